Background: an optimization exercise with open tools, aiming at small area, a short achievable clock period and few clock cycles per item. Do not read the settings as production practice. Function was checked by simulation only, so behaviour that the tests miss may differ from the original. The runs stand in the order in which they began. Some may have run side by side, so a run need not build on the results above it, and the first need not be the original design. Some runs may be left out. An edit can pass the tests and still lose a function that they never use. No activity file was given, so power comes from the tool's default toggle rates.

==> design.v <==
package snn_pkg;
  localparam int WEIGHT_W = 8;
  localparam int ADDR_W   = 8;
  typedef logic [WEIGHT_W-1:0]        weight_t;
  typedef logic [ADDR_W-1:0]          addr_t;
  typedef logic signed [WEIGHT_W-1:0] delta_t;
  typedef enum logic [1:0] {
    ST_IDLE  = 2'd0,
    ST_READ  = 2'd1,
    ST_WRITE = 2'd2
  } upd_state_t;
  typedef struct packed {
    addr_t  addr;
    delta_t delta;
  } upd_req_t;
  localparam int REQ_W = ADDR_W + WEIGHT_W;   
  function automatic logic signed [WEIGHT_W+1:0] weight_sum(weight_t w, delta_t d);
    weight_sum = $signed({2'b00, w}) + $signed({{2{d[WEIGHT_W-1]}}, d});
  endfunction
endpackage
module stdp_update_fifo (
  input  logic       clk,
  input  logic       rst_n,
  input  logic       i_push,
  input  logic [7:0] i_addr,
  input  logic [7:0] i_delta,
  output logic       o_app,
  output logic       o_oor,
  output logic [5:0] o_addr,
  output logic [7:0] o_delta
);
  always_ff @(posedge clk or negedge rst_n) begin
    if (!rst_n) begin
      o_app <= 1'b0;
      o_oor <= 1'b0;
    end else begin
      o_app <= i_push && (i_addr[7:6] == 2'b00);
      o_oor <= i_push && (i_addr[7:6] != 2'b00);
    end
  end
  always_ff @(posedge clk) begin
    o_addr  <= i_addr[5:0];
    o_delta <= i_delta;
  end
endmodule
module synapse_weight_updater #(
  parameter int      N_SYN       = 64,
  parameter int      FIFO_DEPTH  = 4,
  parameter logic [snn_pkg::WEIGHT_W-1:0] INIT_WEIGHT = 8'd128,
  parameter logic [snn_pkg::WEIGHT_W-1:0] W_MIN       = 8'd0,
  parameter logic [snn_pkg::WEIGHT_W-1:0] W_MAX       = 8'd255
) (
  input  logic                           clk,
  input  logic                           rst_n,
  input  logic                           upd_valid,
  output logic                           upd_ready,
  input  snn_pkg::addr_t                 upd_addr,
  input  snn_pkg::delta_t                upd_delta,
  input  snn_pkg::addr_t                 rd_addr,
  output snn_pkg::weight_t               rd_data,
  output logic                           busy,
  output logic [31:0]                    applied_count,
  output logic [31:0]                    sat_count,
  output logic [31:0]                    oor_count
);
  snn_pkg::weight_t r_mem [N_SYN];
  logic             r_app;
  logic             r_oor;
  logic [5:0]       r_addr;
  logic [7:0]       r_delta;
  logic [7:0]       w_old;
  logic [8:0]       w_sum;
  logic [7:0]       w_newW;
  logic             w_satHi;
  stdp_update_fifo u_fifo (
    .clk     (clk),
    .rst_n   (rst_n),
    .i_push  (upd_valid),
    .i_addr  (upd_addr),
    .i_delta (upd_delta),
    .o_app   (r_app),
    .o_oor   (r_oor),
    .o_addr  (r_addr),
    .o_delta (r_delta)
  );
  assign upd_ready = 1'b1;
  assign busy      = r_app || r_oor;
  assign w_old = r_mem[r_addr];
  assign w_sum = {1'b0, w_old} + {1'b0, r_delta};
  always_comb begin
    w_newW  = w_sum[7:0];
    w_satHi = 1'b0;
    if (r_delta[7]) begin
      if (!w_sum[8]) w_newW = W_MIN;
    end else if (w_sum[8]) begin
      w_newW  = W_MAX;
      w_satHi = 1'b1;
    end
  end
  always_ff @(posedge clk or negedge rst_n) begin
    if (!rst_n) begin
      applied_count <= '0;
      sat_count     <= '0;
      oor_count     <= '0;
    end else begin
      if (r_app) applied_count <= applied_count + 32'd1;
      if (r_app && w_satHi) sat_count <= sat_count + 32'd1;
      if (r_oor) oor_count <= oor_count + 32'd1;
    end
  end
  always_ff @(posedge clk or negedge rst_n) begin
    if (!rst_n) begin
      for (int i = 0; i < N_SYN; i++) r_mem[i] <= INIT_WEIGHT;
      rd_data <= '0;
    end else begin
      if (r_app) r_mem[r_addr] <= w_newW;
      rd_data <= (rd_addr[7:6] == 2'b00) ? r_mem[rd_addr[5:0]] : '0;
    end
  end
endmodule
==> run.sh <==
#!/bin/bash
# synth_recipe.tcl (not shown) runs the flow's synth.tcl, then flattens the netlist and writes it again
# the make line also repeats each setting of config.mk as NAME=value (left out here)
make -C /OpenROAD-flow-scripts/flow DESIGN_CONFIG=/design/flow/config.mk WORK_HOME=/design/flow/orfs CLKGATE_MAP_FILE= SYNTH_SCRIPT=/design/flow/synth_recipe.tcl finish
==> config.mk <==
export PLATFORM = sky130hd
export DESIGN_NAME = synapse_weight_updater
export DESIGN_NICKNAME = synapse_weight_updater
export VERILOG_FILES = /design/flow/design.v
export SDC_FILE = /design/flow/constraint.sdc
export NUM_CORES = 4
export LEC_CHECK = 0
export CAP_MARGIN = 20
export CORE_MARGIN = 2
export CORE_UTILIZATION = 30
export SLEW_MARGIN = 20
==> constraint.sdc <==
create_clock -name core_clock -period 6.0 [get_ports {clk}]
set_input_delay 1.2000 -clock core_clock [delete_from_list [all_inputs] [get_ports {clk}]]
set_output_delay 1.2000 -clock core_clock [all_outputs]
set_load 0.01 [all_outputs]
==> flow_summary_export.csv, run 1 <==
group,metric,value,unit
logic_synthesis,synth_common_cells,"nand2_1, dfrtp_1, o21ai_0",
critical_path,crit_family,"compound AO/OA/AOI/OAI gates",
clock_tree,cts_setup_buffers,0,
power,clkPwrFrac,0.466,
logic_synthesis,syn_avg_cell_area,9.13,um^2
floorplanning,start_util,0.302,
global_route,grt_overflow,0,
route,firstDrtPassIters,10,
power,combPwrFrac,0.103,
route,wire_per_inst,48.1,um
global_route,grt_pass1_wl,325,mm
clock_tree,htree_levels,3,
final_layout,syn_to_final_growth,26.5,%
logic_synthesis,postSynthNetCount,3518,
critical_path,path_max_fanout,39,
power,powerDensity,274,nW/um^2
route,vias_per_cell,6.63,
route,drtIter0Drc,6130,
timing,hold_viol_final,0,
power,p_sw,0.00320,W
clock_tree,cts.path.max_buffers,3,
logic_synthesis,synth_comb_area_leader,"simple AND/OR/NAND/NOR gates",
route,post-route-drc-count,0,
place,place_inst,5073,
critical_path,crit_type,"reg -> reg",
clock_tree,cts-resized-gates,0,
logic_synthesis,synth_xor_area_frac,0.0265,
floorplanning,fp-row-count,119,
logic_synthesis,ys_ff_latch,632,
job,drv_cap,0,
power,pwr-share-seq,0.431,
clock_tree,cts_buffers,78,
global_route,grt_pass1_vias,31400,
route,antenna_left,0,
timing,maxSlewViolCount,0,
floorplanning,dieArea,108000,um^2
final_layout,nets,3802,
critical_path,path_cells,"nand2b_1 > buf_12 > nor2_1 > buf_4 > a32oi_1 > nand4_1 > nor4_1 > buf_4 > a21oi_1 > buf_4 > ha_1 > o21ai_0 > a21oi_1 > o21a_1 > o21ai_1 > buf_4 > maj3_2 > buf_12 > o21ai_0",
logic_synthesis,syn_inst,3479,
timing,clock.fmax,171,MHz
logic_synthesis,synth_compound_area_frac,0.192,
global_route,antenna_found_initial,37,
place,place.gp.congestion,1.13,
timing,tightest_slew,1340,ps
clock_tree,hold_buffers,0,
timing,maxSlewHeadroom,0.106,
logic_synthesis,synth-seq-area-share,0.498,
final_layout,n_fill_cell,10700,
timing,clock-skew-final,45.0,ps
floorplanning,core,105000,um^2
logic_synthesis,yosysUniqueCellTypes,82,
logic_synthesis,synthTopCellsByArea,"dfrtp_1, nand2_1, o21ai_0, dfstp_2, nand3_1",
clock_tree,root_buffer,"clkbuf_16",
final_layout,drive_above_1_share,0.177,
logic_synthesis,yosys.area_share.adder,0.00686,
route,vias,34700,
timing,rsz0062_at_grt,"no",
critical_path,critPathLaunchType,"flop",
timing,timing.final.crit_share,0.973,
route,routed_wl,252,mm
place,dp_hpwl,196,mm
logic_synthesis,yosys.area_share.simple,0.222,
final_layout,final_cells,5237,
power,p_leak,16.8,nW
critical_path,worstPathBufferInverterCount,6,
clock_tree,clock_latency,700,ps
logic_synthesis,muxShareOfSynthArea,0.00958,
timing,finalSetupViolCount,0,
floorplanning,die_y,329,um
outcome,status,"finished clean",
critical_path,slowest_stage,"nor4_1",
place,portBuffers,131,
critical_path,crit_path_max_incr_delay,750,ps
floorplanning,ios,133,
critical_path,cp.required,6570,ps
power,peakVddDrop,0.238,mV
logic_synthesis,yosysMostFrequentCell,"nand2_1",
critical_path,crit_top_cell,"buf_4",
critical_path,cp_data_arrival_time,6410,ps
power,internal_power,0.00780,W
global_route,grt_max_degree,145,
logic_synthesis,synth_edf_count,0,
clock_tree,cts.clk_slew.worst_paths,60,ps
power,p_sw_frac,0.291,
timing,period_needed,5840,ps
logic_synthesis,syn_area,31800,um^2
logic_synthesis,yosysTopAreaCellShare,0.437,
logic_synthesis,synthArstFlopShare,0.978,
timing,fin_tns_setup,0,ps
critical_path,endpoint_kind,"flop",
logic_synthesis,yosysWarnings,3,
clock_tree,cts_tree,"built",
floorplanning,die_w,329,um
logic_synthesis,ys_dominant_reg_cell,"dfrtp_1",
worst_hold_path,worstHoldPathType,"reg -> reg",
logic_synthesis,synth_top_area_cell,"dfrtp_1",
global_route,grt_use_total,0.458,
clock_tree,clock_sinks,632,
## metal layers
metal,part of all wire,routed length (um),vias to the layer above,GRT usage
met2,0.39,98900,2701,0.620
met3,0.12,30300,718,0.169
li1,-,-,13400,-
met4,0.075,18800,12,0.270
met1,0.41,104000,17900,0.618
met5,0.00031,79,-,0
## path summary, 6_finish.rpt
kind | to | depth (start not counted) | slack [ps] | start
max in group asynchronous | r_mem[27][2]$_DFFE_PN0P_ | 2 | 4090 | rst_n
setup / recovery | r_mem[32][1]$_DFFE_PN0P_ | 19 | 160 | u_fifo.o_addr[5]$_DFF_P_
hold / removal | oor_count[31]$_DFFE_PN0P_ | 1 | 470 | oor_count[31]$_DFFE_PN0P_
setup reg to reg | r_mem[32][1]$_DFFE_PN0P_ | 19 | 160 | u_fifo.o_addr[5]$_DFF_P_
min in group asynchronous | applied_count[13]$_DFFE_PN0P_ | 1 | 520 | rst_n
hold reg to reg | oor_count[31]$_DFFE_PN0P_ | 1 | 470 | oor_count[31]$_DFFE_PN0P_
## power by group through the flow
stage / combinational [W] / sequential, W / clock [W]
floorplan: 0.000391 / 0.00462 / 0
global placement: 0.00110 / 0.00478 / 0
detailed placement: 0.00110 / 0.00478 / 0
CTS: 0.00110 / 0.00471 / 0.00515
global route: 0.00117 / 0.00473 / 0.00531
finish: 0.00114 / 0.00474 / 0.00512
## flip-flops by register name (all words and copies together) (netlist names)
name            cells
r_mem             512
applied_count      32
rd_data             8
u_fifo.o_addr       6
u_fifo.o_oor        1
u_fifo.o_app        1
oor_count          32
u_fifo.o_delta      8
sat_count          32
## area by class of cell
class	instances	area [um^2]	share of cell area
tap	1391	1740	0.0433
clock inverter	37	495	0.0123
sequential	632	15800	0.394
antenna	20	50.0	0.00125
multi-input combinational	2515	14900	0.371
timing repair buffer	521	4900	0.122
clock buffer	106	2200	0.0547
inverter	15	56.3	0.00140
## layout by cell type, fill, tap and decap left out, drive strengths merged, types with 11 or more instances in the layout
cell type      synthesis  layout
buf                   84     391
nand2                636     636
diode                  0      20
and4                  16      16
or4                   11      11
xor2                  28      28
ha                    11      11
mux2                  19      19
a22o                  14      14
xnor2                 68      68
inv                   15      18
dfrtp                554     554
a31oi                 28      28
a32oi                146     146
and2                  30      30
clkdlybuf4s50          0     130
a22oi                110     110
nand3                310     310
o21ai                466     466
nor4                  33      33
dfxtp                 14      14
clkinv                 0      18
a21oi                 22      22
nand4                132     132
o31ai                 64      64
clkbuf               233     106
nor3                  27      27
and3                  96      96
nor2                  74      74
dfstp                 64      64
a2111oi               20      20
## per-stage QoR
step                      area, um^2  hold WS [ps]  power [W]   util  setup slack (ps)
after floorplan                31800           455    0.00502      -              1750
after global placement         37400           456    0.00588  0.356               217
after detailed placement       37400           463    0.00588  0.356               416
after CTS                      40100           471     0.0110  0.381               390
after global routing           40100           492     0.0112  0.382               151
final                          40200           471     0.0110  0.382               165
## logic make-up after synthesis
group / after synthesis
AOI/OAI and AO/OA: 937
xor gates and xnor gates: 96
adders and majority gates: 18
buffers and inverters: 332
DFF: 632
muxes: 28
other: 1
and+or+nand+nor: 1435
Testbench counts, summed over its fixed seeds: cycles 4,808, items 4,800.
==> run 2, diff against run 1 <==
--- a/design.v
+++ b/design.v
@@ -66,7 +66,11 @@
   snn_pkg::weight_t r_mem [N_SYN];
-  logic             r_app;
-  logic             r_oor;
-  logic [5:0]       r_addr;
-  logic [7:0]       r_delta;
-  logic [7:0]       w_old;
+  logic             r1_app;
+  logic             r1_oor;
+  logic [5:0]       r1_addr;
+  logic [7:0]       r1_delta;
+  logic             r2_app;
+  logic             r2_oor;
+  logic [5:0]       r2_addr;
+  logic [7:0]       r2_delta;
+  logic [7:0]       r2_old;
   logic [8:0]       w_sum;
@@ -80,11 +84,10 @@
     .i_delta (upd_delta),
-    .o_app   (r_app),
-    .o_oor   (r_oor),
-    .o_addr  (r_addr),
-    .o_delta (r_delta)
+    .o_app   (r1_app),
+    .o_oor   (r1_oor),
+    .o_addr  (r1_addr),
+    .o_delta (r1_delta)
   );
   assign upd_ready = 1'b1;
-  assign busy      = r_app || r_oor;
-  assign w_old = r_mem[r_addr];
-  assign w_sum = {1'b0, w_old} + {1'b0, r_delta};
+  assign busy      = r1_app || r1_oor || r2_app || r2_oor;
+  assign w_sum = {1'b0, r2_old} + {1'b0, r2_delta};
   always_comb begin
@@ -92,3 +95,3 @@
     w_satHi = 1'b0;
-    if (r_delta[7]) begin
+    if (r2_delta[7]) begin
       if (!w_sum[8]) w_newW = W_MIN;
@@ -101,2 +104,16 @@
     if (!rst_n) begin
+      r2_app <= 1'b0;
+      r2_oor <= 1'b0;
+    end else begin
+      r2_app <= r1_app;
+      r2_oor <= r1_oor;
+    end
+  end
+  always_ff @(posedge clk) begin
+    r2_addr  <= r1_addr;
+    r2_delta <= r1_delta;
+    r2_old   <= (r2_app && (r2_addr == r1_addr)) ? w_newW : r_mem[r1_addr];
+  end
+  always_ff @(posedge clk or negedge rst_n) begin
+    if (!rst_n) begin
       applied_count <= '0;
@@ -105,5 +122,5 @@
     end else begin
-      if (r_app) applied_count <= applied_count + 32'd1;
-      if (r_app && w_satHi) sat_count <= sat_count + 32'd1;
-      if (r_oor) oor_count <= oor_count + 32'd1;
+      if (r2_app) applied_count <= applied_count + 32'd1;
+      if (r2_app && w_satHi) sat_count <= sat_count + 32'd1;
+      if (r2_oor) oor_count <= oor_count + 32'd1;
     end
@@ -115,3 +132,3 @@
     end else begin
-      if (r_app) r_mem[r_addr] <= w_newW;
+      if (r2_app) r_mem[r2_addr] <= w_newW;
       rd_data <= (rd_addr[7:6] == 2'b00) ? r_mem[rd_addr[5:0]] : '0;
==> run 2 against run 1 <==
  * Still clean on timing, DRC and antenna
  * Routed wire length fell by 13%
  * Clock power barely moved
  * Sequential power rose by 2%
  * Non-clock buffer count fell by 212
  * Synthesized area rose by 3.0%
  * Global-route usage fell by 7.1 points
  * Synthesized cell count rose by 3.4%
  * Clock-buffer cell count fell by 2
  * First-iteration DRC count fell by 10%
  * Clock skew fell by 1.1 ps
  * Combinational power fell by 23%
  * Flip-flop and latch count rose by 24
  * Largest cell class unchanged
==> flow_summary_export.csv, run 2 <==
group,metric,value,unit
clock_tree,cts_setup_buffers,0,
clock_tree,hold_buffers,0,
final_layout,max_flop_register,"r_mem",
critical_path,path_max_fanout,16,
logic_synthesis,yosysUniqueCellTypes,69,
power,powerDensity,278,nW/um^2
timing,hold_viol_final,0,
critical_path,path_cells,"clkdlybuf4s50_1 > buf_4 > and4b_2 > and3_1 > a2111oi_0 > nand3_1 > nor4_1 > a21oi_1",
critical_path,worstPathBufferInverterCount,2,
critical_path,worstReg2RegStart,"u_fifo.o_addr[2]$_DFF_P_",
logic_synthesis,synthArstFlopShare,0.945,
route,highest_layer,"met5",
critical_path,slowest_stage,"a2111oi_0",
logic_synthesis,syn_inst,3599,
logic_synthesis,yosysTopAreaCellShare,0.425,
route,wl_met2,85.2,mm
route,drtIter0Drc,5515,
timing,period_needed,4420,ps
logic_synthesis,syn_avg_cell_area,9.09,um^2
final_layout,nets,3698,
clock_tree,root_buffer,"clkbuf_16",
timing,tightest_slew,1260,ps
final_layout,syn_to_final_growth,19.5,%
clock_tree,cts_tree,"built",
outcome,status,"finished clean",
place,dp_hpwl,159,mm
global_route,grt_overflow,0,
timing,clock-skew-final,43.9,ps
timing,fin_tns_setup,0,ps
critical_path,crit_type,"in -> reg",
worst_hold_path,hold_start,"u_fifo.o_delta[3]$_DFF_P_",
global_route,grt_max_degree,146,
route,routed_wl,220,mm
worst_hold_path,worstHoldPathType,"reg -> reg",
route,post-route-drc-count,0,
logic_synthesis,synth_edf_count,0,
place,place.gp.congestion,1.07,
critical_path,crit_path_max_incr_delay,920,ps
floorplanning,fp-row-count,121,
timing,clock.fmax,226,MHz
clock_tree,clock_latency,700,ps
floorplanning,ios,133,
global_route,grt_pass1_wl,291,mm
timing,maxSlewHeadroom,0.158,
global_route,grt_use_total,0.386,
clock_tree,cts-resized-gates,0,
critical_path,cp_data_arrival_time,4870,ps
floorplanning,start_util,0.301,
floorplanning,dieArea,112000,um^2
floorplanning,die_w,334,um
route,antenna_left,0,
timing,rsz0062_at_grt,"no",
logic_synthesis,postSynthNetCount,3638,
logic_synthesis,ys_dominant_reg_cell,"dfrtp_1",
logic_synthesis,syn_area,32700,um^2
final_layout,largest_reg_flops,512,
logic_synthesis,yosysMostFrequentCell,"nand2_1",
critical_path,crit_start,"rd_addr[2]",
critical_path,critPathLaunchType,"primary input",
final_layout,drive_above_1_share,0.120,
critical_path,endpoint_kind,"flop",
route,wl_met1,91.9,mm
job,drv_cap,0,
route,firstDrtPassIters,8,
logic_synthesis,ys_ff_latch,656,
route,met3WireLength,28.6,mm
final_layout,layout_commonest_cell,"nand2_1",
clock_tree,cts.path.max_buffers,3,
timing,maxSlewViolCount,0,
clock_tree,cts_buffers,79,
final_layout,n_fill_cell,11000,
timing,timing.final.crit_share,0.737,
clock_tree,clock_sinks,656,
floorplanning,die_y,334,um
logic_synthesis,synthTopCellsByArea,"dfrtp_1, o21ai_0, nand2_1, dfstp_2, and3_1",
route,vias,33200,
timing,finalSetupViolCount,0,
final_layout,mostFrequentLayoutCells,"nand2_1, dfrtp_1, o21ai_0",
route,wire_per_inst,42.6,um
route,vias_per_cell,6.45,
logic_synthesis,yosysWarnings,3,
logic_synthesis,synth_common_cells,"nand2_1, dfrtp_1, o21ai_0",
logic_synthesis,synth_top_area_cell,"dfrtp_1",
clock_tree,htree_levels,3,
logic_synthesis,synth-seq-area-share,0.499,
place,portBuffers,131,
floorplanning,core,109000,um^2
power,p_leak,16.7,nW
global_route,antenna_found_initial,19,
power,peakVddDrop,0.254,mV
critical_path,cp.required,6450,ps
power,power.total,0.0109,W
global_route,grt_pass1_vias,30600,
critical_path,crit_family,"simple AND/OR/NAND/NOR gates",
clock_tree,cts.clk_slew.worst_paths,60,ps
-- run 2: cell count changes in the layout (fill, tap and decap cells not counted), moves of 18 or more --
cell / before / now
a221oi_1: 9 / 47
a32o_1: 5 / 44
buf_4: 337 / 162
buf_12: 52 / 10
a32oi_1: 146 / 103
o21ai_0: 465 / 528
dfxtp_1: 12 / 32
and3_1: 94 / 260
o31ai_1: 64 / 0
a31oi_1: 28 / 10
a22oi_1: 110 / 37
a2111oi_0: 12 / 64
-- run 2: path summary, 6_finish.rpt --
path                                                endpoint  slack (ps)  depth (start not counted)
worst min-delay path                     r2_delta[3]$_DFF_P_         330                          0
worst max register to register             r2_old[6]$_DFF_P_        1610                          7
max in group asynchronous           r_mem[54][3]$_DFFE_PN0P_        4150                          2
worst min register to register           r2_delta[3]$_DFF_P_         330                          0
min in group asynchronous       applied_count[7]$_DFFE_PN0P_         530                          1
worst max-delay path                    rd_data[6]$_DFF_PN0_        1580                          8
-- run 2: through the flow --
stage | area, um^2 | hold WS [ps] | setup WS (ps) | utilization | std cells
after detailed placement | 36200 | 314 | 1150 | 0.334 | 4987
final | 39100 | 326 | 1580 | 0.360 | 5149
after CTS | 38900 | 328 | 1770 | 0.359 | 5130
after global placement | 36200 | 313 | 1120 | 0.333 | 4986
after global routing | 39100 | 338 | 1520 | 0.360 | 5136
after floorplan | 32700 | 310 | 3100 | - | 3599
-- run 2: cells by family after synthesis --
family	share of synthesized area
AND/OR/NAND/NOR	0.250
AO/OA/AOI/OAI	0.173
flip-flops	0.499
buffers and inverters	0.0425
XOR/XNOR	0.0281
adder cells (fa/ha/maj)	0.00696
multiplexers	0.000689
other	0.000115
-- run 2: layer usage --
| metal | track usage | vias to the layer above |
|---|---|---|
| li1 | - | 13300 |
| met1 | 0.526 | 16800 |
| met2 | 0.516 | 2475 |
| met3 | 0.159 | 607 |
| met4 | 0.204 | 12 |
| met5 | 0.00782 | - |
-- run 2: area by class of cell --
cell class	count	area (um^2)	area share
Antenna cell	14	35.0	0.000896
Clock buffer	104	2190	0.0561
Clock inverter	39	534	0.0137
Inverter	9	33.8	0.000864
Multi-Input combinational cell	2604	15300	0.393
Sequential cell	656	16300	0.418
Tap cell	1414	1770	0.0453
Timing Repair Buffer	309	2850	0.0729
-- run 2: worst reg2reg max path, delay by kind of cell (launching register included) --
family / cells / cell delay (ps)
AND/OR/NAND/NOR: 4 / 2280
buffers and inverters: 1 / 310
flip-flops: 1 / 1070
AO/OA/AOI/OAI: 2 / 560
-- run 2: power breakdown --
part	internal, W	switching [W]
combinational	0.000250	0.000632
sequential	0.00458	0.000264
clock	0.00303	0.00211
total	0.00785	0.00301
Testbench counts for the RTL of run 2, summed over its fixed seeds: cycles 4,816, items 4,800.
==> run 3, diff against run 2 <==
--- a/design.v
+++ b/design.v
@@ -26,5 +26,13 @@
   input  logic [7:0] i_delta,
+  input  logic [7:0] i_hiA,      
+  input  logic [7:0] i_loA,
+  input  logic       i_appA,
+  input  logic [5:0] i_addrB,    
+  input  logic       i_appB,
   output logic       o_app,
   output logic       o_oor,
-  output logic [5:0] o_addr,
+  output logic [7:0] o_hi,
+  output logic [7:0] o_lo,
+  output logic       o_hitA,
+  output logic       o_hitB,
   output logic [7:0] o_delta
@@ -41,3 +49,8 @@
   always_ff @(posedge clk) begin
-    o_addr  <= i_addr[5:0];
+    for (int j = 0; j < 8; j++) begin
+      o_hi[j] <= (i_addr[5:3] == 3'(j));
+      o_lo[j] <= (i_addr[2:0] == 3'(j));
+    end
+    o_hitA  <= i_appA && i_hiA[i_addr[5:3]] && i_loA[i_addr[2:0]];
+    o_hitB  <= i_appB && (i_addrB == i_addr[5:0]);
     o_delta <= i_delta;
@@ -68,3 +81,6 @@
   logic             r1_oor;
-  logic [5:0]       r1_addr;
+  logic [7:0]       r1_hi;
+  logic [7:0]       r1_lo;
+  logic             r1_hit2;    
+  logic             r1_hit3;    
   logic [7:0]       r1_delta;
@@ -75,2 +91,11 @@
   logic [7:0]       r2_old;
+  logic             r3_app;
+  logic             r3_oor;
+  logic             r3_sat;
+  logic [7:0]       r3_hi;      
+  logic [7:0]       r3_lo;
+  logic [7:0]       r3_new;
+  logic             r_busy;
+  logic [5:0]       w_addr1;
+  logic [7:0]       w_old1;
   logic [8:0]       w_sum;
@@ -84,5 +109,13 @@
     .i_delta (upd_delta),
+    .i_hiA   (r1_hi),
+    .i_loA   (r1_lo),
+    .i_appA  (r1_app),
+    .i_addrB (r2_addr),
+    .i_appB  (r2_app),
     .o_app   (r1_app),
     .o_oor   (r1_oor),
-    .o_addr  (r1_addr),
+    .o_hi    (r1_hi),
+    .o_lo    (r1_lo),
+    .o_hitA  (r1_hit2),
+    .o_hitB  (r1_hit3),
     .o_delta (r1_delta)
@@ -90,3 +123,17 @@
   assign upd_ready = 1'b1;
-  assign busy      = r1_app || r1_oor || r2_app || r2_oor;
+  assign busy      = r_busy;
+  always_comb begin
+    w_old1 = '0;
+    for (int j = 0; j < 8; j++) begin
+      logic [7:0] row;
+      row = '0;
+      for (int k = 0; k < 8; k++) row |= {8{r1_lo[k]}} & r_mem[8*j+k];
+      w_old1 |= {8{r1_hi[j]}} & row;
+    end
+    w_addr1 = '0;
+    for (int j = 0; j < 8; j++) begin
+      w_addr1[5:3] |= {3{r1_hi[j]}} & 3'(j);
+      w_addr1[2:0] |= {3{r1_lo[j]}} & 3'(j);
+    end
+  end
   assign w_sum = {1'b0, r2_old} + {1'b0, r2_delta};
@@ -106,2 +153,5 @@
       r2_oor <= 1'b0;
+      r3_app <= 1'b0;
+      r3_oor <= 1'b0;
+      r_busy <= 1'b0;
     end else begin
@@ -109,2 +159,5 @@
       r2_oor <= r1_oor;
+      r3_app <= r2_app;
+      r3_oor <= r2_oor;
+      r_busy <= upd_valid || r1_app || r1_oor || r2_app || r2_oor;
     end
@@ -112,5 +165,13 @@
   always_ff @(posedge clk) begin
-    r2_addr  <= r1_addr;
+    r2_addr  <= w_addr1;
     r2_delta <= r1_delta;
-    r2_old   <= (r2_app && (r2_addr == r1_addr)) ? w_newW : r_mem[r1_addr];
+    if (r1_hit2)      r2_old <= w_newW;
+    else if (r1_hit3) r2_old <= r3_new;
+    else              r2_old <= w_old1;
+    for (int j = 0; j < 8; j++) begin
+      r3_hi[j] <= r2_app && (r2_addr[5:3] == 3'(j));
+      r3_lo[j] <= (r2_addr[2:0] == 3'(j));
+    end
+    r3_new   <= w_newW;
+    r3_sat   <= w_satHi;
   end
@@ -122,5 +183,5 @@
     end else begin
-      if (r2_app) applied_count <= applied_count + 32'd1;
-      if (r2_app && w_satHi) sat_count <= sat_count + 32'd1;
-      if (r2_oor) oor_count <= oor_count + 32'd1;
+      if (r3_app) applied_count <= applied_count + 32'd1;
+      if (r3_app && r3_sat) sat_count <= sat_count + 32'd1;
+      if (r3_oor) oor_count <= oor_count + 32'd1;
     end
@@ -132,3 +193,4 @@
     end else begin
-      if (r2_app) r_mem[r2_addr] <= w_newW;
+      for (int i = 0; i < N_SYN; i++)
+        if (r3_hi[i/8] && r3_lo[i%8]) r_mem[i] <= r3_new;
       rd_data <= (rd_addr[7:6] == 2'b00) ? r_mem[rd_addr[5:0]] : '0;
--- a/config.mk
+++ b/config.mk
@@ -9,3 +9,4 @@
 export CORE_MARGIN = 2
-export CORE_UTILIZATION = 30
+export CORE_UTILIZATION = 50
+export SETUP_SLACK_MARGIN = 3.6
 export SLEW_MARGIN = 20
==> run 3 against run 2 <==
  * Critical endpoint is now r2_old[0]$_DFF_P_
  * Sequential power rose by 26%
  * Largest cell class unchanged
  * First-iteration DRC count increased by 16%
  * Sequential share of layout area rose by 1.3 points
  * Critical path depth decreased by 1
  * Combinational power rose by 130%
  * Largest power group is now registers
  * Utilization increased by 26 points
  * Global-route usage up 11 points
  * Synthesized cell count fell by 8.7%
==> flow_summary_export.csv, run 3 <==
group,metric,value,unit
floorplanning,fp-row-count,93,
final_layout,mostFrequentLayoutCells,"dfrtp_1, nand2_1, o21ai_0",
logic_synthesis,syn_area,32400,um^2
logic_synthesis,syn_avg_cell_area,9.86,um^2
clock_tree,clock_sinks,696,
route,firstDrtPassIters,13,
route,post-route-drc-count,0,
critical_path,cp_data_arrival_time,3310,ps
timing,worst_slack,3230,ps
timing,tightest_slew,1230,ps
timing,maxSlewViolCount,0,
route,wl_met2,71.5,mm
logic_synthesis,yosysMostFrequentCell,"dfrtp_1",
place,portBuffers,131,
power,power.total,0.0130,W
power,internal_power,0.00876,W
power,clkPwrFrac,0.378,
logic_synthesis,syn_inst,3287,
route,antenna_left,0,
floorplanning,dieArea,66900,um^2
global_route,grt_pass1_wl,233,mm
timing,rsz0062_at_grt,"yes",
logic_synthesis,postSynthNetCount,3326,
timing,clock-skew-final,21.7,ps
power,p_sw,0.00422,W
route,vias,32200,
route,met3WireLength,22.7,mm
logic_synthesis,synth_common_cells,"dfrtp_1, nand2_1, o21ai_0",
floorplanning,ios,133,
timing,clock.fmax,360,MHz
logic_synthesis,yosysUniqueCellTypes,63,
clock_tree,cts_tree,"built",
floorplanning,die_y,259,um
global_route,antenna_found_initial,5,
clock_tree,cts.clk_slew.worst_paths,60,ps
logic_synthesis,synth-seq-area-share,0.528,
logic_synthesis,yosysWarnings,3,
clock_tree,root_buffer,"clkbuf_16",
power,combPwrFrac,0.153,
final_layout,largest_reg_flops,512,
route,wl_met1,57.8,mm
route,vias_per_cell,7.33,
final_layout,nets,3511,
power,p_leak,18.2,nW
logic_synthesis,ys_ff_latch,696,
floorplanning,core,64200,um^2
worst_hold_path,whs_path_depth,0,
floorplanning,start_util,0.505,
outcome,status,"finished clean",
power,powerDensity,326,nW/um^2
logic_synthesis,synth_top_area_cell,"dfrtp_1",
critical_path,critPathLaunchType,"flop",
timing,hold_ws,330,ps
critical_path,endpoint_kind,"flop",
clock_tree,hold_buffers,0,
critical_path,path_max_fanout,18,
clock_tree,cts.path.max_buffers,3,
timing,fin_tns_setup,0,ps
route,highest_layer,"met5",
global_route,grt_overflow,0,
place,dp_hpwl,112,mm
global_route,grt_pass1_vias,30600,
timing,maxSlewHeadroom,0.173,
clock_tree,cts_buffers,75,
final_layout,syn_to_final_growth,22.9,%
place,place_inst,4021,
place,place.gp.congestion,1.10,
clock_tree,clock_latency,650,ps
logic_synthesis,synth_edf_count,0,
global_route,grt_max_degree,128,
worst_hold_path,worstHoldPathType,"reg -> reg",
timing,timing.final.crit_share,0.462,
critical_path,rr_worst_depth,7,
final_layout,drive_above_1_share,0.256,
clock_tree,htree_levels,3,
logic_synthesis,ys_dominant_reg_cell,"dfrtp_1",
floorplanning,die_w,259,um
final_layout,max_flop_register,"r_mem",
critical_path,crit_type,"reg -> reg",
final_layout,layout_commonest_cell,"dfrtp_1",
logic_synthesis,yosysTopAreaCellShare,0.431,
power,peakVddDrop,0.344,mV
job,drv_cap,0,
route,drtIter0Drc,6415,
route,wire_per_inst,39.2,um
timing,period_needed,2770,ps
logic_synthesis,synthTopCellsByArea,"dfrtp_1, a22oi_1, o21ai_0, nand2_1, dfstp_2",
route,routed_wl,172,mm
global_route,grt_use_total,0.497,
place,pre_cts_slack,1350,ps
power,pwr-share-seq,0.469,
critical_path,cp.required,6530,ps
power,p_sw_frac,0.325,
timing,hold_viol_final,0,
final_layout,final_cells,4392,
timing,finalSetupViolCount,0,
logic_synthesis,synthArstFlopShare,0.895,
==> run 3: worst max-delay path: stages, from the launching register on <==
cell and delay [ps]:
dfxtp_4 360, buf_4 170, clkbuf_16 230, a22oi_1 240, nand4_1 590, a22oi_2 540
nand4_1 260, a22o_1 250
==> run 3: what timing repair did <==
action	4_1_cts	5_1_grt
pin swaps	27	55
resized for setup	632	124
setup buffers	145	61
gates cloned	12	10
setup endpoints to repair	135	48
==> run 3: power groups by stage <==
stage	Sequential [W]	Combinational (W)	Clock [W]
2_1_floorplan	0.00563	0.00101	0
3_3_place_gp	0.00609	0.00159	0
3_5_place_dp	0.00609	0.00166	0
4_1_cts	0.00599	0.00182	0.00492
5_1_grt	0.00605	0.00211	0.00511
6_report	0.00609	0.00199	0.00491
==> run 3: layout make-up <==
type / instances / area, um^2
well taps: 855 / 1070
clock inverters: 32 / 403
flip-flops and latches: 696 / 17200
fillers: 5063 / 24400
inverters: 18 / 67.6
clock buffers: 106 / 2190
diodes: 4 / 10.0
repair buffers: 418 / 3990
multi-input cells: 2263 / 14900
==> run 3: cells by family after synthesis <==
family	Yosys count	share of synthesized area
multiplexers	137	0.0489
adder cells (fa/ha/maj)	12	0.00486
AO/OA/AOI/OAI	882	0.176
XOR/XNOR	105	0.0284
other	1	0.000116
flip-flops	696	0.528
buffers and inverters	333	0.0404
AND/OR/NAND/NOR	1121	0.173
==> run 3: final timing paths <==
kind / startpoint / endpoint / slack (ps)
setup reg to reg: u_fifo.o_lo[7]$_DFF_P_ / r2_old[0]$_DFF_P_ / 3230
hold reg to reg: u_fifo.o_delta[6]$_DFF_P_ / r2_delta[6]$_DFF_P_ / 330
min in group asynchronous: rst_n / oor_count[23]$_DFFE_PN0P_ / 660
max in group asynchronous: rst_n / applied_count[0]$_DFFE_PN0P_ / 3930
setup / recovery: u_fifo.o_lo[7]$_DFF_P_ / r2_old[0]$_DFF_P_ / 3230
hold / removal: u_fifo.o_delta[6]$_DFF_P_ / r2_delta[6]$_DFF_P_ / 330
==> run 3: stage by stage <==
stage | cell area (um^2) | utilization
2_1_floorplan | 32700 | -
3_3_place_gp | 34300 | 0.535
3_5_place_dp | 34300 | 0.535
4_1_cts | 38500 | 0.599
5_1_grt | 39800 | 0.620
6_report | 39800 | 0.620
==> run 3: layer usage <==
metal,vias up,GRT usage
met3,1090,0.191
met1,15700,0.571
met5,-,0.0164
li1,12500,-
met2,2892,0.726
met4,6,0.432
Testbench counts for the RTL of run 3, summed over its fixed seeds: cycles 4,824, items 4,800.
==> run 4, diff against run 3 <==
--- a/config.mk
+++ b/config.mk
@@ -10,2 +10,4 @@
 export CORE_UTILIZATION = 50
+export CTS_CLUSTER_DIAMETER = 100
+export CTS_CLUSTER_SIZE = 25
 export SETUP_SLACK_MARGIN = 3.6
==> run 4 against run 3 <==
  * Clock skew increased by 8.0 ps
  * Cell count decreased by 0.84%
  * Synthesized area unchanged
  * Largest cell class unchanged
==> flow_summary_export.csv, run 4 <==
group,metric,value,unit
critical_path,cp.required,6510,ps
logic_synthesis,synthTopCellsByArea,"dfrtp_1, a22oi_1, o21ai_0, nand2_1, dfstp_2",
place,portBuffers,131,
timing,period_needed,2740,ps
final_layout,multi_input_area,15000,um^2
clock_tree,root_buffer,"clkbuf_16",
final_layout,regArea,17200,um^2
critical_path,cp_data_arrival_time,3250,ps
logic_synthesis,synth_edf_count,0,
critical_path,critPathLaunchType,"flop",
floorplanning,ios,133,
route,antenna_left,0,
route,routed_wl,174,mm
timing,rsz0062_at_grt,"yes",
logic_synthesis,ys_dominant_reg_cell,"dfrtp_1",
floorplanning,fp-row-count,93,
logic_synthesis,yosysMostFrequentCell,"dfrtp_1",
route,wire_per_inst,40.0,um
global_route,grt_use_total,0.490,
clock_tree,cts_tree,"built",
logic_synthesis,ys_ff_latch,696,
final_layout,max_flop_register,"r_mem",
logic_synthesis,synth-seq-area-share,0.528,
clock_tree,clock_latency,620,ps
logic_synthesis,yosysUniqueCellTypes,63,
final_layout,drive_above_1_share,0.246,
power,p_leak,17.7,nW
global_route,grt_max_degree,128,
place,dp_hpwl,112,mm
timing,hold_viol_final,0,
clock_tree,cts.path.max_buffers,3,
timing,maxSlewHeadroom,0.325,
critical_path,r2r_setup_slack,3260,ps
logic_synthesis,syn_area,32400,um^2
timing,clock-skew-final,29.8,ps
timing,finalSetupViolCount,0,
critical_path,crit_type,"reg -> reg",
floorplanning,core,64200,um^2
final_layout,largest_reg_flops,512,
route,vias_per_cell,7.42,
global_route,antenna_found_initial,11,
timing,maxSlewViolCount,0,
logic_synthesis,syn_inst,3287,
final_layout,nets,3502,
clock_tree,cts_buffers,36,
final_layout,mostFrequentLayoutCells,"dfrtp_1, nand2_1, o21ai_0",
logic_synthesis,synthArstFlopShare,0.895,
final_layout,n_fill_cell,5228,
global_route,grt_overflow,0,
logic_synthesis,synth_common_cells,"dfrtp_1, nand2_1, o21ai_0",
logic_synthesis,synth_top_area_cell,"dfrtp_1",
route,firstDrtPassIters,12,
floorplanning,start_util,0.505,
route,vias,32300,
logic_synthesis,yosysTopAreaCellShare,0.431,
logic_synthesis,yosysWarnings,3,
floorplanning,die_y,259,um
worst_hold_path,worstHoldPathType,"reg -> reg",
final_layout,layout_commonest_cell,"dfrtp_1",
place,place.gp.congestion,1.10,
route,drtIter0Drc,6188,
global_route,grt_pass1_vias,30000,
floorplanning,dieArea,66900,um^2
global_route,grt_pass1_wl,230,mm
outcome,status,"finished clean",
power,powerDensity,284,nW/um^2
timing,clock.fmax,365,MHz
timing,timing.final.crit_share,0.457,
timing,worst_slack,3260,ps
job,drv_cap,0,
final_layout,syn_to_final_growth,19.7,%
clock_tree,htree_levels,2,
timing,tightest_slew,1010,ps
floorplanning,die_w,259,um
clock_tree,cts.clk_slew.worst_paths,100,ps
logic_synthesis,postSynthNetCount,3326,
logic_synthesis,syn_avg_cell_area,9.86,um^2
power,peakVddDrop,0.300,mV
timing,fin_tns_setup,0,ps
place,pre_cts_slack,1350,ps
critical_path,path_max_fanout,9,
critical_path,endpoint_kind,"flop",
route,post-route-drc-count,0,
clock_tree,clock_sinks,696,
[run 4: power by group]
part           total [W]  internal, W  switching, W
logic            0.00202     0.000677       0.00135
registers        0.00609      0.00523      0.000860
clock network    0.00290      0.00121       0.00169
[run 4: routing by layer]
| metal | global-route usage | share of wire |
|---|---|---|
| met5 | 0.0128 | 0.0015 |
| met4 | 0.399 | 0.11 |
| met3 | 0.178 | 0.13 |
| met2 | 0.725 | 0.41 |
| met1 | 0.572 | 0.34 |
[run 4: cells by family after synthesis]
| family | after synthesis | share of synthesized area |
|---|---|---|
| AOI/OAI and AO/OA | 882 | 0.176 |
| other | 1 | 0.000116 |
| adders and majority gates | 12 | 0.00486 |
| muxes | 137 | 0.0489 |
| DFF | 696 | 0.528 |
| xor gates and xnor gates | 105 | 0.0284 |
| buffers and inverters | 333 | 0.0404 |
| and+or+nand+nor | 1121 | 0.173 |
[run 4: metrics by stage]
stage               hold WS, ps  power [W]   util  instances  area (um^2)
detailed placement          314    0.00775  0.535       4021        34300
floorplan                   310    0.00664      -       3287        32700
CTS                         341     0.0107  0.579       4250        37200
global placement            311    0.00768  0.535       4021        34300
finish                      339     0.0110  0.604       4355        38800
global route                345     0.0112  0.604       4347        38800
[run 4: cell type report]
type | count | area share
inverter | 18 | 0.00174
multi-input combinational | 2264 | 0.386
clock buffer | 57 | 0.0258
clock inverter | 9 | 0.00290
tap | 855 | 0.0276
antenna | 9 | 0.000580
sequential | 696 | 0.442
timing repair buffer | 447 | 0.113
[run 4: worst max-delay path: stages, from the launching register on]
cell and delay [ps]:
dfxtp_4 400, buf_6 160, buf_16 140, buf_4 130, a22oi_1 200, nand4_1 520
a22oi_1 590, nand4_1 250, a22o_1 250
[run 4: worst paths after layout]
| path | startpoint | to | cells past startpoint |
|---|---|---|---|
| worst max-delay path | u_fifo.o_lo[1]$_DFF_P_ | r2_old[0]$_DFF_P_ | 8 |
| worst min-delay path | u_fifo.o_delta[1]$_DFF_P_ | r2_delta[1]$_DFF_P_ | 0 |
| worst max register to register | u_fifo.o_lo[1]$_DFF_P_ | r2_old[0]$_DFF_P_ | 8 |
| worst min register to register | u_fifo.o_delta[1]$_DFF_P_ | r2_delta[1]$_DFF_P_ | 0 |
| max in group asynchronous | rst_n | r3_oor$_DFF_PN0_ | 2 |
| min in group asynchronous | rst_n | oor_count[22]$_DFFE_PN0P_ | 1 |
[run 4: timing repair]
action	4_1_cts	5_1_grt
pin swaps	41	63
hold buffers	0	0
setup buffers	150	76
gates cloned	13	19
setup endpoints to repair	135	49
gates resized for setup	654	111
==> run 5, diff against run 4 <==
--- a/design.v
+++ b/design.v
@@ -90,3 +90,5 @@
   logic [7:0]       r2_delta;
-  logic [7:0]       r2_old;
+  logic [7:0]       r2_raw;     
+  logic             r2_hit3;    
+  logic             r2_hit4;    
   logic             r3_app;
@@ -97,2 +99,4 @@
   logic [7:0]       r3_new;
+  logic [7:0]       r4_new;     
+  logic [7:0]       w_old2;
   logic             r_busy;
@@ -138,3 +142,4 @@
   end
-  assign w_sum = {1'b0, r2_old} + {1'b0, r2_delta};
+  assign w_old2 = r2_hit3 ? r3_new : (r2_hit4 ? r4_new : r2_raw);
+  assign w_sum  = {1'b0, w_old2} + {1'b0, r2_delta};
   always_comb begin
@@ -167,5 +172,5 @@
     r2_delta <= r1_delta;
-    if (r1_hit2)      r2_old <= w_newW;
-    else if (r1_hit3) r2_old <= r3_new;
-    else              r2_old <= w_old1;
+    r2_raw   <= w_old1;
+    r2_hit3  <= r1_hit2;
+    r2_hit4  <= r1_hit3;
     for (int j = 0; j < 8; j++) begin
@@ -176,2 +181,3 @@
     r3_sat   <= w_satHi;
+    r4_new   <= r3_new;
   end
==> run 5 against run 4 <==
  * Still clean
  * Die area is 0.63% higher
  * Critical path depth stayed put
  * Synthesized cell count is 18% lower
  * Worst setup slack better by 88 ps
  * Maximum frequency is 3.3% higher
  * Cell count is 10% lower
  * Hold slack worse by 16 ps
  * Global-route usage is 5.8 points higher
  * Total power is 12% lower
  * Final area is 2.8% higher
  * First-iteration DRC count is 17% lower
==> flow_summary_export.csv, run 5 <==
group,metric,value,unit
power,p_sw_frac,0.304,
power,peakVddDrop,0.244,mV
critical_path,crit_path_max_incr_delay,530,ps
floorplanning,core,64500,um^2
clock_tree,clock_sinks,706,
logic_synthesis,yosysMostFrequentCell,"dfrtp_1",
final_layout,drive_above_1_share,0.433,
timing,hold_viol_final,0,
floorplanning,dieArea,67300,um^2
timing,period_needed,2650,ps
timing,rsz0062_at_grt,"yes",
final_layout,layout_commonest_cell,"dfrtp_1",
route,vias,30300,
global_route,grt_overflow,0,
route,routed_wl,189,mm
clock_tree,cts.path.max_buffers,3,
floorplanning,start_util,0.506,
route,antenna_left,0,
timing,hold_ws,323,ps
power,combPwrFrac,0.119,
timing,maxSlewHeadroom,0.226,
floorplanning,fp-row-count,93,
global_route,grt_use_total,0.548,
logic_synthesis,synth_top_area_cell,"dfrtp_1",
logic_synthesis,synthTopCellsByArea,"dfrtp_1, mux2_2, a22oi_1, dfstp_2, dfxtp_1",
logic_synthesis,yosysUniqueCellTypes,66,
critical_path,path_max_fanout,12,
critical_path,slowest_stage,"a22oi_2",
timing,tightest_slew,1160,ps
final_layout,multi_input_area,15900,um^2
floorplanning,die_w,259,um
timing,clock-skew-final,36.4,ps
timing,finalSetupViolCount,0,
logic_synthesis,synth_common_cells,"dfrtp_1, mux2_2, a22oi_1",
global_route,grt_pass1_vias,28400,
critical_path,path_cells,"buf_16 > or4b_4 > nor2_4 > buf_4 > a22oi_2 > nand4_1 > nor4_2 > a31oi_1",
logic_synthesis,synthArstFlopShare,0.882,
final_layout,final_area,39900,um^2
power,powerDensity,242,nW/um^2
clock_tree,htree_levels,2,
final_layout,largest_reg_flops,512,
logic_synthesis,ys_dominant_reg_cell,"dfrtp_1",
logic_synthesis,syn_avg_cell_area,12.1,um^2
power,pwr-share-seq,0.565,
place,dp_hpwl,134,mm
clock_tree,clock_latency,620,ps
timing,fin_tns_setup,0,ps
power,p_leak,18.0,nW
final_layout,max_flop_register,"r_mem",
route,post-route-drc-count,0,
critical_path,critPathLaunchType,"primary input",
logic_synthesis,synth-seq-area-share,0.531,
final_layout,syn_to_final_growth,22.2,%
place,portBuffers,131,
timing,clock.fmax,377,MHz
logic_synthesis,postSynthNetCount,2725,
critical_path,crit_type,"in -> reg",
power,p_sw,0.00294,W
job,drv_cap,0,
final_layout,n_fill_cell,4663,
global_route,grt_max_degree,146,
logic_synthesis,synth_edf_count,0,
route,drtIter0Drc,5164,
critical_path,crit_family,"simple AND/OR/NAND/NOR gates",
place,place_inst,3562,
critical_path,endpoint_kind,"flop",
clock_tree,cts_tree,"built",
power,internal_power,0.00672,W
worst_hold_path,worstHoldPathType,"reg -> reg",
logic_synthesis,yosysTopAreaCellShare,0.429,
power,clkPwrFrac,0.316,
final_layout,mostFrequentLayoutCells,"dfrtp_1, mux2_2, a22oi_1",
timing,timing.final.crit_share,0.442,
final_layout,regArea,17400,um^2
floorplanning,die_y,259,um
logic_synthesis,syn_inst,2686,
final_layout,final_cells,3908,
place,place.gp.congestion,1.13,
logic_synthesis,yosysWarnings,3,
critical_path,worstPathBufferInverterCount,2,
logic_synthesis,syn_area,32600,um^2
clock_tree,cts_buffers,38,
logic_synthesis,ys_ff_latch,706,
critical_path,cp.required,6470,ps
clock_tree,root_buffer,"clkbuf_16",
final_layout,nets,3035,
route,vias_per_cell,7.75,
route,firstDrtPassIters,7,
floorplanning,ios,133,
outcome,status,"finished clean",
critical_path,cp_data_arrival_time,3120,ps
global_route,antenna_found_initial,29,
clock_tree,cts.clk_slew.worst_paths,100,ps
timing,maxSlewViolCount,0,
global_route,grt_pass1_wl,248,mm
route,wire_per_inst,48.4,um
place,place_area,35100,um^2
run 5: stage by stage:
stage | total power, W | setup WS, ps | util
final | 0.00966 | 3350 | 0.619
after global routing | 0.00979 | 3360 | 0.618
after CTS | 0.00945 | 3530 | 0.604
after detailed placement | 0.00638 | 1200 | 0.545
after global placement | 0.00634 | 1110 | 0.544
after floorplan | 0.00570 | 3380 | -
run 5: worst paths after layout:
| check | slack (ps) | startpoint | cells after the start | endpoint |
|---|---|---|---|---|
| worst min register to register | 320 | u_fifo.o_delta[6]$_DFF_P_ | 0 | r2_delta[6]$_DFF_P_ |
| worst min-delay path | 320 | u_fifo.o_delta[6]$_DFF_P_ | 0 | r2_delta[6]$_DFF_P_ |
| max in group asynchronous | 3880 | rst_n | 2 | r_mem[16][4]$_DFFE_PN0P_ |
| worst max register to register | 3400 | u_fifo.o_lo[7]$_DFF_P_ | 5 | r2_raw[0]$_DFF_P_ |
| min in group asynchronous | 670 | rst_n | 1 | oor_count[7]$_DFFE_PN0P_ |
| worst max-delay path | 3350 | rd_addr[2] | 8 | rd_data[5]$_DFF_PN0_ |
run 5: cell type report:
class,count,share of cell area
well taps,855,0.0268
inverters,13,0.00122
flip-flops and latches,706,0.436
clock buffers,61,0.0268
multi-input cells,1792,0.399
repair buffers,445,0.104
diodes,27,0.00169
clock inverters,9,0.00445
run 5: worst reg2reg max path, cell delays in order, from the launching register on:
cell and delay (ps):
dfxtp_4 470, buf_6 280, a22oi_2 510, nand4_1 520, a22oi_1 300, nand4_1 300
run 5: kinds of logic after synthesis:
kind of cell | after synthesis | share of synthesized area
muxes | 529 | 0.184
xor gates and xnor gates | 105 | 0.0282
and+or+nand+nor | 562 | 0.0953
DFF | 706 | 0.531
adders and majority gates | 12 | 0.00483
AOI/OAI and AO/OA | 581 | 0.133
buffers and inverters | 190 | 0.0236
other | 1 | 0.000115
run 5: layer usage:
layer / vias to the layer above / global-route usage / wire length, um
met2: 3012 / 0.761 / 75700
met3: 977 / 0.251 / 28300
li1: 10900 / - / -
met5: - / 0.00997 / 177
met4: 22 / 0.412 / 19900
met1: 15300 / 0.662 / 65300
run 5: what timing repair did:
action,4_1_cts,5_1_grt
setup buffers,201,34
gates cloned,10,4
setup endpoints to repair,134,60
pin swaps,73,58
gates resized for setup,677,111
hold buffers,0,0
run 5: power by group through the flow:
stage	clock, W	combinational [W]	sequential [W]
finish	0.00305	0.00115	0.00546
global route	0.00319	0.00117	0.00543
CTS	0.00301	0.00105	0.00539
detailed placement	0	0.000870	0.00552
global placement	0	0.000832	0.00550
floorplan	0	0.000474	0.00523
Testbench counts for the RTL of run 5, summed over its fixed seeds: cycles 4,824, items 4,800.
==> run 6, diff against run 5 <==
--- a/config.mk
+++ b/config.mk
@@ -9,6 +9,6 @@
 export CORE_MARGIN = 2
-export CORE_UTILIZATION = 50
+export CORE_UTILIZATION = 40
 export CTS_CLUSTER_DIAMETER = 100
 export CTS_CLUSTER_SIZE = 25
-export SETUP_SLACK_MARGIN = 3.6
+export SETUP_SLACK_MARGIN = 3.7
 export SLEW_MARGIN = 20
==> run 6 against run 5 <==
  * Still clean on timing, DRC and antenna
  * Die area increased by 25%
  * Total power increased by 0.25%
  * Synthesized cell count is the same
  * Worst setup slack worse by 140 ps
  * Combinational power down 5%
  * Critical endpoint is now rd_data[0]$_DFF_PN0_
  * Largest power group unchanged
==> flow_summary_export.csv, run 6 <==
group,metric,value,unit
power,powerDensity,240,nW/um^2
timing,tightest_slew,1140,ps
logic_synthesis,synth_top_area_cell,"dfrtp_1",
floorplanning,fp-row-count,104,
global_route,grt_max_degree,153,
timing,timing.final.crit_share,0.465,
clock_tree,htree_levels,2,
logic_synthesis,postSynthNetCount,2725,
clock_tree,cts_tree,"built",
global_route,grt_use_total,0.453,
timing,hold_viol_final,0,
timing,maxSlewViolCount,0,
place,place.gp.congestion,1.08,
timing,rsz0062_at_grt,"yes",
logic_synthesis,ys_dominant_reg_cell,"dfrtp_1",
clock_tree,cts_buffers,37,
route,antenna_left,0,
global_route,grt_util_met2,0.656,
outcome,status,"finished clean",
job,drv_cap,0,
floorplanning,ios,133,
final_layout,n_fill_cell,7160,
critical_path,cp_data_arrival_time,3350,ps
worst_hold_path,hold_start,"u_fifo.o_hitB$_DFF_P_",
critical_path,crit_type,"in -> reg",
logic_synthesis,ys_ff_latch,706,
floorplanning,die_w,290,um
logic_synthesis,synthTopCellsByArea,"dfrtp_1, mux2_2, a22oi_1, dfstp_2, dfxtp_1",
final_layout,final_area,40300,um^2
final_layout,max_flop_register,"r_mem",
logic_synthesis,yosysTopAreaCellShare,0.429,
logic_synthesis,syn_inst,2686,
logic_synthesis,syn_avg_cell_area,12.1,um^2
route,vias_per_cell,7.10,
timing,clock.fmax,358,MHz
critical_path,slowest_stage,"or4b_4",
route,drtIter0Drc,4433,
critical_path,path_max_fanout,6,
critical_path,critPathLaunchType,"primary input",
logic_synthesis,yosysWarnings,3,
floorplanning,start_util,0.404,
logic_synthesis,synthArstFlopShare,0.882,
clock_tree,root_buffer,"clkbuf_16",
timing,hold_ws,330,ps
global_route,gr-usage-met3,0.169,
timing,clock-skew-final,33.4,ps
final_layout,largest_reg_flops,512,
worst_hold_path,worstHoldPathType,"reg -> reg",
route,firstDrtPassIters,7,
clock_tree,cts.clk_slew.worst_paths,100,ps
floorplanning,die_y,290,um
timing,maxSlewHeadroom,0.239,
route,post-route-drc-count,0,
route,routed_wl,195,mm
logic_synthesis,yosysUniqueCellTypes,66,
power,peakVddDrop,0.200,mV
power,p_leak,18.1,nW
global_route,antenna_found_initial,28,
critical_path,crit_start,"rd_addr[1]",
logic_synthesis,synth_edf_count,0,
floorplanning,core,80700,um^2
timing,finalSetupViolCount,0,
clock_tree,clock_latency,630,ps
logic_synthesis,yosysMostFrequentCell,"dfrtp_1",
global_route,grt_pass1_vias,27300,
clock_tree,cts.path.max_buffers,3,
final_layout,drive_above_1_share,0.430,
timing,period_needed,2790,ps
critical_path,path_cells,"buf_12 > buf_16 > or4b_4 > nor2_4 > a22o_1 > a221oi_2 > and4_4 > a31oi_4 > buf_6",
global_route,busiest_layer,"met2",
global_route,grt_pass1_wl,252,mm
logic_synthesis,syn_area,32600,um^2
global_route,globalRouteMet1Util,0.555,
final_layout,layout_commonest_cell,"dfrtp_1",
final_layout,mostFrequentLayoutCells,"dfrtp_1, mux2_2, a22oi_1",
logic_synthesis,synth_common_cells,"dfrtp_1, mux2_2, a22oi_1",
critical_path,worstReg2RegStart,"u_fifo.o_lo[6]$_DFF_P_",
floorplanning,dieArea,83900,um^2
clock_tree,clock_sinks,706,
critical_path,endpoint_kind,"flop",
final_layout,syn_to_final_growth,23.5,%
timing,fin_tns_setup,0,ps
place,portBuffers,131,
critical_path,crit_path_max_incr_delay,610,ps
route,vias,29200,
critical_path,cp.required,6560,ps
route,wire_per_inst,47.5,um
place,dp_hpwl,137,mm
logic_synthesis,synth-seq-area-share,0.531,
final_layout,nets,3051,
place,place_area,35500,um^2
global_route,grt_overflow,0,
==> run 6: cell counts after synthesis <==
Identical to the previous run, type by type.
==> run 6: kinds of logic after synthesis <==
kind of cell	Yosys count	synth area share
adders and majority gates	12	0.00483
muxes	529	0.184
xor gates and xnor gates	105	0.0282
buffers and inverters	190	0.0236
and+or+nand+nor	562	0.0953
DFF	706	0.531
AOI/OAI and AO/OA	581	0.133
other	1	0.000115
==> run 6: final timing paths <==
path,to,slack [ps],depth (start not counted)
max,rd_data[0]$_DFF_PN0_,3210,9
max reg2reg,r2_raw[4]$_DFF_P_,3350,5
max in group asynchronous,rd_data[2]$_DFF_PN0_,4080,2
min,r2_hit4$_DFF_P_,330,0
min reg2reg,r2_hit4$_DFF_P_,330,0
min in group asynchronous,oor_count[31]$_DFFE_PN0P_,540,1
==> run 6: cell type report <==
cell class / instances / area [um^2] / share of cell area
well taps: 1060 / 1330 / 0.0329
inverters: 13 / 51.3 / 0.00127
multi-input cells: 1791 / 15800 / 0.392
flip-flops and latches: 706 / 17400 / 0.432
diodes: 7 / 17.5 / 0.000435
clock inverters: 10 / 194 / 0.00481
repair buffers: 463 / 4520 / 0.112
clock buffers: 58 / 1000 / 0.0249
==> run 6: what timing repair did <==
action,in CTS,in global routing
endpoints found under the hold margin,0,0
cloned,9,4
hold buffers,0,0
setup buffers,166,85
pin swaps,70,75
gates resized for setup,686,132
endpoints found under the setup margin,148,179
==> run 6: worst max-delay path, delay by kind of cell <==
family / cells / cell delay (ps)
compound gates: 3 / 600
buf+inv: 3 / 400
simple gates: 3 / 1140
==> run 6: stage by stage <==
stage	setup WS (ps)	power, W	instances	util
after floorplan	3380	0.00571	2686	-
after global placement	633	0.00636	3767	0.439
after detailed placement	1030	0.00638	3769	0.439
after CTS	3280	0.00957	4012	0.482
after global routing	3280	0.00991	4101	0.499
final	3210	0.00969	4108	0.500
==> run 6: power by group <==
part | switching, W | internal (W)
Sequential | 0.000537 | 0.00498
Combinational | 0.000642 | 0.000450
Clock | 0.00176 | 0.00131
Total | 0.00294 | 0.00674
==> run 6: routing by layer <==
layer  vias to the layer above  part of all wire
met3                       734              0.12
met2                      2323              0.41
met5                         -            0.0014
met1                     15200              0.36
met4                        26             0.097
li1                      10900                 -
==> run 7, diff against run 6 <==
--- a/design.v
+++ b/design.v
@@ -90,8 +90,6 @@
   logic [7:0]       r2_delta;
-  logic [7:0]       r2_raw;     
-  logic             r2_hit3;    
-  logic             r2_hit4;    
+  logic [7:0]       r2_old;
   logic             r3_app;
   logic             r3_oor;
-  logic             r3_sat;
+  logic             r3_sat;     
   logic [7:0]       r3_hi;      
@@ -99,4 +97,2 @@
   logic [7:0]       r3_new;
-  logic [7:0]       r4_new;     
-  logic [7:0]       w_old2;
   logic             r_busy;
@@ -136,2 +132,3 @@
     end
+    w_old1 ^= INIT_WEIGHT;
     w_addr1 = '0;
@@ -142,4 +139,3 @@
   end
-  assign w_old2 = r2_hit3 ? r3_new : (r2_hit4 ? r4_new : r2_raw);
-  assign w_sum  = {1'b0, w_old2} + {1'b0, r2_delta};
+  assign w_sum = {1'b0, r2_old} + {1'b0, r2_delta};
   always_comb begin
@@ -160,2 +156,3 @@
       r3_oor <= 1'b0;
+      r3_sat <= 1'b0;
       r_busy <= 1'b0;
@@ -166,2 +163,3 @@
       r3_oor <= r2_oor;
+      r3_sat <= r2_app && w_satHi;
       r_busy <= upd_valid || r1_app || r1_oor || r2_app || r2_oor;
@@ -172,5 +170,5 @@
     r2_delta <= r1_delta;
-    r2_raw   <= w_old1;
-    r2_hit3  <= r1_hit2;
-    r2_hit4  <= r1_hit3;
+    if (r1_hit2)      r2_old <= w_newW;
+    else if (r1_hit3) r2_old <= r3_new;
+    else              r2_old <= w_old1;
     for (int j = 0; j < 8; j++) begin
@@ -180,4 +178,2 @@
     r3_new   <= w_newW;
-    r3_sat   <= w_satHi;
-    r4_new   <= r3_new;
   end
@@ -189,10 +185,10 @@
     end else begin
-      if (r3_app) applied_count <= applied_count + 32'd1;
-      if (r3_app && r3_sat) sat_count <= sat_count + 32'd1;
-      if (r3_oor) oor_count <= oor_count + 32'd1;
-    end
-  end
-  always_ff @(posedge clk or negedge rst_n) begin
-    if (!rst_n) begin
-      for (int i = 0; i < N_SYN; i++) r_mem[i] <= INIT_WEIGHT;
+      applied_count <= applied_count + 32'(r3_app);
+      sat_count     <= sat_count + 32'(r3_sat);
+      oor_count     <= oor_count + 32'(r3_oor);
+    end
+  end
+  always_ff @(posedge clk or negedge rst_n) begin
+    if (!rst_n) begin
+      for (int i = 0; i < N_SYN; i++) r_mem[i] <= '0;
       rd_data <= '0;
@@ -200,4 +196,4 @@
       for (int i = 0; i < N_SYN; i++)
-        if (r3_hi[i/8] && r3_lo[i%8]) r_mem[i] <= r3_new;
-      rd_data <= (rd_addr[7:6] == 2'b00) ? r_mem[rd_addr[5:0]] : '0;
+        if (r3_hi[i/8] && r3_lo[i%8]) r_mem[i] <= r3_new ^ INIT_WEIGHT;
+      rd_data <= (rd_addr[7:6] == 2'b00) ? (r_mem[rd_addr[5:0]] ^ INIT_WEIGHT) : '0;
     end
--- a/config.mk
+++ b/config.mk
@@ -9,6 +9,6 @@
 export CORE_MARGIN = 2
-export CORE_UTILIZATION = 40
+export CORE_UTILIZATION = 50
 export CTS_CLUSTER_DIAMETER = 100
 export CTS_CLUSTER_SIZE = 25
-export SETUP_SLACK_MARGIN = 3.7
+export SETUP_SLACK_MARGIN = 3.6
 export SLEW_MARGIN = 20
==> run 7 against run 6 <==
  * Still clean
  * Non-clock buffer count down 2
  * Synthesized area down 2.3%
  * Worst setup slack worse by 310 ps
  * Synthesized cell count up 26%
  * Clock skew down 9.8 ps
  * Clock power down 6.8%
  * Routed wire length down 6.0%
  * Maximum frequency down 10%
  * Combinational power up 110%
  * Critical path type is now reg -> reg
==> flow_summary_export.csv, run 7 <==
group,metric,value,unit
global_route,antenna_found_initial,19,
timing,tightest_slew,1250,ps
clock_tree,hold_buffers,0,
final_layout,multi_input_area,15000,um^2
global_route,busiest_layer,"met2",
final_layout,syn_to_final_growth,20.9,%
clock_tree,cts.path.max_buffers,3,
power,peakVddDrop,0.366,mV
logic_synthesis,yosysUniqueCellTypes,56,
logic_synthesis,synth_xor_area_frac,0.0278,
clock_tree,clock_latency,620,ps
critical_path,crit_start,"u_fifo.o_lo[6]$_DFF_P_",
clock_tree,cts_buffers,37,
outcome,status,"finished clean",
logic_synthesis,syn_avg_cell_area,9.39,um^2
logic_synthesis,syn_area,31900,um^2
clock_tree,clock_sinks,696,
logic_synthesis,synthArstFlopShare,0.897,
logic_synthesis,ys_dominant_reg_cell,"dfrtp_1",
timing,hold_viol_final,0,
power,powerDensity,298,nW/um^2
logic_synthesis,yosys.area_share.adder,0.00801,
timing,fin_tns_setup,0,ps
job,drv_cap,0,
floorplanning,die_w,256,um
worst_hold_path,worstHoldPathType,"reg -> reg",
logic_synthesis,synth_compound_area_frac,0.203,
floorplanning,start_util,0.505,
floorplanning,die_y,256,um
final_layout,largest_reg_flops,512,
timing,rsz0062_at_grt,"yes",
route,routed_wl,184,mm
logic_synthesis,synthTopCellsByArea,"dfrtp_1, o21ai_0, nand2_1, a22oi_1, dfxtp_1",
logic_synthesis,synth-seq-area-share,0.535,
floorplanning,core,63100,um^2
logic_synthesis,muxShareOfSynthArea,0.00345,
logic_synthesis,syn_inst,3394,
timing,clock.fmax,322,MHz
logic_synthesis,yosysMostFrequentCell,"nand2_1",
critical_path,cp.required,6510,ps
clock_tree,root_buffer,"clkbuf_16",
timing,maxSlewViolCount,0,
clock_tree,cts_tree,"built",
final_layout,mostFrequentLayoutCells,"nand2_1, dfrtp_1, o21ai_0",
timing,maxSlewHeadroom,0.163,
global_route,grt_overflow,0,
critical_path,path_max_fanout,3,
global_route,grt_max_degree,145,
logic_synthesis,synth_top_area_cell,"dfrtp_1",
timing,timing.final.crit_share,0.518,
final_layout,max_flop_register,"r_mem",
critical_path,critPathLaunchType,"flop",
critical_path,worstReg2RegStart,"u_fifo.o_lo[6]$_DFF_P_",
final_layout,regArea,17100,um^2
route,vias,33300,
place,dp_hpwl,125,mm
timing,finalSetupViolCount,0,
route,wire_per_inst,41.1,um
final_layout,layout_commonest_cell,"nand2_1",
floorplanning,fp-row-count,92,
floorplanning,dieArea,65800,um^2
worst_hold_path,hold_start,"u_fifo.o_delta[0]$_DFF_P_",
global_route,grt_pass1_vias,30400,
global_route,globalRouteMet1Util,0.672,
timing,worst_slack,2890,ps
route,vias_per_cell,7.46,
route,firstDrtPassIters,12,
power,power.total,0.0115,W
place,portBuffers,131,
global_route,grt_util_met2,0.744,
critical_path,cp_data_arrival_time,3620,ps
timing,hold_ws,336,ps
logic_synthesis,yosys.area_share.simple,0.183,
global_route,gr-usage-met3,0.265,
final_layout,nets,3625,
global_route,grt_pass1_wl,249,mm
logic_synthesis,synth_edf_count,0,
place,place.gp.congestion,1.16,
global_route,grt_use_total,0.548,
critical_path,endpoint_kind,"flop",
place,pre_cts_slack,1480,ps
route,post-route-drc-count,0,
logic_synthesis,postSynthNetCount,3436,
final_layout,n_fill_cell,5165,
logic_synthesis,ys_ff_latch,696,
logic_synthesis,yosysWarnings,3,
logic_synthesis,yosysTopAreaCellShare,0.490,
timing,clock-skew-final,23.6,ps
floorplanning,ios,133,
logic_synthesis,synth_common_cells,"nand2_1, dfrtp_1, o21ai_0",
timing,period_needed,3110,ps
route,drtIter0Drc,6534,
route,antenna_left,0,
clock_tree,htree_levels,2,
critical_path,crit_type,"reg -> reg",
final_layout,drive_above_1_share,0.203,
clock_tree,cts.clk_slew.worst_paths,100,ps
power,p_leak,17.5,nW
logic_synthesis,synth_comb_area_leader,"compound AO/OA/AOI/OAI gates",
## run 7: cell count changes in the layout (fill, tap and decap cells not counted), sizes merged, moves of 16 or more
| cell | previous run | this run |
|---|---|---|
| mux2 | 515 | 0 |
| o21ai | 21 | 521 |
| nand2 | 141 | 628 |
| nand3 | 35 | 190 |
| a22oi | 464 | 311 |
| a32oi | 24 | 96 |
| dfrtp | 559 | 624 |
| dfstp | 64 | 0 |
| nor2 | 99 | 41 |
| and3 | 37 | 90 |
| and2 | 8 | 33 |
| diode | 7 | 23 |
## run 7: where the power goes
part           internal, W  switching (W)
clock              0.00120        0.00167
sequential         0.00522        0.00111
combinational     0.000696        0.00160
total              0.00712        0.00437
## run 7: layer usage
metal / vias to the layer above / part of all wire
met5: - / 0.0020
met4: 14 / 0.11
met3: 1009 / 0.16
met2: 3258 / 0.39
met1: 16300 / 0.35
li1: 12800 / -
## run 7: worst max-delay path, cell delays in order (launching register included)
cell and delay [ps]:
dfxtp_4 390, buf_12 140, buf_6 110, a22oi_2 440, nand4_1 460, a222oi_1 700
nand4_1 440, a22o_1 310
## run 7: final cells by class
class,instances,area share
Inverter,15,0.00146
Multi-Input combinational cell,2372,0.389
Sequential cell,696,0.444
Clock inverter,9,0.00377
Tap cell,846,0.0275
Timing Repair Buffer,461,0.108
Antenna cell,23,0.00149
Clock buffer,49,0.0252
## run 7: cells by family after synthesis
kind of cell	Yosys count
AOI/OAI and AO/OA	1021
xor gates and xnor gates	101
adders and majority gates	21
buffers and inverters	331
DFF	696
muxes	6
other	1
and+or+nand+nor	1217
## run 7: final timing paths
check	end	slack, ps	depth (start not counted)
min in group asynchronous	oor_count[8]$_DFF_PN0_	500	1
worst max-delay path	r2_old[3]$_DFF_P_	2890	7
worst min register to register	r2_delta[0]$_DFF_P_	340	0
max in group asynchronous	r_mem[57][6]$_DFFE_PN0P_	3860	3
worst min-delay path	r2_delta[0]$_DFF_P_	340	0
worst max register to register	r2_old[3]$_DFF_P_	2890	7
## run 7: per-stage QoR
step / area (um^2) / std cells / utilization
after floorplan: 32500 / 3394 / -
after global placement: 34100 / 4132 / 0.541
after detailed placement: 34100 / 4132 / 0.541
after CTS: 37600 / 4393 / 0.596
after global routing: 38500 / 4449 / 0.610
final: 38500 / 4471 / 0.611
## run 7: timing repair
item	CTS	global route
setup buffers	186	48
gates resized for setup	717	109
pin swaps	97	81
endpoints found under the setup margin	134	44
cloned	17	3
Testbench counts for the RTL of run 7, summed over its fixed seeds: cycles 4,824, items 4,800.
==> run 8, diff against run 7 <==
--- a/config.mk
+++ b/config.mk
@@ -12,3 +12,3 @@
 export CTS_CLUSTER_SIZE = 25
-export SETUP_SLACK_MARGIN = 3.6
+export SETUP_SLACK_MARGIN = 3.9
 export SLEW_MARGIN = 20
==> run 8 against run 7 <==
  * First-iteration DRC count shrank 0.29%
  * Critical path depth is the same
  * Cell count grew 1.0%
  * Flip-flop and latch count is the same
  * Critical endpoint is now rd_data[7]$_DFF_PN0_
  * Highest routed layer unchanged
==> flow_summary_export.csv, run 8 <==
group,metric,value,unit
route,wire_per_inst,42.8,um
clock_tree,cts.clk_slew.worst_paths,100,ps
timing,period_needed,3020,ps
timing,rsz0062_at_grt,"yes",
timing,hold_ws,332,ps
floorplanning,start_util,0.505,
timing,clock.fmax,331,MHz
clock_tree,root_buffer,"clkbuf_16",
final_layout,final_cells,4516,
clock_tree,clock_latency,620,ps
timing,worst_slack,2980,ps
logic_synthesis,ys_ff_latch,696,
route,firstDrtPassIters,13,
timing,timing.final.crit_share,0.503,
timing,finalSetupViolCount,0,
clock_tree,cts_tree,"built",
critical_path,cp.required,6540,ps
clock_tree,cts_buffers,37,
logic_synthesis,syn_area,31900,um^2
final_layout,layout_commonest_cell,"nand2_1",
critical_path,crit_type,"in -> reg",
final_layout,nets,3674,
timing,hold_viol_final,0,
floorplanning,ios,133,
global_route,grt_max_degree,151,
logic_synthesis,synth_common_cells,"nand2_1, dfrtp_1, o21ai_0",
clock_tree,htree_levels,2,
place,place_area,34100,um^2
final_layout,mostFrequentLayoutCells,"nand2_1, dfrtp_1, o21ai_0",
logic_synthesis,synthTopCellsByArea,"dfrtp_1, o21ai_0, nand2_1, a22oi_1, dfxtp_1",
logic_synthesis,yosysMostFrequentCell,"nand2_1",
job,drv_cap,0,
logic_synthesis,yosysWarnings,3,
place,dp_hpwl,130,mm
floorplanning,core,63100,um^2
logic_synthesis,ys_dominant_reg_cell,"dfrtp_1",
final_layout,drive_above_1_share,0.231,
logic_synthesis,synth_top_area_cell,"dfrtp_1",
logic_synthesis,synth_edf_count,0,
floorplanning,die_y,256,um
critical_path,critPathLaunchType,"primary input",
route,vias_per_cell,7.61,
timing,maxSlewViolCount,0,
global_route,grt_pass1_vias,31300,
timing,clock-skew-final,36.3,ps
final_layout,n_fill_cell,4826,
place,portBuffers,131,
logic_synthesis,postSynthNetCount,3436,
power,p_leak,18.0,nW
route,post-route-drc-count,0,
route,antenna_left,0,
floorplanning,fp-row-count,92,
global_route,antenna_found_initial,29,
power,powerDensity,297,nW/um^2
place,place.gp.congestion,1.16,
route,vias,34400,
critical_path,cp_data_arrival_time,3560,ps
critical_path,path_max_fanout,15,
floorplanning,dieArea,65800,um^2
logic_synthesis,syn_avg_cell_area,9.39,um^2
power,peakVddDrop,0.464,mV
final_layout,final_area,39700,um^2
logic_synthesis,yosysTopAreaCellShare,0.490,
timing,tightest_slew,1070,ps
global_route,grt_use_total,0.558,
global_route,grt_pass1_wl,254,mm
floorplanning,die_w,256,um
clock_tree,clock_sinks,696,
clock_tree,cts.path.max_buffers,3,
timing,fin_tns_setup,0,ps
route,routed_wl,193,mm
clock_tree,hold_buffers,0,
final_layout,syn_to_final_growth,24.6,%
place,place_inst,4128,
logic_synthesis,yosysUniqueCellTypes,56,
timing,maxSlewHeadroom,0.283,
final_layout,largest_reg_flops,512,
logic_synthesis,synth-seq-area-share,0.535,
outcome,status,"finished clean",
final_layout,max_flop_register,"r_mem",
global_route,grt_overflow,0,
route,drtIter0Drc,6515,
place,pre_cts_slack,751,ps
logic_synthesis,synthArstFlopShare,0.897,
logic_synthesis,syn_inst,3394,
critical_path,endpoint_kind,"flop",
worst_hold_path,worstHoldPathType,"reg -> reg",
## run 8: logic make-up after synthesis
logic type	share of synthesized area
flip-flops	0.535
AND/OR/NAND/NOR	0.183
buffers and inverters	0.0403
other	0.000118
XOR/XNOR	0.0278
multiplexers	0.00345
adder cells (fa/ha/maj)	0.00801
AO/OA/AOI/OAI	0.203
## run 8: per-stage QoR
stage               utilization  power [W]
finish                    0.630     0.0118
global route              0.629     0.0119
CTS                       0.607     0.0112
detailed placement        0.540    0.00816
global placement          0.540    0.00807
floorplan                     -    0.00674
## run 8: worst paths after layout
path	startpoint	endpoint	slack, ps	depth (start not counted)
hold / removal	u_fifo.o_delta[7]$_DFF_P_	r2_delta[7]$_DFF_P_	330	0
setup reg to reg	u_fifo.o_lo[5]$_DFF_P_	r2_old[6]$_DFF_P_	3060	7
min in group asynchronous	rst_n	oor_count[8]$_DFF_PN0_	580	1
setup / recovery	rd_addr[2]	rd_data[7]$_DFF_PN0_	2980	7
max in group asynchronous	rst_n	r_mem[9][0]$_DFFE_PN0P_	4070	2
hold reg to reg	u_fifo.o_delta[7]$_DFF_P_	r2_delta[7]$_DFF_P_	330	0
## run 8: power breakdown
group / switching [W] / internal (W) / total [W] / leakage [nW]
logic: 0.00171 / 0.000809 / 0.00252 / 10.5
clock network: 0.00172 / 0.00121 / 0.00292 / 0.541
registers: 0.00113 / 0.00522 / 0.00635 / 6.88
total: 0.00455 / 0.00724 / 0.0118 / 18.0
## run 8: cell type report
class / count / area (um^2) / share of cell area
diodes: 14 / 35.0 / 0.000882
repair buffers: 512 / 4930 / 0.124
multi-input cells: 2370 / 15400 / 0.388
flip-flops and latches: 696 / 17100 / 0.431
well taps: 846 / 1060 / 0.0267
clock buffers: 53 / 986 / 0.0248
inverters: 15 / 56.3 / 0.00142
clock inverters: 10 / 145 / 0.00365
## run 8: timing repair
item | CTS | global route
setup buffers | 209 | 85
resized for setup | 836 | 146
setup endpoints to repair | 407 | 423
pin swaps | 118 | 106
cloned | 12 | 4
## run 8: per-layer routing
metal,global-route usage,part of all wire,up-vias
met5,0,0.0021,-
li1,-,-,12900
met2,0.767,0.39,3572
met4,0.412,0.11,34
met1,0.672,0.33,16700
met3,0.278,0.16,1187
## run 8: worst max-delay path, cell delays in order
cell	delay, ps
buf_12	110
and4_4	300
and2_2	370
a22oi_1	210
nand4_1	410
nor4_4	660
a22o_1	250
==> run 9, diff against run 8 <==
--- a/design.v
+++ b/design.v
@@ -90,3 +90,5 @@
   logic [7:0]       r2_delta;
-  logic [7:0]       r2_old;
+  logic [7:0]       r2_raw;     
+  logic             r2_hit3;    
+  logic             r2_hit4;    
   logic             r3_app;
@@ -97,2 +99,4 @@
   logic [7:0]       r3_new;
+  logic [7:0]       r4_new;     
+  logic [7:0]       w_old2;
   logic             r_busy;
@@ -139,3 +143,4 @@
   end
-  assign w_sum = {1'b0, r2_old} + {1'b0, r2_delta};
+  assign w_old2 = r2_hit3 ? r3_new : (r2_hit4 ? r4_new : r2_raw);
+  assign w_sum  = {1'b0, w_old2} + {1'b0, r2_delta};
   always_comb begin
@@ -170,5 +175,5 @@
     r2_delta <= r1_delta;
-    if (r1_hit2)      r2_old <= w_newW;
-    else if (r1_hit3) r2_old <= r3_new;
-    else              r2_old <= w_old1;
+    r2_raw   <= w_old1;
+    r2_hit3  <= r1_hit2;
+    r2_hit4  <= r1_hit3;
     for (int j = 0; j < 8; j++) begin
@@ -178,2 +183,3 @@
     r3_new   <= w_newW;
+    r4_new   <= r3_new;
   end
--- a/config.mk
+++ b/config.mk
@@ -12,3 +12,3 @@
 export CTS_CLUSTER_SIZE = 25
-export SETUP_SLACK_MARGIN = 3.9
+export SETUP_SLACK_MARGIN = 3.6
 export SLEW_MARGIN = 20
==> run 9 against run 8 <==
  * Still clean on timing, DRC and antenna
  * Sequential power down 11%
  * Largest power group unchanged
  * Global-route usage is 8.2 points lower
  * Cell count fell by 13%
  * Utilization fell by 3.7 points
  * Clock power grew 2%
  * Routed wire length fell by 16%
==> flow_summary_export.csv, run 9 <==
group,metric,value,unit
outcome,status,"finished clean",
logic_synthesis,syn_inst,2855,
final_layout,final_cells,3911,
place,pre_cts_slack,1190,ps
floorplanning,dieArea,67600,um^2
power,internal_power,0.00687,W
floorplanning,ios,133,
floorplanning,start_util,0.507,
route,vias_per_cell,7.49,
logic_synthesis,yosysWarnings,3,
power,combPwrFrac,0.133,
final_layout,syn_to_final_growth,17.0,%
logic_synthesis,syn_avg_cell_area,11.5,um^2
power,powerDensity,259,nW/um^2
floorplanning,die_y,260,um
power,p_sw,0.00306,W
critical_path,critPathLaunchType,"primary input",
power,peakVddDrop,0.221,mV
route,routed_wl,163,mm
timing,clock-skew-final,37.4,ps
logic_synthesis,synthTopCellsByArea,"dfrtp_1, mux2_2, a22oi_1, dfxtp_1, nand4_1",
logic_synthesis,yosysMostFrequentCell,"dfrtp_1",
final_layout,layout_commonest_cell,"dfrtp_1",
logic_synthesis,synth-seq-area-share,0.526,
route,post-route-drc-count,0,
timing,tightest_slew,1440,ps
clock_tree,clock_latency,640,ps
critical_path,worstPathBufferInverterCount,2,
timing,timing.final.crit_share,0.434,
clock_tree,cts.path.max_buffers,3,
clock_tree,htree_levels,2,
place,dp_hpwl,111,mm
route,antenna_left,0,
critical_path,slowest_stage,"or4b_4",
timing,clock.fmax,384,MHz
critical_path,path_max_fanout,12,
clock_tree,cts_tree,"built",
route,firstDrtPassIters,7,
power,p_sw_frac,0.308,
final_layout,drive_above_1_share,0.341,
critical_path,path_cells,"buf_8 > nor2_4 > buf_4 > and2_4 > a31oi_4 > nand4_1 > or4b_4 > o221a_1",
route,wire_per_inst,41.7,um
logic_synthesis,syn_area,32800,um^2
global_route,grt_use_total,0.476,
place,portBuffers,131,
global_route,grt_max_degree,116,
floorplanning,core,64700,um^2
clock_tree,cts.clk_slew.worst_paths,100,ps
logic_synthesis,yosysTopAreaCellShare,0.476,
job,drv_cap,0,
logic_synthesis,synthArstFlopShare,0.884,
logic_synthesis,synth_edf_count,0,
timing,maxSlewViolCount,0,
logic_synthesis,postSynthNetCount,2897,
logic_synthesis,synth_common_cells,"dfrtp_1, mux2_2, a22oi_1",
timing,hold_viol_final,0,
clock_tree,cts_buffers,37,
timing,fin_tns_setup,0,ps
critical_path,crit_type,"in -> reg",
clock_tree,clock_sinks,706,
final_layout,largest_reg_flops,512,
route,vias,29300,
timing,maxSlewHeadroom,0.0395,
logic_synthesis,yosysUniqueCellTypes,59,
logic_synthesis,ys_ff_latch,706,
global_route,grt_pass1_wl,223,mm
global_route,antenna_found_initial,6,
timing,finalSetupViolCount,0,
global_route,grt_overflow,0,
route,drtIter0Drc,4977,
critical_path,endpoint_kind,"flop",
logic_synthesis,ys_dominant_reg_cell,"dfrtp_1",
final_layout,post-route-util,0.593,
final_layout,max_flop_register,"r_mem",
logic_synthesis,synth_top_area_cell,"dfrtp_1",
timing,worst_slack,3400,ps
place,place_inst,3655,
timing,rsz0062_at_grt,"yes",
timing,period_needed,2600,ps
critical_path,cp_data_arrival_time,3110,ps
power,p_leak,17.8,nW
critical_path,crit_family,"simple AND/OR/NAND/NOR gates",
final_layout,mostFrequentLayoutCells,"dfrtp_1, mux2_2, a22oi_1",
power,pwr-share-seq,0.566,
clock_tree,root_buffer,"clkbuf_16",
worst_hold_path,worstHoldPathType,"reg -> reg",
critical_path,cp.required,6510,ps
critical_path,crit_path_max_incr_delay,530,ps
power,clkPwrFrac,0.301,
place,place.gp.congestion,1.10,
floorplanning,die_w,260,um
final_layout,nets,3070,
global_route,grt_pass1_vias,28000,
floorplanning,fp-row-count,93,
-- run 9: logic make-up (layout without fill, tap and decap cells) --
| family | count (synthesis) | in the layout | share of synthesized area |
|---|---|---|---|
| compound gates | 593 | 593 | 0.132 |
| xor+xnor | 101 | 101 | 0.0270 |
| fa+ha+maj | 23 | 23 | 0.00839 |
| buf+inv | 257 | 453 | 0.0301 |
| flops | 706 | 706 | 0.526 |
| mux | 465 | 465 | 0.161 |
| other cells | 1 | 2 | 0.000114 |
| simple gates | 709 | 713 | 0.115 |
-- run 9: metal layers --
layer | wire, um | GRT usage
met5 | 115 | 0.00855
met4 | 19100 | 0.390
met3 | 17500 | 0.125
met2 | 69100 | 0.711
met1 | 57500 | 0.581
-- run 9: through the flow --
stage | power [W] | area, um^2 | hold slack, ps
2_1_floorplan | 0.00602 | 33200 | 310
6_report | 0.00993 | 38400 | 331
5_1_grt | 0.0101 | 38400 | 343
4_1_cts | 0.00979 | 37400 | 339
3_3_place_gp | 0.00670 | 35000 | 314
3_5_place_dp | 0.00675 | 35000 | 314
-- run 9: power groups by stage --
stage	sequential [W]	clock, W	combinational (W)
finish	0.00562	0.00299	0.00132
global route	0.00559	0.00314	0.00139
CTS	0.00556	0.00299	0.00124
detailed placement	0.00567	0	0.00108
global placement	0.00566	0	0.00104
floorplan	0.00539	0	0.000631
-- run 9: layout make-up --
type | instances | area (um^2)
Clock inverter | 10 | 135
Sequential cell | 706 | 17300
Antenna cell | 1 | 2.50
Tap cell | 855 | 1070
Inverter | 15 | 56.3
Fill cell | 5225 | 26300
Multi-Input combinational cell | 1896 | 15500
Clock buffer | 56 | 1040
Timing Repair Buffer | 372 | 3300
-- run 9: path summary, 6_finish.rpt --
kind | from | end | slack (ps) | cells after the start
worst max-delay path | rd_addr[5] | rd_data[4]$_DFF_PN0_ | 3400 | 8
worst min-delay path | u_fifo.o_hitB$_DFF_P_ | r2_hit4$_DFF_P_ | 330 | 0
worst max register to register | r2_hit4$_DFF_P_ | r3_new[7]$_DFF_P_ | 3450 | 11
worst min register to register | u_fifo.o_hitB$_DFF_P_ | r2_hit4$_DFF_P_ | 330 | 0
max in group asynchronous | rst_n | r_mem[57][3]$_DFFE_PN0P_ | 3930 | 2
min in group asynchronous | rst_n | applied_count[25]$_DFF_PN0_ | 690 | 1
-- run 9: repair_timing --
item / CTS / global route
setup buffers: 131 / 45
endpoints found under the hold margin: 0 / 0
gates cloned: 7 / 5
resized for setup: 655 / 92
hold buffers: 0 / 0
endpoints found under the setup margin: 130 / 59
pin swaps: 30 / 41
Testbench counts for the RTL of run 9, summed over its fixed seeds: cycles 4,824, items 4,800.
==> run 10, diff against run 9 <==
--- a/config.mk
+++ b/config.mk
@@ -9,3 +9,3 @@
 export CORE_MARGIN = 2
-export CORE_UTILIZATION = 50
+export CORE_UTILIZATION = 45
 export CTS_CLUSTER_DIAMETER = 100
==> run 10 against run 9 <==
  * Still clean
  * Worst setup slack got worse by 110 ps
  * Combinational power about the same
  * Synthesized area did not move
  * Via count shrank 1.4%
  * Clock-buffer cell count is 5 lower
  * Flip-flop and latch count stayed put
  * Total power is 0.75% lower
  * Largest power group unchanged
==> flow_summary_export.csv, run 10 <==
group,metric,value,unit
outcome,status,"finished clean",
logic_synthesis,ys_ff_latch,706,
critical_path,critPathLaunchType,"primary input",
route,antenna_left,0,
power,p_sw_frac,0.309,
logic_synthesis,synth_comb_area_leader,"multiplexers",
place,dp_hpwl,114,mm
global_route,grt_overflow,0,
logic_synthesis,syn_area,32800,um^2
logic_synthesis,muxShareOfSynthArea,0.161,
power,peakVddDrop,0.339,mV
logic_synthesis,synthTopCellsByArea,"dfrtp_1, mux2_2, a22oi_1, dfxtp_1, nand4_1",
clock_tree,cts_tree,"built",
timing,fin_tns_setup,0,ps
logic_synthesis,yosysMostFrequentCell,"dfrtp_1",
power,pwr-share-seq,0.572,
final_layout,syn_to_final_growth,17.8,%
route,routed_wl,163,mm
critical_path,path_cells,"buf_6 > and2_4 > and2_1 > a22oi_1 > nand4b_1 > or4_1 > o221a_1",
timing,finalSetupViolCount,0,
route,vias_per_cell,7.20,
critical_path,path_max_fanout,24,
floorplanning,start_util,0.456,
critical_path,cp.required,6490,ps
logic_synthesis,synth-seq-area-share,0.526,
timing,timing.final.crit_share,0.451,
global_route,antenna_found_initial,10,
logic_synthesis,synth_compound_area_frac,0.132,
timing,clock.fmax,369,MHz
clock_tree,cts_buffers,36,
timing,rsz0062_at_grt,"yes",
route,wire_per_inst,40.6,um
place,pre_cts_slack,1180,ps
power,powerDensity,255,nW/um^2
critical_path,crit_type,"in -> reg",
final_layout,largest_reg_flops,512,
power,clkPwrFrac,0.292,
floorplanning,dieArea,75000,um^2
floorplanning,ios,133,
route,drtIter0Drc,4974,
logic_synthesis,postSynthNetCount,2897,
timing,tightest_slew,1240,ps
power,internal_power,0.00681,W
logic_synthesis,ys_dominant_reg_cell,"dfrtp_1",
logic_synthesis,synthArstFlopShare,0.884,
final_layout,mostFrequentLayoutCells,"dfrtp_1, mux2_2, a22oi_1",
job,drv_cap,0,
clock_tree,cts.clk_slew.worst_paths,90,ps
power,p_leak,17.9,nW
timing,maxSlewHeadroom,0.171,
critical_path,crit_path_max_incr_delay,530,ps
critical_path,slowest_stage,"or4_1",
timing,maxSlewViolCount,0,
logic_synthesis,yosys.area_share.adder,0.00839,
global_route,grt_use_total,0.424,
logic_synthesis,yosysUniqueCellTypes,59,
logic_synthesis,yosysWarnings,3,
timing,worst_slack,3290,ps
power,combPwrFrac,0.136,
clock_tree,root_buffer,"clkbuf_16",
final_layout,max_flop_register,"r_mem",
critical_path,r2r_setup_slack,3500,ps
floorplanning,die_w,274,um
critical_path,endpoint_kind,"flop",
floorplanning,fp-row-count,98,
timing,clock-skew-final,36.6,ps
global_route,grt_pass1_vias,27300,
critical_path,crit_start,"rd_addr[5]",
route,post-route-drc-count,0,
clock_tree,cts.path.max_buffers,3,
clock_tree,clock_sinks,706,
logic_synthesis,yosysTopAreaCellShare,0.476,
place,place.gp.congestion,1.05,
critical_path,crit_cells,7,
place,portBuffers,131,
final_layout,nets,3078,
logic_synthesis,synth_top_area_cell,"dfrtp_1",
logic_synthesis,yosys.area_share.simple,0.115,
floorplanning,die_y,274,um
critical_path,rr_worst_depth,5,
route,vias,28900,
logic_synthesis,syn_inst,2855,
timing,hold_viol_final,0,
final_layout,layout_commonest_cell,"dfrtp_1",
clock_tree,clock_latency,630,ps
critical_path,worstReg2RegEnd,"r2_raw[4]$_DFF_P_",
critical_path,cp_data_arrival_time,3190,ps
clock_tree,hold_buffers,0,
power,p_sw,0.00304,W
timing,period_needed,2710,ps
logic_synthesis,syn_avg_cell_area,11.5,um^2
clock_tree,htree_levels,2,
global_route,grt_pass1_wl,221,mm
logic_synthesis,synth_common_cells,"dfrtp_1, mux2_2, a22oi_1",
global_route,grt_max_degree,135,
floorplanning,core,71900,um^2
logic_synthesis,synth_edf_count,0,
critical_path,crit_path_end,"rd_data[4]$_DFF_PN0_",
critical_path,crit_family,"simple AND/OR/NAND/NOR gates",
logic_synthesis,synth_xor_area_frac,0.0270,
critical_path,worstReg2RegStart,"u_fifo.o_lo[6]$_DFF_P_",
worst_hold_path,worstHoldPathType,"reg -> reg",
final_layout,drive_above_1_share,0.342,
critical_path,worstPathBufferInverterCount,1,
route,firstDrtPassIters,9,
run 10: worst min-delay path by stage:
stage | from | endpoint | slack [ps] | depth (start not counted)
after floorplan | u_fifo.o_delta[0]$_DFF_P_ | r2_delta[0]$_DFF_P_ | 310 | 0
after global placement | u_fifo.o_hitA$_DFF_P_ | r2_hit3$_DFF_P_ | 320 | 0
after detailed placement | u_fifo.o_hitB$_DFF_P_ | r2_hit4$_DFF_P_ | 320 | 0
after CTS | u_fifo.o_hitB$_DFF_P_ | r2_hit4$_DFF_P_ | 340 | 0
after global routing | u_fifo.o_hitB$_DFF_P_ | r2_hit4$_DFF_P_ | 340 | 0
final | u_fifo.o_hitB$_DFF_P_ | r2_hit4$_DFF_P_ | 340 | 0
run 10: area by class of cell:
type / count / area, um^2
clock buffer: 51 / 988
inverter: 15 / 56.3
antenna: 6 / 15.0
sequential: 706 / 17300
fill: 6259 / 33200
clock inverter: 8 / 100
multi-input combinational: 1895 / 15400
tap: 950 / 1190
timing repair buffer: 382 / 3570
run 10: logic make-up after synthesis:
group | after synthesis
buffers and inverters | 257
and+or+nand+nor | 709
adders and majority gates | 23
muxes | 465
DFF | 706
AOI/OAI and AO/OA | 593
xor gates and xnor gates | 101
other | 1
run 10: timing repair:
item / 4_1_cts / 5_1_grt
setup endpoints to repair: 131 / 51
cloned: 12 / 5
pin swaps: 52 / 44
setup buffers: 160 / 14
gates resized for setup: 695 / 61
run 10: power groups by stage:
stage | logic [W] | clock network (W) | registers [W]
final | 0.00134 | 0.00287 | 0.00564
after global routing | 0.00142 | 0.00308 | 0.00562
after CTS | 0.00127 | 0.00290 | 0.00556
after detailed placement | 0.00109 | 0 | 0.00567
after global placement | 0.00106 | 0 | 0.00567
after floorplan | 0.000631 | 0 | 0.00539
run 10: per-stage QoR:
| step | cell area, um^2 | hold slack, ps | total power (W) | std cells | util |
|---|---|---|---|---|---|
| 5_1_grt | 38600 | 343 | 0.0101 | 4007 | 0.537 |
| 3_5_place_dp | 35200 | 318 | 0.00676 | 3757 | 0.489 |
| 3_3_place_gp | 35200 | 315 | 0.00673 | 3757 | 0.489 |
| 2_1_floorplan | 33200 | 310 | 0.00602 | 2855 | - |
| 6_report | 38600 | 337 | 0.00985 | 4013 | 0.538 |
| 4_1_cts | 38100 | 339 | 0.00973 | 3988 | 0.530 |
run 10: layer usage:
layer / share of wire / vias to the layer above / global-route usage
met1: 0.39 / 14800 / 0.578
met2: 0.40 / 2400 / 0.591
li1: - / 11100 / -
met3: 0.15 / 545 / 0.188
met5: 0.0010 / - / 0.0128
met4: 0.052 / 8 / 0.155
==> run 11, diff against run 10 <==
--- a/config.mk
+++ b/config.mk
@@ -9,6 +9,6 @@
 export CORE_MARGIN = 2
-export CORE_UTILIZATION = 45
+export CORE_UTILIZATION = 50
 export CTS_CLUSTER_DIAMETER = 100
 export CTS_CLUSTER_SIZE = 25
-export SETUP_SLACK_MARGIN = 3.6
+export SETUP_SLACK_MARGIN = 3.8
 export SLEW_MARGIN = 20
==> run 11 against run 10 <==
  * Critical endpoint is now rd_data[1]$_DFF_PN0_
  * First-iteration DRC count rose by 8.5%
  * Cell count down 1.1%
  * Register-to-register slack lost 100 ps
  * Critical path type unchanged
  * Still clean
  * Routed wire length is 2.7% higher
  * Clock skew up 5.3 ps
  * Combinational power grew about 10%
  * Clock-buffer cell count unchanged
  * Sequential share of layout area is 0.79 points lower
==> flow_summary_export.csv, run 11 <==
group,metric,value,unit
route,antenna_left,0,
critical_path,rr_worst_depth,11,
timing,fin_tns_setup,0,ps
global_route,antenna_found_initial,10,
clock_tree,clock_latency,620,ps
logic_synthesis,synth_top_area_cell,"dfrtp_1",
timing,hold_viol_final,0,
place,dp_hpwl,113,mm
logic_synthesis,syn_inst,2855,
clock_tree,root_buffer,"clkbuf_16",
timing,finalSetupViolCount,0,
timing,timing.final.crit_share,0.463,
clock_tree,cts_buffers,36,
logic_synthesis,ys_ff_latch,706,
global_route,grt_max_degree,133,
floorplanning,die_w,260,um
floorplanning,start_util,0.507,
critical_path,slowest_stage,"a32oi_1",
logic_synthesis,synthArstFlopShare,0.884,
floorplanning,die_y,260,um
global_route,grt_use_total,0.480,
route,routed_wl,167,mm
clock_tree,cts.clk_slew.worst_paths,100,ps
job,drv_cap,0,
critical_path,critPathLaunchType,"primary input",
worst_hold_path,worstHoldPathType,"reg -> reg",
final_layout,nets,3126,
route,firstDrtPassIters,10,
power,p_leak,18.3,nW
floorplanning,ios,133,
timing,tightest_slew,1240,ps
logic_synthesis,synthTopCellsByArea,"dfrtp_1, mux2_2, a22oi_1, dfxtp_1, nand4_1",
final_layout,largest_reg_flops,512,
route,wire_per_inst,42.2,um
place,pre_cts_slack,1280,ps
critical_path,endpoint_kind,"flop",
logic_synthesis,synth-seq-area-share,0.526,
place,portBuffers,131,
floorplanning,fp-row-count,93,
timing,clock.fmax,360,MHz
logic_synthesis,synth_common_cells,"dfrtp_1, mux2_2, a22oi_1",
final_layout,max_flop_register,"r_mem",
critical_path,path_cells,"buf_12 > buf_12 > nor2b_4 > bufbuf_16 > a32oi_1 > nand4_1 > nor4_2 > a31oi_1",
final_layout,mostFrequentLayoutCells,"dfrtp_1, mux2_2, a22oi_1",
logic_synthesis,yosysUniqueCellTypes,59,
route,drtIter0Drc,5397,
power,power.total,0.00998,W
route,post-route-drc-count,0,
final_layout,layout_commonest_cell,"dfrtp_1",
logic_synthesis,syn_avg_cell_area,11.5,um^2
final_layout,syn_to_final_growth,19.9,%
critical_path,cp.required,6470,ps
logic_synthesis,ys_dominant_reg_cell,"dfrtp_1",
timing,rsz0062_at_grt,"yes",
place,place.gp.congestion,1.08,
power,peakVddDrop,0.282,mV
floorplanning,dieArea,67600,um^2
critical_path,cp_data_arrival_time,3250,ps
global_route,grt_overflow,0,
floorplanning,core,64700,um^2
clock_tree,hold_buffers,0,
logic_synthesis,postSynthNetCount,2897,
clock_tree,cts_tree,"built",
global_route,grt_pass1_vias,28300,
critical_path,path_max_fanout,13,
logic_synthesis,synth_edf_count,0,
timing,maxSlewHeadroom,0.172,
critical_path,crit_type,"in -> reg",
route,vias_per_cell,7.51,
critical_path,crit_path_max_incr_delay,520,ps
clock_tree,htree_levels,2,
final_layout,drive_above_1_share,0.361,
final_layout,n_fill_cell,5012,
critical_path,crit_top_cell,"buf_12",
outcome,status,"finished clean",
global_route,grt_pass1_wl,227,mm
clock_tree,cts.path.max_buffers,3,
timing,period_needed,2780,ps
route,vias,29800,
logic_synthesis,yosysWarnings,3,
logic_synthesis,yosysTopAreaCellShare,0.476,
timing,clock-skew-final,41.9,ps
timing,maxSlewViolCount,0,
worst_hold_path,whs_path_depth,0,
clock_tree,clock_sinks,706,
logic_synthesis,syn_area,32800,um^2
power,powerDensity,254,nW/um^2
timing,worst_slack,3220,ps
logic_synthesis,yosysMostFrequentCell,"dfrtp_1",
run 11: worst max-delay path: cells and delay by family:
family                 cells  cell delay (ps)
AND/OR/NAND/NOR            3              820
AO/OA/AOI/OAI              2              660
buffers and inverters      3              560
run 11: final timing paths:
kind | start | end | slack (ps)
hold reg to reg | u_fifo.o_hitB$_DFF_P_ | r2_hit4$_DFF_P_ | 320
setup / recovery | rd_addr[5] | rd_data[1]$_DFF_PN0_ | 3220
hold / removal | u_fifo.o_hitB$_DFF_P_ | r2_hit4$_DFF_P_ | 320
max in group asynchronous | rst_n | rd_data[3]$_DFF_PN0_ | 3950
setup reg to reg | r2_hit4$_DFF_P_ | r3_new[4]$_DFF_P_ | 3400
min in group asynchronous | rst_n | r_mem[47][6]$_DFFE_PN0P_ | 650
run 11: kinds of logic after synthesis:
group,share of synthesized area
other,0.000114
buffers and inverters,0.0301
DFF,0.526
xor gates and xnor gates,0.0270
muxes,0.161
AOI/OAI and AO/OA,0.132
and+or+nand+nor,0.115
adders and majority gates,0.00839
run 11: metrics by stage:
step           instances  hold WS (ps)   util  cell area, um^2
2_1_floorplan       2855           310      -            33200
3_3_place_gp        3662           311  0.541            35000
3_5_place_dp        3662           313  0.541            35000
4_1_cts             3900           326  0.593            38300
5_1_grt             3959           335  0.608            39300
6_report            3967           324  0.608            39300
run 11: repair_timing:
item,in CTS,in global routing
resized for setup,744,100
gates cloned,20,4
pin swaps,57,57
setup buffers,160,55
setup endpoints to repair,143,150
run 11: layout make-up:
type	count	area, um^2	share of cell area
sequential	706	17300	0.440
multi-input combinational	1900	15800	0.401
timing repair buffer	425	4040	0.103
tap	855	1070	0.0272
clock buffer	51	957	0.0243
clock inverter	7	128	0.00324
inverter	15	56.3	0.00143
antenna	8	20.0	0.000509
run 11: where the power goes:
part / switching, W / internal (W) / total, W
clock network: 0.00167 / 0.00121 / 0.00288
registers: 0.000543 / 0.00508 / 0.00562
logic: 0.000875 / 0.000601 / 0.00148
total: 0.00309 / 0.00689 / 0.00998
run 11: routing by layer:
metal | wire [um] | global-route usage
met1 | 62400 | 0.623
met2 | 66800 | 0.657
met3 | 27200 | 0.245
met4 | 11000 | 0.233
met5 | 66 | 0
==> run 12, diff against run 11 <==
--- a/config.mk
+++ b/config.mk
@@ -9,6 +9,6 @@
 export CORE_MARGIN = 2
-export CORE_UTILIZATION = 50
+export CORE_UTILIZATION = 55
 export CTS_CLUSTER_DIAMETER = 100
 export CTS_CLUSTER_SIZE = 25
-export SETUP_SLACK_MARGIN = 3.8
+export SETUP_SLACK_MARGIN = 3.6
 export SLEW_MARGIN = 20
==> run 12 against run 11 <==
  * Still clean on timing, DRC and antenna
  * Clock-buffer cell count grew 1
  * Maximum frequency grew 0.21%
  * Final area shrank 1.2%
  * Flip-flop and latch count is the same
  * Global-route usage grew 7.3 points
  * Critical path type unchanged
==> flow_summary_export.csv, run 12 <==
group,metric,value,unit
floorplanning,dieArea,61600,um^2
clock_tree,cts.path.max_buffers,3,
route,firstDrtPassIters,9,
logic_synthesis,syn_area,32800,um^2
power,powerDensity,257,nW/um^2
logic_synthesis,ys_ff_latch,706,
timing,clock-skew-final,46.5,ps
logic_synthesis,postSynthNetCount,2897,
logic_synthesis,synth_top_area_cell,"dfrtp_1",
route,wire_per_inst,44.6,um
critical_path,r2r_setup_slack,3420,ps
logic_synthesis,synth_edf_count,0,
critical_path,cp_data_arrival_time,3270,ps
critical_path,cp.required,6500,ps
power,power.total,0.0100,W
final_layout,n_fill_cell,4299,
global_route,antenna_found_initial,13,
timing,period_needed,2770,ps
route,drtIter0Drc,5517,
clock_tree,cts_tree,"built",
timing,maxSlewHeadroom,0.149,
final_layout,syn_to_final_growth,18.5,%
job,drv_cap,0,
global_route,grt_pass1_vias,29400,
worst_hold_path,worstHoldEndpoint,"r2_delta[1]$_DFF_P_",
logic_synthesis,syn_avg_cell_area,11.5,um^2
power,p_leak,18.1,nW
logic_synthesis,synthTopCellsByArea,"dfrtp_1, mux2_2, a22oi_1, dfxtp_1, nand4_1",
worst_hold_path,whs_path_depth,0,
timing,clock.fmax,361,MHz
timing,timing.final.crit_share,0.462,
global_route,grt_max_degree,148,
logic_synthesis,synth-seq-area-share,0.526,
global_route,grt_pass1_wl,233,mm
clock_tree,cts.clk_slew.worst_paths,110,ps
floorplanning,fp-row-count,89,
logic_synthesis,yosysMostFrequentCell,"dfrtp_1",
timing,finalSetupViolCount,0,
logic_synthesis,synth_common_cells,"dfrtp_1, mux2_2, a22oi_1",
clock_tree,htree_levels,2,
worst_hold_path,hold_start,"u_fifo.o_delta[1]$_DFF_P_",
logic_synthesis,yosysUniqueCellTypes,59,
clock_tree,cts_buffers,37,
critical_path,endpoint_kind,"flop",
final_layout,layout_commonest_cell,"dfrtp_1",
clock_tree,hold_buffers,0,
timing,maxSlewViolCount,0,
logic_synthesis,synthArstFlopShare,0.884,
logic_synthesis,ys_dominant_reg_cell,"dfrtp_1",
logic_synthesis,yosysTopAreaCellShare,0.476,
place,dp_hpwl,112,mm
critical_path,critPathLaunchType,"primary input",
timing,fin_tns_setup,0,ps
route,vias,30900,
critical_path,worstReg2RegEnd,"r3_new[7]$_DFF_P_",
final_layout,drive_above_1_share,0.356,
floorplanning,start_util,0.556,
logic_synthesis,yosysWarnings,3,
clock_tree,clock_sinks,706,
place,portBuffers,131,
final_layout,nets,3111,
clock_tree,root_buffer,"clkbuf_16",
floorplanning,ios,133,
critical_path,crit_type,"in -> reg",
worst_hold_path,worstHoldPathType,"reg -> reg",
floorplanning,die_y,248,um
floorplanning,die_w,248,um
timing,tightest_slew,1270,ps
place,place.gp.congestion,1.09,
route,antenna_left,0,
global_route,grt_overflow,0,
route,vias_per_cell,7.97,
timing,rsz0062_at_grt,"yes",
critical_path,worstReg2RegStart,"r2_hit4$_DFF_P_",
outcome,status,"finished clean",
route,post-route-drc-count,0,
final_layout,largest_reg_flops,512,
critical_path,rr_worst_depth,11,
logic_synthesis,syn_inst,2855,
final_layout,mostFrequentLayoutCells,"dfrtp_1, mux2_2, a22oi_1",
critical_path,path_max_fanout,15,
power,peakVddDrop,0.385,mV
floorplanning,core,59000,um^2
timing,hold_viol_final,0,
route,routed_wl,173,mm
global_route,grt_use_total,0.552,
final_layout,max_flop_register,"r_mem",
clock_tree,clock_latency,630,ps
==> run 12: cell count changes in the layout (fill, tap and decap cells not counted), moves of 4 or more <==
| cell | change |
|---|---|
| diode_2 | +4 |
| ha_1 | +5 |
| a22oi_2 | +10 |
| a22oi_1 | -10 |
| dfrtp_2 | -5 |
| buf_2 | +15 |
| ha_4 | -4 |
| a32oi_1 | +5 |
| dfrtp_1 | +5 |
| a31oi_1 | -4 |
| buf_4 | -7 |
| buf_6 | -16 |
==> run 12: cells by family (layout without fill, tap and decap cells) <==
group / count (synthesis) / count (layout) / share of synthesized area
XOR/XNOR: 101 / 101 / 0.0270
AO/OA/AOI/OAI: 593 / 593 / 0.132
other: 1 / 13 / 0.000114
AND/OR/NAND/NOR: 709 / 713 / 0.115
flip-flops: 706 / 706 / 0.526
multiplexers: 465 / 465 / 0.161
adder cells (fa/ha/maj): 23 / 23 / 0.00839
buffers and inverters: 257 / 487 / 0.0301
==> run 12: layer usage <==
metal,track usage,vias to the layer above,wire [um]
met3,0.254,1173,24500
met2,0.796,3198,71100
met4,0.470,6,21000
li1,-,11200,-
met1,0.619,15300,56200
met5,0.0143,-,161
==> run 12: metrics by stage <==
stage	std cells	area [um^2]	setup slack, ps	utilization	hold slack [ps]
2_1_floorplan	2855	33200	3070	-	310
3_3_place_gp	3584	34900	1290	0.592	315
3_5_place_dp	3584	34900	1240	0.592	313
4_1_cts	3824	38000	3440	0.643	335
5_1_grt	3864	38800	3290	0.658	344
6_report	3874	38900	3230	0.658	337
==> run 12: cell type report <==
class | count | area (um^2) | area share
repair buffers | 413 | 3760 | 0.0968
clock inverters | 7 | 124 | 0.00319
diodes | 12 | 30.0 | 0.000773
well taps | 773 | 967 | 0.0249
multi-input cells | 1896 | 15600 | 0.401
flip-flops and latches | 706 | 17300 | 0.445
inverters | 15 | 56.3 | 0.00145
clock buffers | 52 | 1020 | 0.0264
==> run 12: how the worst max path moves through the flow <==
stage                       startpoint                      end  slack, ps  depth (start not counted)
2_1_floorplan               rd_addr[0]     rd_data[4]$_DFF_PN0_       3070                          8
3_5_place_dp                rd_addr[2]     rd_data[1]$_DFF_PN0_       1240                          8
5_1_grt        sat_count[13]$_DFF_PN0_  sat_count[31]$_DFF_PN0_       3290                          7
6_report                    rd_addr[4]     rd_data[1]$_DFF_PN0_       3230                          9
3_3_place_gp                rd_addr[0]     rd_data[0]$_DFF_PN0_       1290                          9
4_1_cts                     rd_addr[4]     rd_data[1]$_DFF_PN0_       3440                          9
==> run 12: worst max-delay path, stage by stage <==
cell,delay (ps)
clkbuf_16,130
nor2_4,80
buf_6,210
and2_4,270
buf_4,190
a21oi_1,700
nand4_1,200
nor2_1,160
a31oi_1,90
==> run 12: where the power goes <==
part | internal [W] | switching [W]
Clock | 0.00125 | 0.00170
Sequential | 0.00508 | 0.000517
Combinational | 0.000553 | 0.000902
Total | 0.00688 | 0.00312
==> run 12: repair_timing <==
| item | 4_1_cts | 5_1_grt |
|---|---|---|
| pin swaps | 49 | 58 |
| resized for setup | 706 | 110 |
| setup buffers | 168 | 36 |
| cloned | 13 | 2 |
| setup endpoints to repair | 128 | 51 |

separate check: timing with driven ports:
No port has a modelled driver above. Below, the same layouts with a new extraction and two added sets of constraints.
Step 1 (the two cells are an assumption about what drives the block):
set clk [get_ports {clk}]
set_driving_cell -lib_cell sky130_fd_sc_hd__clkbuf_16 $clk
set_driving_cell -lib_cell sky130_fd_sc_hd__buf_2 [delete_from_list [all_inputs] $clk]
Step 2 times the ports against the registers' clock, not the clock port: input delays grow and output delays shrink by t, the midpoint of the rising clock arrivals with the driver on.
Three values: ideal ports, drivers, drivers and shift; two values: the first two.
run | t, ns | slack for setup (ns) | latest minus earliest clock arrival (ns) | worst register clock-pin slew, ns | cell pins on the clock port's net
run 1 | 0.744 | 0.165 / 0.165 / 0.165 | 0.045 / 0.045 | 0.07 / 0.07 | 1
run 2 | 0.752 | 1.577 / 1.607 / 0.874 | 0.051 / 0.051 | 0.07 / 0.07 | 1
run 3 | 0.710 | 3.225 / 3.225 / 2.654 | 0.028 / 0.029 | 0.08 / 0.08 | 1
run 4 | 0.671 | 3.259 / 3.259 / 2.631 | 0.034 / 0.034 | 0.11 / 0.11 | 1
run 5 | 0.673 | 3.347 / 3.285 / 2.612 | 0.038 / 0.038 | 0.11 / 0.11 | 1
run 6 | 0.691 | 3.207 / 3.219 / 2.528 | 0.045 / 0.045 | 0.11 / 0.11 | 1
run 7 | 0.677 | 2.893 / 2.893 / 2.512 | 0.026 / 0.026 | 0.10 / 0.10 | 1
run 8 | 0.672 | 2.982 / 2.916 / 2.244 | 0.037 / 0.038 | 0.11 / 0.11 | 1
run 9 | 0.677 | 3.399 / 3.331 / 2.653 | 0.043 / 0.043 | 0.11 / 0.11 | 1
run 10 | 0.684 | 3.292 / 3.202 / 2.518 | 0.040 / 0.040 | 0.11 / 0.11 | 1
run 11 | 0.664 | 3.222 / 3.222 / 2.558 | 0.048 / 0.048 | 0.12 / 0.12 | 1
run 12 | 0.676 | 3.228 / 3.132 / 2.456 | 0.049 / 0.049 | 0.12 / 0.12 | 1
After both steps setup and hold are still met in every run listed. The setup slack of run 10, which loses most, moves by -0.090 ns with the drivers and by -0.774 ns with both steps.
